From an optimization exercise on the open Yosys and OpenROAD flow, aimed at small area, a short achievable clock period and few clock cycles per item; shortcuts taken in it are not production practice. Function was checked by simulation only, so behaviour that the tests miss may differ from the original. The runs stand in the order in which they began. Some may have run side by side, so a run need not build on the results above it, and the first need not be the original design. Not every run is shown, and edits may drop behaviour that the tests do not exercise. Power figures rest on the tool's default switching activity, not on a simulated workload.

### flow/design.v
`timescale 1ns / 1ps
`default_nettype none
package mst_pkg;
  localparam int NUM_SLOTS = 8;
  localparam logic [3:0] OP_TICK = 4'd0, OP_ADD = 4'd1, OP_REMOVE = 4'd2,
    OP_START_ALL = 4'd3, OP_START_ONE = 4'd4, OP_START_FIRE = 4'd5, OP_STOP_ALL = 4'd6,
    OP_STOP_ONE = 4'd7, OP_CALL = 4'd8, OP_FORCE = 4'd9, OP_QUERY = 4'd10;
  localparam logic [1:0] ST_OK = 2'd0;
  localparam logic [1:0] ST_NOT_FOUND = 2'd1;
  localparam logic [1:0] ST_FULL = 2'd2;
  localparam logic [1:0] ST_CHANGED = 2'd3;
  localparam logic [1:0] MODE_ONCE = 2'd0;
  localparam logic [1:0] MODE_COUNTED = 2'd1;
endpackage
`default_nettype wire
`timescale 1ns / 1ps
`default_nettype none
module mst_cy #(parameter int W = 32) (
  input  wire logic [W-1:0] a,
  input  wire logic [W-1:0] b,
  output logic              co
);
  logic [2*W-1:1] g, p;
  for (genvar i = 0; i < W; i++) begin : g_leaf
    if (i == 0) begin : g_cin
      assign g[W] = a[0] | b[0];
      assign p[W] = 1'b0;
    end else begin : g_bit
      assign g[W+i] = a[i] & b[i];
      assign p[W+i] = a[i] | b[i];
    end
  end
  for (genvar i = W - 1; i >= 1; i--) begin : g_node
    assign g[i] = g[2*i+1] | (p[2*i+1] & g[2*i]);
    assign p[i] = p[2*i+1] & p[2*i];
  end
  assign co = g[1];
endmodule
module mst_cell (
  input  wire logic        clk,
  input  wire logic        vp,         
  input  wire logic [7:0]  event_id,
  input  wire logic [31:0] now,
  input  wire logic [31:0] new_interval,
  input  wire logic [1:0]  new_mode,
  input  wire logic [15:0] new_limit,
  input  wire logic        new_enable,
  input  wire logic        clear_count,
  input  wire logic        t_tick,
  input  wire logic        t_add,
  input  wire logic        t_start_all,
  input  wire logic        t_stop_all,
  input  wire logic        t_start_one,
  input  wire logic        t_start_fire,
  input  wire logic        t_stop_one,
  input  wire logic        t_call,
  input  wire logic        app,        
  output logic             hit,
  output logic             due,
  output logic [7:0]       id,
  output logic [31:0]      ival,
  output logic [1:0]       mode,
  output logic             en,
  output logic [31:0]      lt,
  output logic [15:0]      cnt
);
  logic [15:0] lim;
  logic [15:0] cinc;
  logic dis, addh, tk, inc, clr0;
  logic [31:0] s, c;
  logic c1, ct, ge_c;
  assign s = now ^ ~lt ^ ~ival;
  assign c = (now & ~lt) | (now & ~ival) | (~lt & ~ival);
  mst_cy #(.W(32)) u_c1 (.a(now), .b(~lt), .co(c1));
  mst_cy #(.W(32)) u_ct (.a(s), .b({c[30:0], 1'b1}), .co(ct));
  mst_cy #(.W(16)) u_cl (.a(cinc), .b(~lim), .co(ge_c));
  assign hit  = vp && (id == event_id);
  assign due  = vp && en && (c[31] ^ ct ^ c1);
  assign cinc = cnt + 16'd1;
  assign dis  = (mode == mst_pkg::MODE_ONCE) || (mode == mst_pkg::MODE_COUNTED && ge_c);
  assign addh = t_add && (hit || app);
  assign tk   = t_tick && due;
  assign inc  = ((t_start_fire || t_call) && hit) || (tk && !dis);
  assign clr0 = addh || t_stop_all || (t_stop_one && hit && clear_count) || (tk && dis);
  always_ff @(posedge clk) begin
    if (app) id <= event_id;
    if (addh) begin
      ival <= new_interval;
      mode <= new_mode;
      lim  <= new_limit;
    end
    if (addh || t_start_all || ((t_start_one || t_start_fire) && hit) ||
        (t_call && hit && en) || tk)
      lt <= now;
    if (addh) en <= (hit && en) || new_enable;
    else if (tk) en <= !dis;
    else if (t_start_all || ((t_start_one || t_start_fire) && hit)) en <= 1'b1;
    else if (t_stop_all || (t_stop_one && hit)) en <= 1'b0;
    if (inc) cnt <= cinc;
    else if (clr0) cnt <= 16'd0;
  end
endmodule
`default_nettype wire
`timescale 1ns / 1ps
`default_nettype none
import mst_pkg::*;
module multi_slot_interval_timer (
  input  wire logic        clk,
  input  wire logic        rst,
  input  wire logic        start,
  output logic             busy,
  input  wire logic [3:0]  opcode,
  input  wire logic [7:0]  event_id,
  input  wire logic [31:0] now,
  input  wire logic [31:0] new_interval,
  input  wire logic [1:0]  new_mode,
  input  wire logic [15:0] new_limit,
  input  wire logic        new_enable,
  input  wire logic        clear_count,
  output logic             strobe,
  output logic             kind,
  output logic [1:0]       status,
  output logic [7:0]       fired_id,
  output logic [31:0]      fire_time,
  output logic [15:0]      fire_count,
  output logic [31:0]      slot_interval,
  output logic [1:0]       slot_mode,
  output logic             slot_enabled,
  output logic             last
);
  localparam int N = NUM_SLOTS;
  logic acc;
  logic t_tick, t_add, t_remove, t_start_all, t_start_one, t_start_fire, t_stop_all;
  logic t_stop_one, t_call, t_force, t_query, t_item;
  logic [N-1:0] vp;           
  logic [N-1:0] rem;          
  logic [N-1:0] sel;          
  logic [N-1:0] hitv, duev, appv, freev, cur, show;
  logic found, full;
  logic [7:0]  s_id   [N];
  logic [31:0] s_ival [N];
  logic [1:0]  s_mode [N];
  logic        s_en   [N];
  logic [31:0] s_lt   [N];
  logic [15:0] s_cnt  [N];
  logic [N-1:0] ord [N];
  logic         bef [N][N];
  always_comb begin
    busy = 1'b0;
    for (int p = 0; p < N; p++)
      for (int q = p + 1; q < N; q++)
        if (rem[p] && rem[q]) busy = 1'b1;
  end
  assign acc = start && !busy && !rst;
  assign t_tick       = acc && opcode == OP_TICK;
  assign t_add        = acc && opcode == OP_ADD;
  assign t_remove     = acc && opcode == OP_REMOVE;
  assign t_start_all  = acc && opcode == OP_START_ALL;
  assign t_start_one  = acc && opcode == OP_START_ONE;
  assign t_start_fire = acc && opcode == OP_START_FIRE;
  assign t_stop_all   = acc && opcode == OP_STOP_ALL;
  assign t_stop_one   = acc && opcode == OP_STOP_ONE;
  assign t_call       = acc && opcode == OP_CALL;
  assign t_force      = acc && opcode == OP_FORCE;
  assign t_query      = acc && opcode == OP_QUERY;
  assign t_item       = acc && opcode != OP_TICK && opcode <= OP_QUERY;
  for (genvar g = 0; g < N; g++) begin : g_cell
    mst_cell u_cell (
      .clk(clk), .vp(vp[g]), .event_id(event_id), .now(now), .new_interval(new_interval),
      .new_mode(new_mode), .new_limit(new_limit), .new_enable(new_enable),
      .clear_count(clear_count), .t_tick(t_tick), .t_add(t_add),
      .t_start_all(t_start_all), .t_stop_all(t_stop_all), .t_start_one(t_start_one),
      .t_start_fire(t_start_fire), .t_stop_one(t_stop_one), .t_call(t_call),
      .app(appv[g]), .hit(hitv[g]), .due(duev[g]), .id(s_id[g]), .ival(s_ival[g]),
      .mode(s_mode[g]), .en(s_en[g]), .lt(s_lt[g]), .cnt(s_cnt[g]));
  end
  assign found = |hitv;
  assign full  = &vp;
  always_comb begin
    freev = '0;
    for (int i = N - 1; i >= 0; i--) if (!vp[i]) freev = N'(1) << i;
  end
  assign appv = (t_add && !found) ? freev : '0;
  always_comb begin
    for (int p = 0; p < N; p++)
      for (int q = 0; q < N; q++)
        bef[q][p] = (q < p) ? ord[q][p] : (q > p) ? !ord[p][q] : 1'b0;
    for (int p = 0; p < N; p++) begin
      cur[p] = rem[p];
      for (int q = 0; q < N; q++) if (bef[q][p] && rem[q]) cur[p] = 1'b0;
    end
  end
  logic item;
  always_ff @(posedge clk) begin
    if (rst) begin
      vp <= '0;
      rem <= '0;
      item <= 1'b0;
    end else begin
      vp <= (vp | appv) & ~(t_remove ? hitv : '0);
      rem <= t_tick ? duev : (rem & ~cur);
      item <= t_item;
    end
  end
  always_ff @(posedge clk) begin
    for (int p = 0; p < N; p++)
      if (appv[p])
        for (int q = 0; q < N; q++) begin
          if (q < p) ord[q][p] <= 1'b1;
          if (q > p) ord[p][q] <= 1'b0;
        end
  end
  logic [7:0] rid;
  logic [31:0] rnow;
  logic ftnow, rkind;
  logic [1:0] rstatus;
  always_ff @(posedge clk) begin
    rnow <= now;
    sel <= (t_add || t_start_one || t_start_fire || t_stop_one || t_call || t_force ||
            t_query) ? (hitv | appv) : '0;
    rkind <= (t_start_fire || t_call || t_force) && found;
    if (!t_item) rstatus <= ST_OK;
    else if (t_add) rstatus <= found ? ST_CHANGED : (full ? ST_FULL : ST_OK);
    else rstatus <= (found || t_start_all || t_stop_all) ? ST_OK : ST_NOT_FOUND;
    rid <= (t_item && !t_start_all && !t_stop_all) ? event_id : 8'd0;
    ftnow <= (t_call || t_force) && found;
  end
  assign show = sel | cur;
  assign strobe = item || (|rem);
  assign kind = rkind || (|rem);
  assign status = rstatus;
  assign last = !busy;
  always_comb begin
    fired_id = rid;
    fire_time = ftnow ? rnow : 32'd0;
    fire_count = '0;
    slot_interval = '0;
    slot_mode = '0;
    slot_enabled = 1'b0;
    for (int p = 0; p < N; p++) begin
      fired_id |= show[p] ? s_id[p] : 8'd0;
      fire_time |= (show[p] && !ftnow) ? s_lt[p] : 32'd0;
      fire_count |= show[p] ? s_cnt[p] : 16'd0;
      slot_interval |= show[p] ? s_ival[p] : 32'd0;
      slot_mode |= show[p] ? s_mode[p] : 2'd0;
      slot_enabled |= show[p] && s_en[p];
    end
  end
endmodule
`default_nettype wire
### flow/config.mk
export PLATFORM = sky130hd
export DESIGN_NAME = multi_slot_interval_timer
export DESIGN_NICKNAME = multi_slot_interval_timer
export VERILOG_FILES = /design/flow/design.v
export SDC_FILE = /design/flow/constraint.sdc
export NUM_CORES = 4
export LEC_CHECK = 0
export CAP_MARGIN = 20
export CORE_MARGIN = 2
export CORE_UTILIZATION = 40
export SETUP_SLACK_MARGIN = 2.5
export SLEW_MARGIN = 20
### flow/constraint.sdc
create_clock -name core_clock -period 7.0 [get_ports {clk}]
set_input_delay 1.4000 -clock core_clock [delete_from_list [all_inputs] [get_ports {clk}]]
set_output_delay 1.4000 -clock core_clock [all_outputs]
set_load 0.01 [all_outputs]
### flow/run.sh
#!/bin/bash
# synth_recipe.tcl (not shown) runs the flow's synth.tcl, then flattens the netlist and writes it again
# the make line also repeats each setting of config.mk as NAME=value (left out here)
make -C /OpenROAD-flow-scripts/flow DESIGN_CONFIG=/design/flow/config.mk WORK_HOME=/design/flow/orfs CLKGATE_MAP_FILE= SYNTH_SCRIPT=/design/flow/synth_recipe.tcl finish
==> impl_metrics.json, run 1 <==
{
  "synth_compound_area_share_pct": 14.1,
  "ys_types": 96,
  "worst-path-buf-inv": 4,
  "die_y_um": 388,
  "required_ps": 5600,
  "htree_num_levels": 3,
  "grt_setup_unrepaired": "true",
  "reg2reg_slack_ps": 2540,
  "syn_area_um2": 59000,
  "crit_chain": "nand2_1 > o21ai_1 > a221o_1 > a2111oi_2 > buf_4 > or2_4 > nor2b_4 > buf_12 > buf_8 > a22o_1 > a221oi_2 > nand4_1 > buf_2",
  "drt_iter0_drc": 5954,
  "synth_xor_area_share_pct": 2.83,
  "place_ws_ps": 405,
  "worstMarginPinSlew_ps": 1200,
  "cp-end-kind": "output port",
  "yosysWarnings": 12,
  "rows": 140,
  "yosys.area.top_type": "edfxtp_1",
  "fin_crit_sh_pct": 70.6,
  "critPathMaxFanout": 6,
  "maxCapViolations": 0,
  "status": "timing/DRC/antenna clean",
  "cts-buffers-inserted": 107,
  "clock-sinks": 953,
  "antenna_left": 0,
  "synth_comb_area_leader": "adder cells",
  "synth_ff_type": "edfxtp_1",
  "io_pins": 196,
  "clk_pin_slew_ps": 70,
  "crit_type": "reg -> out",
  "grt_max_degree": 51,
  "dp_hpwl_mm": 161,
  "slowest_stage": "nand4_1",
  "synth_cells": 5215,
  "fin_nets": 6773,
  "drc": 0,
  "slowest_delay_ps": 410,
  "cts-root-buf": "clkbuf_16",
  "dp_cells": 7355,
  "synth.top_cells.by_count": "edfxtp_1, inv_1, ha_1",
  "core_region_area_um2": 146000,
  "hold_buffers": 0,
  "die_x_um": 388,
  "max_freq_ghz": 0.202,
  "synth_edf_count": 856,
  "place.gp.congestion": 0.968,
  "cts_tree": "done",
  "port_buffers": 195,
  "slew_violations": 0,
  "path_delay_family": "simple AND/OR/NAND/NOR gates",
  "drive_above_1_share_pct": 22.5,
  "postRouteWirelength_mm": 248,
  "slew_headroom_pct": 20.1,
  "syn_avg_cell_area_um2": 11.3,
  "area_growth_pct": 29.2,
  "firstDrtPassIters": 8,
  "p_leak_nw": 30.7,
  "grt-ovfl-total": 0,
  "clock_latency_ps": 810,
  "start_util_pct": 40.4,
  "synth_top_cells_by_area": "edfxtp_1, ha_1, fa_1",
  "num_vias": 48000,
  "first_global_vias": 45800,
  "grtUsageTotal_pct": 31.3,
  "finalWorstPathRequiredPeriod_ps": 4940,
  "antenna_found_initial": 24,
  "cp-start-kind": "flip-flop",
  "dieArea_um2": 151000,
  "async_flop_share_pct": 0,
  "synth_top_area_share_pct": 43.5,
  "final_cells": 7947,
  "synthAdderAreaFrac_pct": 20.5,
  "crit_arrival_ps": 3540,
  "setup_ws_ps": 2060,
  "clock_skew_ps": 103,
  "synthSimpleGateAreaFrac_pct": 9.96,
  "wire_per_inst_um": 31.3,
  "synthMuxAreaShare_pct": 0.0678,
  "drt-vias-per-instance": 6.04,
  "setup_viol": 0,
  "grt_pass1_wl_mm": 338,
  "synth_seq_area_share_pct": 46.8,
  "p_per_area_nw_per_um2": 179,
  "synth_seq_cells": 953,
  "hold_class": "reg -> reg",
  "ir_worst_vdd_mv": 0.213,
  "final_hold_viol_count": 0,
  "clockBufferDepth": 3,
  "synth_most_common_cell": "edfxtp_1"
}
[cell usage in the layout (no fill, tap or decap), drive strengths merged, types with 97 or more instances in the layout]
cell type,instances
a21oi,239
ha,504
buf,633
xnor2,113
fa,248
nand2,242
o21ai,102
edfxtp,856
nor2,334
a22o,104
dfxtp,97
clkbuf,155
a22oi,138
nand3,165
a221oi,131
inv,731
[tightest hold or removal path, cell delays in order (launching register included)]
cell     delay (ps)
dfxtp_1         320
nand2_1          60
nand2_1          40
[per-stage QoR]
step	setup TNS (ps)	util [%]	power [mW]	instance area, um2	hold WS, ps
after floorplan	0	-	6.85	59600	430
after global placement	-23820	44.4	7.38	64900	447
after detailed placement	0	44.4	7.39	64900	448
after CTS	0	50.3	13.5	73500	456
after global routing	0	52.2	13.9	76200	481
final	0	52.2	13.6	76300	459
[path summary, 6_finish.rpt]
path | start | endpoint | cells past startpoint
setup reg to reg | g_cell[0].u_cell.lt[15]$_DFFE_PP_ | g_cell[0].u_cell.lt[9]$_DFFE_PP_ | 16
setup / recovery | rem[0]$_SDFF_PP0_ | fire_time[30] | 13
hold reg to reg | ord[0][5]$_SDFFE_PP1P_ | ord[0][5]$_SDFFE_PP1P_ | 2
hold / removal | ord[0][5]$_SDFFE_PP1P_ | ord[0][5]$_SDFFE_PP1P_ | 2
[flip-flops by register name, summed over array words and instances (netlist names)]
| signal | flops |
|---|---|
| rstatus | 2 |
| g_cell.u_cell.mode | 16 |
| ord | 28 |
| g_cell.u_cell.cnt | 128 |
| rkind | 1 |
| g_cell.u_cell.en | 8 |
| ftnow | 1 |
| g_cell.u_cell.lim | 128 |
| g_cell.u_cell.id | 64 |
| rnow | 32 |
| sel | 8 |
| rid | 8 |
| g_cell.u_cell.lt | 256 |
| rem | 8 |
| vp | 8 |
| g_cell.u_cell.ival | 256 |
| item | 1 |
[cell families after synthesis]
family | Yosys count
xor gates and xnor gates | 191
and+or+nand+nor | 1193
buffers and inverters | 893
adders and majority gates | 833
AOI/OAI and AO/OA | 1148
DFF | 953
muxes | 4
[report_power, final]
part	internal, mW	switching, mW	total [mW]	leakage [nW]
clock	3.46	2.61	6.08	1.80
combinational	0.520	0.783	1.30	20.3
sequential	6.21	0.0278	6.24	8.55
total	10.2	3.42	13.6	30.7
[timing repair]
item	CTS	global route
endpoints found under the setup margin	947	723
cloned	46	16
setup buffers	192	121
resized for setup	975	404
pin swaps	198	224
hold endpoints to repair	0	0
[layout make-up]
| class | instances | area (um2) |
|---|---|---|
| inverters | 744 | 2870 |
| flip-flops and latches | 953 | 27700 |
| repair inverters | 1 | 7.51 |
| fillers | 12600 | 69800 |
| well taps | 1917 | 2400 |
| repair buffers | 739 | 8420 |
| diodes | 13 | 32.5 |
| clock inverters | 73 | 928 |
| multi-input cells | 3376 | 31100 |
| clock buffers | 131 | 2800 |
[layer usage]
layer	up-vias	GRT usage [%]	wire (um)
met2	3032	48.8	112000
met4	26	15.4	15000
met1	24000	40.8	92900
met5	-	0	176
li1	20200	-	-
met3	698	7.61	28600
Testbench counts, summed over its fixed seeds: cycles 4,048, commands 3,200.
==> inputs of run 2 (changes only) <==
--- a/flow/design.v
+++ b/flow/design.v
@@ -16,5 +16,5 @@
 `timescale 1ns / 1ps
 `default_nettype none
-module mst_cy #(parameter int W = 32) (
+module mst_cy #(parameter int W = 32, parameter bit CI = 1'b0) (
   input  wire logic [W-1:0] a,
   input  wire logic [W-1:0] b,
@@ -24,5 +24,9 @@
   for (genvar i = 0; i < W; i++) begin : g_leaf
     if (i == 0) begin : g_cin
-      assign g[W] = a[0] | b[0];
+      if (CI) begin : g_one
+        assign g[W] = a[0] | b[0];
+      end else begin : g_zero
+        assign g[W] = a[0] & b[0];
+      end
       assign p[W] = 1'b0;
     end else begin : g_bit
@@ -42,7 +46,8 @@
   input  wire logic [7:0]  event_id,
   input  wire logic [31:0] now,
+  input  wire logic [31:0] nnow,       
   input  wire logic [31:0] new_interval,
   input  wire logic [1:0]  new_mode,
-  input  wire logic [15:0] new_limit,
+  input  wire logic [15:0] new_limit_n,   
   input  wire logic        new_enable,
   input  wire logic        clear_count,
@@ -65,16 +70,16 @@
   output logic [15:0]      cnt
 );
-  logic [15:0] lim;
+  logic [15:0] limn;
   logic [15:0] cinc;
   logic dis, addh, tk, inc, clr0;
-  logic [31:0] s, c;
-  logic c1, ct, ge_c;
-  assign s = now ^ ~lt ^ ~ival;
-  assign c = (now & ~lt) | (now & ~ival) | (~lt & ~ival);
-  mst_cy #(.W(32)) u_c1 (.a(now), .b(~lt), .co(c1));
-  mst_cy #(.W(32)) u_ct (.a(s), .b({c[30:0], 1'b1}), .co(ct));
-  mst_cy #(.W(16)) u_cl (.a(cinc), .b(~lim), .co(ge_c));
+  logic [31:0] sn, m;
+  logic c1n, ctn, ge_c;
+  assign sn = nnow ^ lt ^ ival;
+  assign m  = (nnow & lt) | (nnow & ival) | (lt & ival);
+  mst_cy #(.W(32), .CI(1'b0)) u_c1 (.a(nnow), .b(lt), .co(c1n));
+  mst_cy #(.W(32), .CI(1'b0)) u_ct (.a(sn), .b({m[30:0], 1'b0}), .co(ctn));
+  mst_cy #(.W(16), .CI(1'b1)) u_cl (.a(cinc), .b(limn), .co(ge_c));
   assign hit  = vp && (id == event_id);
-  assign due  = vp && en && (c[31] ^ ct ^ c1);
+  assign due  = vp && en && !(m[31] ^ ctn ^ c1n);
   assign cinc = cnt + 16'd1;
   assign dis  = (mode == mst_pkg::MODE_ONCE) || (mode == mst_pkg::MODE_COUNTED && ge_c);
@@ -88,5 +93,5 @@
       ival <= new_interval;
       mode <= new_mode;
-      lim  <= new_limit;
+      limn <= new_limit_n;
     end
     if (addh || t_start_all || ((t_start_one || t_start_fire) && hit) ||
@@ -167,6 +172,6 @@
   for (genvar g = 0; g < N; g++) begin : g_cell
     mst_cell u_cell (
-      .clk(clk), .vp(vp[g]), .event_id(event_id), .now(now), .new_interval(new_interval),
-      .new_mode(new_mode), .new_limit(new_limit), .new_enable(new_enable),
+      .clk(clk), .vp(vp[g]), .event_id(event_id), .now(now), .nnow(~now), .new_interval(new_interval),
+      .new_mode(new_mode), .new_limit_n(~new_limit), .new_enable(new_enable),
       .clear_count(clear_count), .t_tick(t_tick), .t_add(t_add),
       .t_start_all(t_start_all), .t_stop_all(t_stop_all), .t_start_one(t_start_one),
--- a/flow/config.mk
+++ b/flow/config.mk
@@ -8,5 +8,9 @@
 export CAP_MARGIN = 20
 export CORE_MARGIN = 2
-export CORE_UTILIZATION = 40
-export SETUP_SLACK_MARGIN = 2.5
+export CORE_UTILIZATION = 60
+export CTS_BUF_LIST = sky130_fd_sc_hd__clkbuf_8
+export CTS_CLUSTER_SIZE = 20
+export SETUP_SLACK_MARGIN = 3.0
 export SLEW_MARGIN = 20
+export SYNTH_HIERARCHICAL = 1
+export TNS_END_PERCENT = 0
==> impl_metrics.json, run 2 <==
{
  "multi_input_area_um2": 26100,
  "slew_headroom_pct": 20.4,
  "internal_power_mw": 9.42,
  "final_hold_viol_count": 0,
  "yosysWarnings": 18,
  "max_freq_ghz": 0.203,
  "yosys.area.top_type": "edfxtp_1",
  "drc": 0,
  "drive_above_1_share_pct": 19.2,
  "syn_avg_cell_area_um2": 11.8,
  "synth_most_common_cell": "edfxtp_1",
  "seq_area_um2": 27700,
  "grt_max_degree": 51,
  "p_per_area_nw_per_um2": 191,
  "most-common-layout-cells": "edfxtp_1, nor2_1, inv_1",
  "final_common_cell": "edfxtp_1",
  "final_cells": 6496,
  "slew_violations": 0,
  "power_frac_clock_pct": 42.2,
  "die_y_um": 305,
  "place.gp.congestion": 1.07,
  "dp_hpwl_mm": 145,
  "dpl_cell_area_um2": 59400,
  "core_region_area_um2": 89900,
  "clock-sinks": 953,
  "fin_crit_sh_pct": 70.3,
  "cts_tree": "done",
  "crit_type": "reg -> out",
  "fin_util_pct": 73.0,
  "first_global_vias": 45400,
  "htree_num_levels": 4,
  "clock_skew_ps": 44.5,
  "cts-buffers-inserted": 160,
  "crit_arrival_ps": 3520,
  "clock_latency_ps": 890,
  "crit_start": "rem[6]$_SDFF_PP0_",
  "drt-vias-per-instance": 7.35,
  "timing.rr.start": "g_cell[2].u_cell.cnt[0]$_SDFFCE_PN0P_",
  "clockBufferDepth": 3,
  "antenna_found_initial": 16,
  "power_switching_mw": 3.09,
  "finalWorstPathRequiredPeriod_ps": 4920,
  "port_buffers": 195,
  "synth_cells": 4608,
  "required_ps": 5600,
  "synth_edf_count": 856,
  "place_ws_ps": 594,
  "antenna_left": 0,
  "hold_class": "reg -> reg",
  "firstDrtPassIters": 12,
  "swShare_pct": 24.7,
  "fill_cells": 6280,
  "status": "timing/DRC/antenna clean",
  "io_pins": 196,
  "syn_area_um2": 54300,
  "grt-ovfl-total": 0,
  "setup_ws_ps": 2080,
  "num_vias": 47800,
  "rows": 110,
  "grtUsageTotal_pct": 46.4,
  "synth_top_cells_by_area": "edfxtp_1, fa_1, a22oi_1",
  "area_growth_pct": 20.7,
  "cp-start-kind": "flip-flop",
  "wire_per_inst_um": 34.0,
  "dieArea_um2": 92900,
  "worstHoldStart": "ord[0][3]$_SDFFE_PP1P_",
  "cp-end-kind": "output port",
  "dp_cells": 6021,
  "top_regs": "g_cell.u_cell.ival x256, g_cell.u_cell.lt x256",
  "stdcell_area_um2": 65600,
  "fin_nets": 5549,
  "maxCapViolations": 0,
  "synth_seq_area_share_pct": 50.9,
  "ir_worst_vdd_mv": 0.221,
  "synth_ff_type": "edfxtp_1",
  "ys_types": 76,
  "drt_iter0_drc": 8476,
  "postRouteWirelength_mm": 221,
  "grt_setup_unrepaired": "true",
  "grt_pass1_wl_mm": 309,
  "setup_viol": 0,
  "cts-root-buf": "clkbuf_8",
  "reg2reg_slack_ps": 2320,
  "power_frac_comb_pct": 8.0,
  "worstMarginPinSlew_ps": 1190,
  "die_x_um": 305,
  "async_flop_share_pct": 0,
  "synth_top_area_share_pct": 47.3,
  "p_leak_nw": 23.9,
  "p_seq_share_pct": 49.8,
  "setup_tns_ps": 0,
  "start_util_pct": 60.4,
  "clk_pin_slew_ps": 70,
  "critPathMaxFanout": 5,
  "synth_seq_cells": 953,
  "synth.top_cells.by_count": "edfxtp_1, nor2_1, inv_1"
}
==> run 2: cell types whose count changed after synthesis, sizes merged, moves of 65 or more <==
cell,previous run,this run
nand2,242,177
a22oi,138,264
a221oi,131,54
nand2b,81,15
a222oi,44,127
o22ai,63,162
a31oi,36,138
ha,504,8
nor2,334,407
inv,742,298
==> run 2: final cells by class <==
| class | instances | share of cell area [%] |
|---|---|---|
| Inverter | 298 | 1.92 |
| Clock inverter | 121 | 1.59 |
| Timing Repair inverter | 4 | 0.0305 |
| Clock buffer | 167 | 3.50 |
| Timing Repair Buffer | 528 | 8.71 |
| Antenna cell | 8 | 0.0305 |
| Multi-Input combinational cell | 3241 | 39.8 |
| Tap cell | 1176 | 2.24 |
| Sequential cell | 953 | 42.2 |
==> run 2: kinds of logic (layout without fill, tap and decap cells) <==
logic type | Yosys count | after routing | share of synthesized area [%]
other cells | 8 | 24 | 0.0553
flops | 953 | 953 | 50.9
simple gates | 1185 | 1199 | 11.5
mux | 1 | 1 | 0.0184
fa+ha+maj | 288 | 288 | 10.1
buf+inv | 436 | 1118 | 3.19
compound gates | 1552 | 1552 | 21.0
xor+xnor | 185 | 185 | 3.19
==> run 2: metrics by stage <==
step	total power [mW]	hold slack, ps
2_1_floorplan	6.86	431
3_3_place_gp	7.25	442
3_5_place_dp	7.26	446
4_1_cts	12.5	455
5_1_grt	12.8	478
6_report	12.5	456
==> run 2: power groups by stage <==
stage	Sequential (mW)	Clock [mW]	Combinational, mW
2_1_floorplan	6.35	0	0.516
3_3_place_gp	6.35	0	0.893
3_5_place_dp	6.35	0	0.907
4_1_cts	6.23	5.30	0.935
5_1_grt	6.23	5.55	1.05
6_report	6.24	5.28	0.998
==> run 2: worst paths after layout <==
check / depth (start not counted) / to
worst max register to register: 17 / g_cell[2].u_cell.cnt[14]$_SDFFCE_PN0P_
worst min-delay path: 2 / ord[0][3]$_SDFFE_PP1P_
worst max-delay path: 9 / slot_mode[0]
worst min register to register: 2 / ord[0][3]$_SDFFE_PP1P_
==> run 2: what timing repair did <==
action	in CTS	in global routing
hold buffers	0	0
pin swaps	97	36
setup endpoints to repair	1111	1054
cloned	26	7
gates resized for setup	324	82
setup buffers	106	40
==> run 2: layer usage <==
| layer | share of wire, % | vias to the layer above | GRT usage [%] |
|---|---|---|---|
| met3 | 15 | 1053 | 15.0 |
| li1 | - | 19600 | - |
| met5 | 0.11 | - | 1.45 |
| met4 | 9.4 | 12 | 34.1 |
| met1 | 33 | 22800 | 56.9 |
| met2 | 43 | 4327 | 68.9 |
==> run 2: critical path, stage by stage, from the launching register on <==
cell,delay [ps]
dfxtp_4,380
clkinvlp_4,160
o2111ai_4,250
nor3_4,80
buf_6,160
buf_12,160
or2_4,340
a222oi_1,630
nand3_1,180
clkdlybuf4s15_2,270
==> run 2: Yosys stat by module, one instance, submodules excluded, a selection <==
module / cells / area (um2) / flops+latches / times used
mst_cell: 256 / 4590 / 107 / 8
multi_slot_interval_timer: 1136 / 8720 / 97 / 1
Testbench counts for the RTL of run 2, summed over its fixed seeds: cycles 4,048, commands 3,200.
==> inputs of run 3 (changes only) <==
--- a/flow/design.v
+++ b/flow/design.v
@@ -140,6 +140,6 @@
   logic [N-1:0] vp;           
   logic [N-1:0] rem;          
-  logic [N-1:0] sel;          
-  logic [N-1:0] hitv, duev, appv, freev, cur, show;
+  logic [N-1:0] show;         
+  logic [N-1:0] hitv, duev, appv, freev, src, first;
   logic found, full;
   logic [7:0]  s_id   [N];
@@ -151,10 +151,5 @@
   logic [N-1:0] ord [N];
   logic         bef [N][N];
-  always_comb begin
-    busy = 1'b0;
-    for (int p = 0; p < N; p++)
-      for (int q = p + 1; q < N; q++)
-        if (rem[p] && rem[q]) busy = 1'b1;
-  end
+  assign busy = |rem;
   assign acc = start && !busy && !rst;
   assign t_tick       = acc && opcode == OP_TICK;
@@ -191,19 +186,19 @@
       for (int q = 0; q < N; q++)
         bef[q][p] = (q < p) ? ord[q][p] : (q > p) ? !ord[p][q] : 1'b0;
+    src = t_tick ? duev : rem;
     for (int p = 0; p < N; p++) begin
-      cur[p] = rem[p];
-      for (int q = 0; q < N; q++) if (bef[q][p] && rem[q]) cur[p] = 1'b0;
-    end
-  end
-  logic item;
+      first[p] = src[p];
+      for (int q = 0; q < N; q++) if (bef[q][p] && src[q]) first[p] = 1'b0;
+    end
+  end
   always_ff @(posedge clk) begin
     if (rst) begin
       vp <= '0;
       rem <= '0;
-      item <= 1'b0;
+      strobe <= 1'b0;
     end else begin
       vp <= (vp | appv) & ~(t_remove ? hitv : '0);
-      rem <= t_tick ? duev : (rem & ~cur);
-      item <= t_item;
+      rem <= src & ~first;
+      strobe <= t_item || (|src);
     end
   end
@@ -218,21 +213,16 @@
   logic [7:0] rid;
   logic [31:0] rnow;
-  logic ftnow, rkind;
-  logic [1:0] rstatus;
+  logic ftnow;
   always_ff @(posedge clk) begin
     rnow <= now;
-    sel <= (t_add || t_start_one || t_start_fire || t_stop_one || t_call || t_force ||
-            t_query) ? (hitv | appv) : '0;
-    rkind <= (t_start_fire || t_call || t_force) && found;
-    if (!t_item) rstatus <= ST_OK;
-    else if (t_add) rstatus <= found ? ST_CHANGED : (full ? ST_FULL : ST_OK);
-    else rstatus <= (found || t_start_all || t_stop_all) ? ST_OK : ST_NOT_FOUND;
+    show <= first | ((t_add || t_start_one || t_start_fire || t_stop_one || t_call ||
+                      t_force || t_query) ? (hitv | appv) : '0);
+    kind <= (|src) || ((t_start_fire || t_call || t_force) && found);
+    if (!t_item) status <= ST_OK;
+    else if (t_add) status <= found ? ST_CHANGED : (full ? ST_FULL : ST_OK);
+    else status <= (found || t_start_all || t_stop_all) ? ST_OK : ST_NOT_FOUND;
     rid <= (t_item && !t_start_all && !t_stop_all) ? event_id : 8'd0;
     ftnow <= (t_call || t_force) && found;
   end
-  assign show = sel | cur;
-  assign strobe = item || (|rem);
-  assign kind = rkind || (|rem);
-  assign status = rstatus;
   assign last = !busy;
   always_comb begin
==> impl_metrics.json, run 3 <==
{
  "async_flop_share_pct": 0,
  "final_common_cell": "edfxtp_1",
  "cts-buffers-inserted": 156,
  "drt-vias-per-instance": 7.18,
  "grt_pass1_wl_mm": 291,
  "syn_area_um2": 53000,
  "maxCapViolations": 0,
  "fin_util_pct": 72.9,
  "drt_iter0_drc": 6887,
  "die_y_um": 301,
  "dp_hpwl_mm": 143,
  "clk_pin_slew_ps": 60,
  "wire_per_inst_um": 32.4,
  "area_growth_pct": 20.8,
  "hold_class": "reg -> reg",
  "grt-ovfl-total": 0,
  "hold_buffers": 0,
  "synth_ff_type": "edfxtp_1",
  "cts-root-buf": "clkbuf_8",
  "p_per_area_nw_per_um2": 196,
  "first_global_vias": 43700,
  "slew_violations": 0,
  "num_vias": 45400,
  "clock_skew_ps": 40.8,
  "most-common-layout-cells": "edfxtp_1, a22oi_1, nor2_1",
  "rows": 109,
  "yosysWarnings": 18,
  "crit_type": "in -> reg",
  "synth_seq_area_share_pct": 52.1,
  "syn_avg_cell_area_um2": 12.1,
  "synth_top_cells_by_area": "edfxtp_1, fa_1, a22oi_1",
  "postRouteWirelength_mm": 205,
  "antenna_left": 0,
  "worstMarginPinSlew_ps": 1130,
  "hold_depth": 2,
  "drive_above_1_share_pct": 20.5,
  "start_util_pct": 60.3,
  "reg2reg_depth": 17,
  "cts_tree": "done",
  "htree_num_levels": 4,
  "top_regs": "g_cell.u_cell.ival x256, g_cell.u_cell.lt x256",
  "fin_crit_sh_pct": 66.5,
  "cp-end-kind": "flip-flop",
  "status": "timing/DRC/antenna clean",
  "place.gp.congestion": 1.04,
  "synth.top_cells.by_count": "edfxtp_1, a22oi_1, nor2_1",
  "grt_setup_unrepaired": "true",
  "grtUsageTotal_pct": 44.8,
  "max_freq_ghz": 0.215,
  "firstDrtPassIters": 13,
  "setup_viol": 0,
  "clock-sinks": 953,
  "die_x_um": 301,
  "antenna_found_initial": 18,
  "setup_tns_ps": 0,
  "cp-start-kind": "input pin",
  "final_hold_viol_count": 0,
  "drc": 0,
  "synth_seq_cells": 953,
  "required_ps": 7610,
  "p_leak_nw": 23.4,
  "core_region_area_um2": 88000,
  "crit_arrival_ps": 5270,
  "synth_cells": 4393,
  "io_pins": 196,
  "grt_max_degree": 60,
  "synth_most_common_cell": "edfxtp_1",
  "synth_top_area_share_pct": 48.5,
  "dieArea_um2": 90800,
  "ir_worst_vdd_mv": 0.208,
  "finalWorstPathRequiredPeriod_ps": 4660,
  "slew_headroom_pct": 24.3,
  "reg2reg_slack_ps": 2810,
  "synth_edf_count": 856,
  "critPathMaxFanout": 12,
  "clock_latency_ps": 880,
  "ys_types": 84,
  "clockBufferDepth": 3,
  "yosys.area.top_type": "edfxtp_1",
  "fin_nets": 5379,
  "port_buffers": 195
}
[run 3: cell types whose count changed in the layout (fill, tap and decap cells not counted), moves of 24 or more]
cell and delta:
buf_12 -31, buf_4 +48, dlygate4sd2_1 -48, a21oi_1 -33, fa_2 +24, buf_6 +31, nor4_1 -28, fa_1 -24
and4_1 +32, inv_1 -54, a22oi_1 +96, clkdlybuf4s50_1 +79, a222oi_1 -87
[run 3: layout make-up]
type | instances | area, um2
sequential | 953 | 27700
multi-input combinational | 3107 | 25200
fill | 6094 | 23900
timing repair buffer | 557 | 5420
clock buffer | 168 | 2310
tap | 1165 | 1460
inverter | 239 | 1000
clock inverter | 118 | 985
antenna | 8 | 20.0
timing repair inverter | 2 | 10.0
[run 3: metrics by stage]
stage,std cells,instance area (um2),setup slack (ps),hold slack [ps],power [mW]
floorplan,4401,53200,1990,433,6.85
global placement,5864,58200,459,465,7.29
detailed placement,5864,58200,414,460,7.30
CTS,6284,63600,2490,469,12.5
global route,6313,64100,2300,510,12.9
finish,6317,64100,2340,467,12.6
[run 3: critical path, cell delays in order]
cell        delay (ps)
buf_4              160
clkinvlp_4         140
buf_4              160
buf_4              180
fa_1               550
o22ai_1            230
o32ai_1            120
a21oi_1            330
o31ai_1            140
a211oi_1           260
nand2_1            100
xnor3_2            360
nor3b_4             90
nor2_2             370
nand3_4            320
buf_12             300
[run 3: final timing paths]
check | start | endpoint
max | now[19] | g_cell[0].u_cell.lt[28]$_DFFE_PP_
min | ord[0][6]$_SDFFE_PP1P_ | ord[0][6]$_SDFFE_PP1P_
max reg2reg | g_cell[2].u_cell.lt[23]$_DFFE_PP_ | rem[4]$_SDFF_PP0_
min reg2reg | ord[0][6]$_SDFFE_PP1P_ | ord[0][6]$_SDFFE_PP1P_
[run 3: Yosys stat by module, one instance, submodules excluded, a selection]
| module | cells inside | cell area (um2) | copies in the design |
|---|---|---|---|
| mst_cell | 250 | 4570 | 8 |
| multi_slot_interval_timer | 969 | 7600 | 1 |
[run 3: cell families after synthesis]
family / count (synthesis) / synth area share, %
multiplexers: 1 / 0.0189
AO/OA/AOI/OAI: 1481 / 20.2
buffers and inverters: 346 / 2.60
other: 8 / 0.0566
flip-flops: 953 / 52.1
adder cells (fa/ha/maj): 288 / 10.4
XOR/XNOR: 185 / 3.26
AND/OR/NAND/NOR: 1131 / 11.4
[run 3: what timing repair did]
| item | CTS | global route |
|---|---|---|
| resized for setup | 312 | 91 |
| cloned | 8 | 1 |
| setup buffers | 126 | 24 |
| setup endpoints to repair | 1004 | 1058 |
| pin swaps | 90 | 42 |
[run 3: metal layers]
metal	wire, um	vias to the layer above	track usage, %
met5	156	-	0
met4	17000	18	30.4
met3	28100	956	13.2
met2	90500	3811	67.9
met1	69100	21900	55.9
li1	-	18700	-
[run 3: report_power, final]
part	internal [mW]	switching (mW)
Combinational	0.442	0.678
Clock	2.81	2.41
Sequential	6.20	0.0258
Testbench counts for the RTL of run 3, summed over its fixed seeds: cycles 4,048, commands 3,200.
==> inputs of run 4 (changes only) <==
==> flow/flow/run.sh (new file) <==
#!/bin/bash
# The standard layout, with the port buffers made of buf_2 cells instead of the
# cell buffer_ports picks by default (a clkdlybuf4s50, slow and larger).
set -o pipefail
export BUFFER_PORTS_ARGS="-buffer_cell sky130_fd_sc_hd__buf_2"
cp standard.sh standard_copy.log 2>/dev/null
bash standard.sh > standard.log 2>&1
==> flow/standard.sh (new file) <==
#!/bin/bash
# synth_recipe.tcl (not shown) runs the flow's synth.tcl, then flattens the netlist and writes it again
# the make line also repeats each setting of config.mk as NAME=value (left out here)
make -C /OpenROAD-flow-scripts/flow DESIGN_CONFIG=/design/flow/config.mk WORK_HOME=/design/flow/orfs CLKGATE_MAP_FILE= SYNTH_SCRIPT=/design/flow/synth_recipe.tcl "${@:-finish}"
removed: flow/run.sh
==> impl_metrics.json, run 4 <==
{
  "synth_seq_area_share_pct": 52.1,
  "slowest_stage": "fa_1",
  "required_ps": 7520,
  "crit_start": "now[20]",
  "synth_comb_area_leader": "compound AO/OA/AOI/OAI gates",
  "drive_above_1_share_pct": 21.9,
  "hold_buffers": 0,
  "p_leak_nw": 22.9,
  "wire_per_inst_um": 32.9,
  "cp-start-kind": "input pin",
  "num_vias": 45000,
  "slowest_delay_ps": 570,
  "place_ws_ps": 724,
  "fin_crit_sh_pct": 67.8,
  "synth_xor_area_share_pct": 3.26,
  "drt-vias-per-instance": 7.22,
  "async_flop_share_pct": 0,
  "rows": 109,
  "path_delay_family": "buffers and inverters",
  "most-common-layout-cells": "edfxtp_1, a22oi_1, nor2_1",
  "critical_path_depth": 17,
  "critPathMaxFanout": 32,
  "clockBufferDepth": 3,
  "clock_latency_ps": 880,
  "antenna_found_initial": 22,
  "antenna_left": 0,
  "crit_type": "in -> reg",
  "top_regs": "g_cell.u_cell.ival x256, g_cell.u_cell.lt x256",
  "endpoint": "g_cell[1].u_cell.lt[11]$_DFFE_PP_",
  "stdcell_area_um2": 62000,
  "grtUsageTotal_pct": 44.5,
  "synth_edf_count": 856,
  "io_pins": 196,
  "timing.rr.start": "g_cell[5].u_cell.lt[23]$_DFFE_PP_",
  "final_common_cell": "edfxtp_1",
  "synth_most_common_cell": "edfxtp_1",
  "slew_headroom_pct": 21.3,
  "dp_cells": 5775,
  "start_util_pct": 60.3,
  "crit_chain": "clkbuf_4 > inv_2 > buf_8 > buf_4 > fa_1 > nor2_1 > nor3_2 > buf_4 > o211ai_1 > o31ai_2 > a211oi_2 > nand2_1 > xnor3_2 > nor3b_4 > nor2_1 > nand3_2 > buf_12",
  "reg2reg_slack_ps": 2650,
  "status": "timing/DRC/antenna clean",
  "synthSimpleGateAreaFrac_pct": 11.4,
  "drc": 0,
  "cp-end-kind": "flip-flop",
  "firstDrtPassIters": 9,
  "die_y_um": 301,
  "cts-buffers-inserted": 156,
  "drt_iter0_drc": 7160,
  "synthMuxAreaShare_pct": 0.0189,
  "maxCapViolations": 0,
  "worst-path-buf-inv": 6,
  "syn_area_um2": 53000,
  "dieArea_um2": 90800,
  "grt_pass1_wl_mm": 288,
  "synth.top_cells.by_count": "edfxtp_1, a22oi_1, nor2_1",
  "grt_max_degree": 60,
  "worstMarginPinSlew_ps": 1180,
  "max_freq_ghz": 0.211,
  "yosysWarnings": 18,
  "synth_cells": 4393,
  "place.gp.congestion": 1.05,
  "crit_arrival_ps": 5260,
  "clock_skew_ps": 50.5,
  "synth_compound_area_share_pct": 20.2,
  "dpl_cell_area_um2": 56300,
  "p_per_area_nw_per_um2": 196,
  "synth_ff_type": "edfxtp_1",
  "r2r-end": "rem[3]$_SDFF_PP0_",
  "core_region_area_um2": 88000,
  "fin_util_pct": 70.5,
  "htree_num_levels": 4,
  "synth_top_cells_by_area": "edfxtp_1, fa_1, a22oi_1",
  "ys_types": 84,
  "syn_avg_cell_area_um2": 12.1,
  "grt_setup_unrepaired": "true",
  "fill_cells": 6396,
  "setup_viol": 0,
  "cts_tree": "done",
  "port_buffers": 195,
  "slew_violations": 0,
  "die_x_um": 301,
  "final_cells": 6227,
  "cts-root-buf": "clkbuf_8",
  "area_growth_pct": 16.9,
  "synth_top_area_share_pct": 48.5,
  "clk_pin_slew_ps": 50,
  "hold_class": "reg -> reg",
  "synthAdderAreaFrac_pct": 10.4,
  "setup_ws_ps": 2250,
  "postRouteWirelength_mm": 205,
  "clock-sinks": 953,
  "dp_hpwl_mm": 138,
  "ir_worst_vdd_mv": 0.198,
  "yosys.area.top_type": "edfxtp_1",
  "reg2reg_depth": 16,
  "setup_tns_ps": 0,
  "first_global_vias": 42500,
  "fin_nets": 5291,
  "finalWorstPathRequiredPeriod_ps": 4750,
  "final_hold_viol_count": 0,
  "synth_seq_cells": 953,
  "grt-ovfl-total": 0
}
## run 4: cell counts after synthesis
Identical to the previous run, type by type.
## run 4: tightest hold or removal path, stage by stage (launching register included)
cell     delay [ps]
dfxtp_1         330
nand2_1          60
nand2_1          40
## run 4: through the flow
stage	hold slack, ps	power [mW]
6_report	483	12.2
5_1_grt	511	12.5
4_1_cts	470	12.1
3_5_place_dp	458	7.22
3_3_place_gp	455	7.21
2_1_floorplan	433	6.85
## run 4: kinds of logic after synthesis
| logic type | count (synthesis) |
|---|---|
| AO/OA/AOI/OAI | 1481 |
| XOR/XNOR | 185 |
| adder cells (fa/ha/maj) | 288 |
| buffers and inverters | 346 |
| flip-flops | 953 |
| multiplexers | 1 |
| other | 8 |
| AND/OR/NAND/NOR | 1131 |
## run 4: how the worst min path moves through the flow
stage                              to  depth (start not counted)  slack, ps              startpoint
2_1_floorplan  ord[0][1]$_SDFFE_PP1P_                          2        430  ord[0][1]$_SDFFE_PP1P_
3_3_place_gp   ord[0][1]$_SDFFE_PP1P_                          2        460  ord[0][1]$_SDFFE_PP1P_
3_5_place_dp   ord[0][1]$_SDFFE_PP1P_                          2        460  ord[0][1]$_SDFFE_PP1P_
4_1_cts        ord[0][1]$_SDFFE_PP1P_                          2        470  ord[0][1]$_SDFFE_PP1P_
5_1_grt        ord[0][1]$_SDFFE_PP1P_                          2        510  ord[0][1]$_SDFFE_PP1P_
6_report       ord[0][1]$_SDFFE_PP1P_                          2        480  ord[0][1]$_SDFFE_PP1P_
## run 4: repair_timing
item | CTS | global route
resized for setup | 133 | 133
gates cloned | 16 | 3
setup endpoints to repair | 969 | 1019
setup buffers | 99 | 41
pin swaps | 43 | 59
## run 4: modules after synthesis, one instance, submodules excluded, a selection
module,times used,flip-flops and latches,cells inside
mst_cell,8,107,250
multi_slot_interval_timer,1,97,969
## run 4: final cells by class
class | instances | area, um2 | area share [%]
antenna | 10 | 25.0 | 0.0404
clock buffer | 164 | 2260 | 3.64
clock inverter | 118 | 793 | 1.28
inverter | 239 | 1040 | 1.68
multi-input combinational | 3104 | 25000 | 40.4
sequential | 953 | 27700 | 44.6
tap | 1165 | 1460 | 2.35
timing repair buffer | 463 | 3650 | 5.89
timing repair inverter | 11 | 60.1 | 0.0968
## run 4: metal layers
metal / wire length (um) / vias up / share of wire (%) / track usage, %
li1: - / 18500 / - / -
met1: 71300 / 22000 / 35 / 57.7
met2: 91000 / 3592 / 44 / 66.9
met3: 27500 / 860 / 13 / 11.9
met4: 15200 / 18 / 7.4 / 27.9
met5: 102 / - / 0.050 / 0
## run 4: report_power, final
group | internal, mW | switching (mW)
clock network | 2.49 | 2.38
registers | 6.20 | 0.0259
logic | 0.390 | 0.668
total | 9.08 | 3.07
==> inputs of run 5 (changes only) <==
--- a/flow/config.mk
+++ b/flow/config.mk
@@ -9,6 +9,6 @@
 export CORE_MARGIN = 2
 export CORE_UTILIZATION = 60
-export CTS_BUF_LIST = sky130_fd_sc_hd__clkbuf_8
-export CTS_CLUSTER_SIZE = 20
+export CTS_BUF_LIST = sky130_fd_sc_hd__clkbuf_4
+export CTS_CLUSTER_SIZE = 30
 export SETUP_SLACK_MARGIN = 3.0
 export SLEW_MARGIN = 20
==> impl_metrics.json, run 5 <==
{
  "drc": 0,
  "area_growth_pct": 16.6,
  "required_ps": 7860,
  "p_per_area_nw_per_um2": 196,
  "synth_seq_cells": 953,
  "fill_cells": 6442,
  "dieArea_um2": 90800,
  "antenna_left": 0,
  "cp-end-kind": "flip-flop",
  "crit_arrival_ps": 5340,
  "ir_worst_vdd_mv": 0.192,
  "dp_cells": 5775,
  "finalWorstPathRequiredPeriod_ps": 4480,
  "synth_top_area_share_pct": 48.5,
  "stdcell_area_um2": 61800,
  "die_y_um": 301,
  "io_pins": 196,
  "first_global_vias": 42900,
  "crit_chain": "buf_4 > clkinvlp_4 > buf_12 > fa_1 > o22ai_1 > nor3_2 > o211ai_1 > o31ai_2 > a211oi_2 > nand2_1 > xnor3_2 > buf_4 > nor3b_4 > nor2_2 > nand3_4 > buf_6",
  "cp-start-kind": "input pin",
  "hold_ws_ps": 392,
  "die_x_um": 301,
  "synth_seq_area_share_pct": 52.1,
  "p_leak_nw": 23.0,
  "final_cells": 6376,
  "cts_tree": "done",
  "slew_violations": 0,
  "most-common-layout-cells": "edfxtp_1, clkbuf_4, a22oi_1",
  "synth.top_cells.by_count": "edfxtp_1, a22oi_1, nor2_1",
  "slowest_stage": "fa_1",
  "clock-sinks": 953,
  "grt_pass1_wl_mm": 287,
  "slew_headroom_pct": 28.3,
  "port_buffers": 195,
  "fin_util_pct": 70.3,
  "synth_top_cells_by_area": "edfxtp_1, fa_1, a22oi_1",
  "swShare_pct": 25.5,
  "place_ws_ps": 724,
  "setup_viol": 0,
  "slowest_delay_ps": 580,
  "hold_class": "in -> reg",
  "power_switching_mw": 3.09,
  "cts-root-buf": "clkbuf_4",
  "drt_iter0_drc": 7153,
  "antenna_found_initial": 17,
  "yosys.area.top_type": "edfxtp_1",
  "core_region_area_um2": 88000,
  "async_flop_share_pct": 0,
  "final_hold_viol_count": 0,
  "cts-buffers-inserted": 240,
  "max_freq_ghz": 0.223,
  "wire_per_inst_um": 32.3,
  "setup_tns_ps": 0,
  "power_frac_comb_pct": 8.4,
  "ys_types": 84,
  "htree_num_levels": 4,
  "internal_power_mw": 9.02,
  "grt_max_degree": 60,
  "firstDrtPassIters": 7,
  "dp_hpwl_mm": 138,
  "top_regs": "g_cell.u_cell.ival x256, g_cell.u_cell.lt x256",
  "num_vias": 45300,
  "fin_nets": 5356,
  "clock_skew_ps": 69.9,
  "drive_above_1_share_pct": 23.6,
  "dpl_cell_area_um2": 56300,
  "critPathMostFrequentCell": "buf_4",
  "synth_edf_count": 856,
  "drt-vias-per-instance": 7.10,
  "start_util_pct": 60.3,
  "synth_ff_type": "edfxtp_1",
  "syn_area_um2": 53000,
  "clock_latency_ps": 1210,
  "fin_crit_sh_pct": 64.0,
  "synth_most_common_cell": "edfxtp_1",
  "clk_pin_slew_ps": 70,
  "yosysWarnings": 18,
  "rows": 109,
  "clockBufferDepth": 3,
  "synth_cells": 4393,
  "grt_setup_unrepaired": "true",
  "grtUsageTotal_pct": 44.1,
  "place.gp.congestion": 1.05,
  "crit_type": "in -> reg",
  "status": "timing/DRC/antenna clean",
  "p_seq_share_pct": 51.4,
  "worstMarginPinSlew_ps": 1080,
  "final_common_cell": "edfxtp_1",
  "maxCapViolations": 0,
  "finalPower_mw": 12.1,
  "grt-ovfl-total": 0,
  "power_frac_clock_pct": 40.2,
  "setup_ws_ps": 2520,
  "critPathMaxFanout": 10,
  "postRouteWirelength_mm": 206,
  "syn_avg_cell_area_um2": 12.1
}
-- run 5: changes by cell type in the layout (fill, tap and decap cells not counted), moves of 36 or more --
| cell | change |
|---|---|
| clkbuf_4 | +342 |
| clkbuf_8 | -160 |
| inv_1 | -46 |
| clkinv_1 | +44 |
| buf_4 | -36 |
-- run 5: final timing paths --
check,startpoint,to,slack (ps),cells past startpoint
worst min register to register,ord[0][5]$_SDFFE_PP1P_,ord[0][5]$_SDFFE_PP1P_,470,2
worst max-delay path,now[22],g_cell[2].u_cell.lt[0]$_DFFE_PP_,2520,16
worst max register to register,g_cell[1].u_cell.lt[3]$_DFFE_PP_,rem[4]$_SDFF_PP0_,2590,13
worst min-delay path,now[3],rnow[3]$_DFF_P_,390,1
-- run 5: layer usage --
layer | share of wire, % | global-route usage (%)
met2 | 44 | 67.0
met4 | 7.3 | 26.5
met1 | 35 | 56.9
met5 | 0.028 | 0
met3 | 13 | 11.9
-- run 5: what timing repair did --
| action | 4_1_cts | 5_1_grt |
|---|---|---|
| resized for setup | 84 | 131 |
| endpoints found under the setup margin | 864 | 943 |
| setup buffers | 50 | 66 |
| gates cloned | 13 | 11 |
| hold buffers | 0 | 0 |
| pin swaps | 29 | 41 |
| hold endpoints to repair | 0 | 0 |
-- run 5: cell families after synthesis --
logic type | Yosys count | share of synthesized area (%)
AOI/OAI and AO/OA | 1481 | 20.2
xor gates and xnor gates | 185 | 3.26
adders and majority gates | 288 | 10.4
buffers and inverters | 346 | 2.60
DFF | 953 | 52.1
muxes | 1 | 0.0189
other | 8 | 0.0566
and+or+nand+nor | 1131 | 11.4
-- run 5: critical path: cells and delay by family --
kind | cells | cell delay (ps)
adder cells (fa/ha/maj) | 1 | 580
XOR/XNOR | 1 | 360
buffers and inverters | 5 | 1070
AND/OR/NAND/NOR | 5 | 980
AO/OA/AOI/OAI | 4 | 930
-- run 5: area by class of cell --
type,count,area (um2),share of cell area (%)
Sequential cell,953,27700,44.8
Multi-Input combinational cell,3103,24800,40.1
Timing Repair Buffer,445,3610,5.83
Clock buffer,343,2570,4.17
Tap cell,1165,1460,2.36
Inverter,239,1030,1.67
Clock inverter,107,592,0.957
Timing Repair inverter,11,55.1,0.0891
Antenna cell,10,25.0,0.0405
-- run 5: modules after synthesis (local to each module, per instance), excerpt --
module | cells | area (um2) | copies in the design | flops+latches
multi_slot_interval_timer | 969 | 7600 | 1 | 97
mst_cell | 250 | 4570 | 8 | 107
-- run 5: power groups by stage --
stage	sequential, mW	clock (mW)	combinational (mW)
floorplan	6.34	0	0.511
global placement	6.35	0	0.864
detailed placement	6.35	0	0.874
CTS	6.22	4.91	0.921
global route	6.22	5.19	1.07
finish	6.22	4.87	1.02
==> inputs of run 6 (changes only) <==
--- a/flow/design.v
+++ b/flow/design.v
@@ -40,4 +40,12 @@
   end
   assign co = g[1];
+endmodule
+module mst_sel (
+  input  wire logic s,
+  input  wire logic a,
+  input  wire logic b,
+  output logic      y
+);
+  assign y = s ? b : a;
 endmodule
 module mst_cell (
@@ -72,5 +80,5 @@
   logic [15:0] limn;
   logic [15:0] cinc;
-  logic dis, addh, tk, inc, clr0;
+  logic dis, addh;
   logic [31:0] sn, m;
   logic c1n, ctn, ge_c;
@@ -80,14 +88,28 @@
   mst_cy #(.W(32), .CI(1'b0)) u_ct (.a(sn), .b({m[30:0], 1'b0}), .co(ctn));
   mst_cy #(.W(16), .CI(1'b1)) u_cl (.a(cinc), .b(limn), .co(ge_c));
+  logic x, k, lt_e, en_e, cnt_e, lt_we, en_we, cnt_we, inc_e;
+  assign x    = !(m[31] ^ c1n);
+  assign k    = t_tick && vp && en;
+  mst_sel u_due (.s(ctn), .a(vp && en && x), .b(vp && en && !x), .y(due));
   assign hit  = vp && (id == event_id);
-  assign due  = vp && en && !(m[31] ^ ctn ^ c1n);
   assign cinc = cnt + 16'd1;
   assign dis  = (mode == mst_pkg::MODE_ONCE) || (mode == mst_pkg::MODE_COUNTED && ge_c);
   assign addh = t_add && (hit || app);
-  assign tk   = t_tick && due;
-  assign inc  = ((t_start_fire || t_call) && hit) || (tk && !dis);
-  assign clr0 = addh || t_stop_all || (t_stop_one && hit && clear_count) || (tk && dis);
-  always_ff @(posedge clk) begin
-    if (app) id <= event_id;
+  assign inc_e = (t_start_fire || t_call) && hit;
+  assign lt_e  = addh || t_start_all || ((t_start_one || t_start_fire) && hit) ||
+                 (t_call && hit && en);
+  assign en_e  = addh || t_start_all || t_stop_all ||
+                 ((t_start_one || t_start_fire || t_stop_one) && hit);
+  assign cnt_e = inc_e || addh || t_stop_all || (t_stop_one && hit && clear_count);
+  mst_sel u_lt  (.s(ctn), .a(lt_e  || (k && x)), .b(lt_e  || (k && !x)), .y(lt_we));
+  mst_sel u_en  (.s(ctn), .a(en_e  || (k && x)), .b(en_e  || (k && !x)), .y(en_we));
+  mst_sel u_cnt (.s(ctn), .a(cnt_e || (k && x)), .b(cnt_e || (k && !x)), .y(cnt_we));
+  logic en_d;
+  logic [15:0] cnt_d;
+  assign en_d  = addh ? ((hit && en) || new_enable) :
+                 t_tick ? !dis : (t_start_all || ((t_start_one || t_start_fire) && hit));
+  assign cnt_d = (inc_e || (t_tick && !dis)) ? cinc : 16'd0;
+  always_ff @(posedge clk) begin
+    if (t_add && app) id <= event_id;
     if (addh) begin
       ival <= new_interval;
@@ -95,13 +117,7 @@
       limn <= new_limit_n;
     end
-    if (addh || t_start_all || ((t_start_one || t_start_fire) && hit) ||
-        (t_call && hit && en) || tk)
-      lt <= now;
-    if (addh) en <= (hit && en) || new_enable;
-    else if (tk) en <= !dis;
-    else if (t_start_all || ((t_start_one || t_start_fire) && hit)) en <= 1'b1;
-    else if (t_stop_all || (t_stop_one && hit)) en <= 1'b0;
-    if (inc) cnt <= cinc;
-    else if (clr0) cnt <= 16'd0;
+    if (lt_we) lt <= now;
+    if (en_we) en <= en_d;
+    if (cnt_we) cnt <= cnt_d;
   end
 endmodule
@@ -172,5 +188,5 @@
       .t_start_all(t_start_all), .t_stop_all(t_stop_all), .t_start_one(t_start_one),
       .t_start_fire(t_start_fire), .t_stop_one(t_stop_one), .t_call(t_call),
-      .app(appv[g]), .hit(hitv[g]), .due(duev[g]), .id(s_id[g]), .ival(s_ival[g]),
+      .app(freev[g]), .hit(hitv[g]), .due(duev[g]), .id(s_id[g]), .ival(s_ival[g]),
       .mode(s_mode[g]), .en(s_en[g]), .lt(s_lt[g]), .cnt(s_cnt[g]));
   end
--- a/flow/config.mk
+++ b/flow/config.mk
@@ -9,6 +9,6 @@
 export CORE_MARGIN = 2
 export CORE_UTILIZATION = 60
-export CTS_BUF_LIST = sky130_fd_sc_hd__clkbuf_4
-export CTS_CLUSTER_SIZE = 30
+export CTS_BUF_LIST = sky130_fd_sc_hd__clkbuf_8
+export CTS_CLUSTER_SIZE = 20
 export SETUP_SLACK_MARGIN = 3.0
 export SLEW_MARGIN = 20
==> impl_metrics.json, run 6 <==
{
  "clock_skew_ps": 45.8,
  "ys_types": 78,
  "fin_nets": 5594,
  "synth_edf_count": 856,
  "first_global_vias": 45600,
  "area_growth_pct": 17.9,
  "clk_pin_slew_ps": 60,
  "required_ps": 5600,
  "io_pins": 196,
  "syn_avg_cell_area_um2": 11.6,
  "maxCapViolations": 0,
  "setup_tns_ps": 0,
  "clock-sinks": 953,
  "synth_ff_type": "edfxtp_1",
  "dp_cells": 6062,
  "drt_iter0_drc": 9001,
  "finalWorstPathRequiredPeriod_ps": 4780,
  "wire_per_inst_um": 33.0,
  "crit_chain": "nor2b_4 > buf_4 > a22oi_1 > nand2_1 > a221oi_1 > nand2_1 > buf_2",
  "r2r-end": "g_cell[3].u_cell.lt[7]$_DFFE_PP_",
  "die_x_um": 305,
  "core_region_area_um2": 89900,
  "yosys.area.top_type": "edfxtp_1",
  "cp-end-kind": "output port",
  "start_util_pct": 60.5,
  "final_hold_viol_count": 0,
  "slew_headroom_pct": 4.35,
  "place.gp.congestion": 1.01,
  "reg2reg_slack_ps": 2480,
  "met3WireLength_mm": 36.6,
  "ir_worst_vdd_mv": 0.214,
  "antenna_found_initial": 21,
  "hold_class": "reg -> reg",
  "grt_setup_unrepaired": "true",
  "top_regs": "g_cell.u_cell.ival x256, g_cell.u_cell.lt x256",
  "p_per_area_nw_per_um2": 197,
  "hold_ws_ps": 468,
  "crit_arrival_ps": 3380,
  "finalPower_mw": 12.6,
  "drive_above_1_share_pct": 21.6,
  "die_y_um": 305,
  "final_cells": 6552,
  "fin_crit_sh_pct": 68.2,
  "drt-vias-per-instance": 7.34,
  "syn_area_um2": 54400,
  "firstDrtPassIters": 10,
  "reg2reg_depth": 10,
  "worstHoldStart": "ord[0][2]$_SDFFE_PP1P_",
  "grt-ovfl-total": 0,
  "synth.top_cells.by_count": "edfxtp_1, nor2_1, a22oi_1",
  "synth_top_cells_by_area": "edfxtp_1, fa_1, a22oi_1",
  "grt_max_degree": 60,
  "final_common_cell": "edfxtp_1",
  "clock_latency_ps": 920,
  "synth_top_area_share_pct": 47.2,
  "antenna_left": 0,
  "synth_seq_area_share_pct": 50.8,
  "num_vias": 48100,
  "yosysWarnings": 18,
  "port_buffers": 195,
  "dp_hpwl_mm": 147,
  "async_flop_share_pct": 0,
  "rows": 110,
  "grt_pass1_wl_mm": 307,
  "hold_end": "ord[0][2]$_SDFFE_PP1P_",
  "crit_type": "reg -> out",
  "htree_num_levels": 4,
  "most-common-layout-cells": "edfxtp_1, nor2_1, a22oi_1",
  "dieArea_um2": 93100,
  "max_freq_ghz": 0.209,
  "cp-start-kind": "flip-flop",
  "setup_viol": 0,
  "place_ws_ps": 474,
  "cts-root-buf": "clkbuf_8",
  "fill_cells": 6482,
  "slew_violations": 0,
  "synth_cells": 4678,
  "cts_tree": "done",
  "timing.rr.start": "rem[4]$_SDFF_PP0_",
  "slowest_stage": "dfxtp_4",
  "postRouteWirelength_mm": 216,
  "critPathMostFrequentCell": "nand2_1",
  "hold_depth": 2,
  "wl_met2_mm": 90.4,
  "p_leak_nw": 23.1,
  "drc": 0,
  "wl_met1_mm": 76.8,
  "hold_buffers": 0,
  "slowest_delay_ps": 680,
  "synth_seq_cells": 953,
  "critPathMaxFanout": 32,
  "cts-buffers-inserted": 161,
  "clockBufferDepth": 3,
  "status": "timing/DRC/antenna clean",
  "highest_layer": "met5",
  "worstMarginPinSlew_ps": 1420,
  "synth_most_common_cell": "edfxtp_1",
  "grtUsageTotal_pct": 45.9,
  "setup_ws_ps": 2220
}
## run 6: routing by layer
metal	global-route usage, %	vias to the layer above
li1	-	19700
met1	62.0	23400
met2	64.7	4207
met3	17.9	810
met4	22.6	24
met5	0.827	-
## run 6: how the worst max path moves through the flow
| stage | startpoint | endpoint | slack [ps] | depth (start not counted) |
|---|---|---|---|---|
| floorplan | now[3] | rem[1]$_SDFF_PP0_ | 1800 | 16 |
| global placement | now[21] | rem[4]$_SDFF_PP0_ | 600 | 17 |
| detailed placement | now[30] | rem[7]$_SDFF_PP0_ | 470 | 18 |
| CTS | now[3] | rem[1]$_SDFF_PP0_ | 2490 | 20 |
| global route | now[22] | rem[4]$_SDFF_PP0_ | 2230 | 19 |
| finish | show[5]$_DFF_P_ | fire_time[14] | 2220 | 7 |
## run 6: cells by family after synthesis
group / share of synthesized area, %
other cells: 0.0552
buf+inv: 2.45
compound gates: 20.6
flops: 50.8
mux: 1.05
xor+xnor: 2.72
fa+ha+maj: 10.1
simple gates: 12.2
## run 6: Yosys stat by module, one instance, submodules excluded, a selection
| module | flops+latches | cells | times used |
|---|---|---|---|
| mst_cell | 107 | 280 | 8 |
| mst_sel | 0 | 1 | 32 |
| multi_slot_interval_timer | 97 | 982 | 1 |
## run 6: final cells by class
class | instances | area [um2] | share of cell area, %
inverters | 226 | 965 | 1.50
diodes | 13 | 32.5 | 0.0507
flip-flops and latches | 953 | 27700 | 43.2
multi-input cells | 3383 | 26700 | 41.7
clock buffers | 174 | 2390 | 3.73
repair inverters | 9 | 60.1 | 0.0936
repair buffers | 497 | 3860 | 6.02
well taps | 1176 | 1470 | 2.29
clock inverters | 121 | 933 | 1.46
## run 6: critical path, delay by kind of cell, from the launching register on
family	cells	cell delay, ps
flip-flops	1	680
AO/OA/AOI/OAI	2	270
buffers and inverters	2	830
AND/OR/NAND/NOR	3	680
## run 6: power by group
group	total, mW	switching, mW	internal, mW
Clock	5.28	2.48	2.80
Sequential	6.22	0.0230	6.20
Combinational	1.11	0.702	0.408
## run 6: stage by stage
step / util, % / cell area, um2
after floorplan: - / 54500
after global placement: 64.3 / 57800
after detailed placement: 64.3 / 57800
after CTS: 71.0 / 63800
after global routing: 71.3 / 64100
final: 71.4 / 64100
## run 6: timing repair
action                                  in CTS  in global routing
resized for setup                          224                 31
endpoints found under the setup margin     840                985
pin swaps                                   91                 33
setup buffers                              156                 12
gates cloned                                14                  0
Testbench counts for the RTL of run 6, summed over its fixed seeds: cycles 4,048, commands 3,200.
==> inputs of run 7 (changes only) <==
--- a/flow/design.v
+++ b/flow/design.v
@@ -156,6 +156,6 @@
   logic [N-1:0] vp;           
   logic [N-1:0] rem;          
-  logic [N-1:0] show;         
-  logic [N-1:0] hitv, duev, appv, freev, src, first;
+  logic [N-1:0] sel;          
+  logic [N-1:0] hitv, duev, appv, freev, cur, show;
   logic found, full;
   logic [7:0]  s_id   [N];
@@ -167,5 +167,10 @@
   logic [N-1:0] ord [N];
   logic         bef [N][N];
-  assign busy = |rem;
+  always_comb begin
+    busy = 1'b0;
+    for (int p = 0; p < N; p++)
+      for (int q = p + 1; q < N; q++)
+        if (rem[p] && rem[q]) busy = 1'b1;
+  end
   assign acc = start && !busy && !rst;
   assign t_tick       = acc && opcode == OP_TICK;
@@ -202,19 +207,19 @@
       for (int q = 0; q < N; q++)
         bef[q][p] = (q < p) ? ord[q][p] : (q > p) ? !ord[p][q] : 1'b0;
-    src = t_tick ? duev : rem;
     for (int p = 0; p < N; p++) begin
-      first[p] = src[p];
-      for (int q = 0; q < N; q++) if (bef[q][p] && src[q]) first[p] = 1'b0;
-    end
-  end
+      cur[p] = rem[p];
+      for (int q = 0; q < N; q++) if (bef[q][p] && rem[q]) cur[p] = 1'b0;
+    end
+  end
+  logic item;
   always_ff @(posedge clk) begin
     if (rst) begin
       vp <= '0;
       rem <= '0;
-      strobe <= 1'b0;
+      item <= 1'b0;
     end else begin
       vp <= (vp | appv) & ~(t_remove ? hitv : '0);
-      rem <= src & ~first;
-      strobe <= t_item || (|src);
+      rem <= t_tick ? duev : (rem & ~cur);
+      item <= t_item;
     end
   end
@@ -229,16 +234,21 @@
   logic [7:0] rid;
   logic [31:0] rnow;
-  logic ftnow;
+  logic ftnow, rkind;
+  logic [1:0] rstatus;
   always_ff @(posedge clk) begin
     rnow <= now;
-    show <= first | ((t_add || t_start_one || t_start_fire || t_stop_one || t_call ||
-                      t_force || t_query) ? (hitv | appv) : '0);
-    kind <= (|src) || ((t_start_fire || t_call || t_force) && found);
-    if (!t_item) status <= ST_OK;
-    else if (t_add) status <= found ? ST_CHANGED : (full ? ST_FULL : ST_OK);
-    else status <= (found || t_start_all || t_stop_all) ? ST_OK : ST_NOT_FOUND;
+    sel <= (t_add || t_start_one || t_start_fire || t_stop_one || t_call || t_force ||
+            t_query) ? (hitv | appv) : '0;
+    rkind <= (t_start_fire || t_call || t_force) && found;
+    if (!t_item) rstatus <= ST_OK;
+    else if (t_add) rstatus <= found ? ST_CHANGED : (full ? ST_FULL : ST_OK);
+    else rstatus <= (found || t_start_all || t_stop_all) ? ST_OK : ST_NOT_FOUND;
     rid <= (t_item && !t_start_all && !t_stop_all) ? event_id : 8'd0;
     ftnow <= (t_call || t_force) && found;
   end
+  assign show = sel | cur;
+  assign strobe = item || (|rem);
+  assign kind = rkind || (|rem);
+  assign status = rstatus;
   assign last = !busy;
   always_comb begin
==> impl_metrics.json, run 7 <==
{
  "hold_end": "ord[5][6]$_SDFFE_PP1P_",
  "port_buffers": 195,
  "synth_top_cells_by_area": "edfxtp_1, fa_1, dfxtp_1",
  "firstDrtPassIters": 14,
  "hold_depth": 1,
  "max_freq_ghz": 0.203,
  "finalWorstPathRequiredPeriod_ps": 4940,
  "clk_pin_slew_ps": 70,
  "timing.rr.start": "rem[4]$_SDFF_PP0_",
  "synth_ff_type": "edfxtp_1",
  "hold_buffers": 0,
  "fill_cells": 6753,
  "drive_above_1_share_pct": 17.3,
  "antenna_left": 0,
  "crit_type": "reg -> out",
  "start_util_pct": 60.4,
  "slew_headroom_pct": 19.9,
  "num_vias": 49600,
  "finalPower_mw": 12.4,
  "worstMarginPinSlew_ps": 1200,
  "p_per_area_nw_per_um2": 196,
  "synth_seq_area_share_pct": 50.0,
  "yosys.area.top_type": "edfxtp_1",
  "grtUsageTotal_pct": 48.2,
  "critPathMaxFanout": 20,
  "required_ps": 5600,
  "async_flop_share_pct": 0,
  "die_x_um": 308,
  "clock-sinks": 953,
  "synth_seq_cells": 953,
  "synth.top_cells.by_count": "edfxtp_1, nor2_1, inv_1",
  "synth_top_area_share_pct": 46.5,
  "rows": 111,
  "area_growth_pct": 14.2,
  "seq_area_um2": 27700,
  "r2r-end": "g_cell[5].u_cell.lt[29]$_DFFE_PP_",
  "die_y_um": 308,
  "synth_most_common_cell": "edfxtp_1",
  "grt_max_degree": 52,
  "htree_num_levels": 4,
  "core_region_area_um2": 91500,
  "multi_input_area_um2": 26900,
  "drt-vias-per-instance": 7.67,
  "cts-buffers-inserted": 162,
  "clock_latency_ps": 910,
  "syn_avg_cell_area_um2": 11.7,
  "grt-ovfl-total": 0,
  "place.gp.congestion": 1.07,
  "final_hold_viol_count": 0,
  "fin_crit_sh_pct": 70.5,
  "reg2reg_slack_ps": 2210,
  "reg2reg_depth": 11,
  "postRouteWirelength_mm": 234,
  "ir_worst_vdd_mv": 0.203,
  "wire_per_inst_um": 36.1,
  "cts-root-buf": "clkbuf_8",
  "grt_pass1_wl_mm": 321,
  "dp_hpwl_mm": 152,
  "drt_iter0_drc": 10500,
  "slew_violations": 0,
  "fin_nets": 5491,
  "fin_util_pct": 69.0,
  "io_pins": 196,
  "top_regs": "g_cell.u_cell.ival x256, g_cell.u_cell.lt x256",
  "cp-start-kind": "flip-flop",
  "ys_types": 85,
  "synth_edf_count": 856,
  "drc": 0,
  "status": "timing/DRC/antenna clean",
  "synth_cells": 4720,
  "dieArea_um2": 94600,
  "place_ws_ps": 488,
  "hold_class": "reg -> reg",
  "cts_tree": "done",
  "crit_arrival_ps": 3540,
  "clock_skew_ps": 66.9,
  "setup_viol": 0,
  "final_common_cell": "edfxtp_1",
  "maxCapViolations": 0,
  "grt_setup_unrepaired": "true",
  "most-common-layout-cells": "edfxtp_1, nor2_1, inv_1",
  "setup_ws_ps": 2060,
  "yosysWarnings": 18,
  "p_leak_nw": 22.7,
  "clockBufferDepth": 3,
  "syn_area_um2": 55300,
  "cp-end-kind": "output port",
  "antenna_found_initial": 22,
  "worstHoldStart": "ord[5][6]$_SDFFE_PP1P_",
  "first_global_vias": 45500
}
## run 7: changes by cell type after synthesis, moves of 52 or more
cell and change:
a222oi_1 +146, a22oi_1 -183, inv_1 +62, nand2_1 -105
nand3_1 +100, nand4_1 -52, xnor2_1 +72
## run 7: final cells by class
type	instances	area share (%)
Antenna cell	12	0.0476
Clock buffer	174	3.79
Clock inverter	128	1.32
Inverter	289	1.83
Multi-Input combinational cell	3359	42.6
Sequential cell	953	43.8
Tap cell	1186	2.35
Timing Repair Buffer	352	4.19
Timing Repair inverter	11	0.0912
## run 7: cell families (layout without fill, tap and decap cells)
logic type / after synthesis / count (layout) / share of synthesized area, %
other: 8 / 28 / 0.0543
and+or+nand+nor: 1239 / 1246 / 11.5
AOI/OAI and AO/OA: 1576 / 1579 / 21.5
buffers and inverters: 429 / 954 / 3.03
adders and majority gates: 289 / 289 / 9.96
DFF: 953 / 953 / 50.0
muxes: 33 / 36 / 0.887
xor gates and xnor gates: 193 / 193 / 3.06
## run 7: report_power, final
| part | leakage, nW | switching (mW) | internal [mW] | total [mW] |
|---|---|---|---|---|
| combinational | 12.4 | 0.696 | 0.342 | 1.04 |
| sequential | 8.63 | 0.0584 | 6.23 | 6.29 |
| clock | 1.75 | 2.48 | 2.59 | 5.07 |
## run 7: timing repair
| item | in CTS | in global routing |
|---|---|---|
| gates cloned | 18 | 11 |
| resized for setup | 92 | 18 |
| pin swaps | 29 | 15 |
| setup buffers | 60 | 20 |
| endpoints found under the hold margin | 0 | 0 |
| endpoints found under the setup margin | 1075 | 1101 |
## run 7: Yosys stat by module, one instance, submodules excluded, a selection
| module | area [um2] | flops+latches | times used |
|---|---|---|---|
| mst_cell | 4640 | 107 | 8 |
| mst_sel | 15.0 | 0 | 32 |
| multi_slot_interval_timer | 8830 | 97 | 1 |
## run 7: per-stage QoR
stage,hold WS [ps],std cells,cell area (um2),TNS [ps]
3_5_place_dp,462,6040,58100,0
3_3_place_gp,455,6038,58000,-5000
6_report,490,6464,63100,0
5_1_grt,500,6458,63100,0
2_1_floorplan,440,4728,55400,0
4_1_cts,486,6420,62700,0
## run 7: how the worst max path moves through the flow
stage	startpoint	to	slack (ps)	cells after the start
2_1_floorplan	rst	g_cell[3].u_cell.lt[0]$_DFFE_PP_	2640	10
3_3_place_gp	now[31]	g_cell[1].u_cell.lt[16]$_DFFE_PP_	-160	12
3_5_place_dp	now[23]	g_cell[1].u_cell.lt[1]$_DFFE_PP_	490	11
4_1_cts	rem[6]$_SDFF_PP0_	fire_count[12]	2270	8
5_1_grt	rem[7]$_SDFF_PP0_	fire_count[14]	2130	8
6_report	rem[3]$_SDFF_PP0_	fire_time[8]	2060	8
## run 7: per-layer routing
metal / up-vias / wire, um / global-route usage (%)
met5: - / 213 / 0.982
met4: 16 / 16100 / 25.7
met3: 1091 / 43200 / 21.7
met2: 4991 / 93800 / 66.4
met1: 23700 / 80400 / 63.6
li1: 19800 / - / -
## run 7: worst max-delay path, cell delays in order (launching register included)
cell and delay (ps):
dfxtp_4 420, a22oi_1 250, o211ai_1 210, buf_4 210, nor2_4 230, buf_4 480
a222oi_1 170, a41oi_1 440, buf_2 210
Testbench counts for the RTL of run 7, summed over its fixed seeds: cycles 4,048, commands 3,200.

afterwards: timing with drivers on the ports:
Ports are ideal in the flow. The routed layouts listed here were re-timed in OpenROAD. Step 1: set_driving_cell puts a clkbuf_16 on clk and a buf_2 on each other input, an assumption about the parent block. Step 2, shift: input delay + t, output delay - t, t = (earliest + latest rising clock arrival at the registers) / 2. This alone moves slack from input paths to output paths. Slacks: ideal / step 1 / step 2; pairs: ideal / step 1.
run | t (ns) | setup slack, ns | latest minus earliest clock arrival (ns) | worst register clock-pin slew, ns | pins driven straight from the clock port
run 1 | 0.841 | 2.061 / 1.977 / 1.480 | 0.103 / 0.103 | 0.07 / 0.07 | 1
run 2 | 0.942 | 2.077 / 2.006 / 1.172 | 0.045 / 0.044 | 0.07 / 0.07 | 1
run 3 | 0.928 | 2.344 / 2.344 / 1.447 | 0.041 / 0.041 | 0.07 / 0.07 | 1
run 4 | 0.932 | 2.253 / 2.303 / 1.371 | 0.050 / 0.050 | 0.07 / 0.07 | 1
run 5 | 1.248 | 2.517 / 2.542 / 1.312 | 0.072 / 0.071 | 0.08 / 0.08 | 1
run 6 | 0.972 | 2.224 / 2.150 / 1.298 | 0.047 / 0.047 | 0.08 / 0.08 | 1
run 7 | 0.952 | 2.065 / 1.993 / 1.211 | 0.068 / 0.068 | 0.07 / 0.07 | 1
After both steps every run listed still meets setup and hold. The setup slack of run 5, which loses most, moves by +0.025 ns with the drivers and by -1.205 ns with both steps.
